Background: an optimization exercise with open tools, aiming at small area. Do not read the settings as production practice.
In this exercise RTL edits were held to simulation tests only and were not proved equivalent to the original.
The runs stand in the order in which they began. Some may have run side by side, so a run need not build on the results above it, and the first need not be the original design.
The series may have gaps, and a smaller design here may also do less where the tests do not look.
Power is estimated from default activity; no workload was simulated.

`design.v`:
```
package mips_pkg;
  localparam int REG_W  = 5;
  localparam int DATA_W = 32;
  localparam int TY_W   = 4;
  localparam logic [TY_W-1:0] TY_NOP  = 4'd0;
  localparam logic [TY_W-1:0] TY_ADD  = 4'd1;
  localparam logic [TY_W-1:0] TY_SUB  = 4'd2;
  localparam logic [TY_W-1:0] TY_AND  = 4'd3;
  localparam logic [TY_W-1:0] TY_OR   = 4'd4;
  localparam logic [TY_W-1:0] TY_SLT  = 4'd5;
  localparam logic [TY_W-1:0] TY_ADDI = 4'd6;
  localparam logic [TY_W-1:0] TY_SW   = 4'd7;
  typedef struct packed {
    logic [DATA_W-1:0] a;
    logic [DATA_W-1:0] b;
    logic [REG_W-1:0]  src_a;
    logic [REG_W-1:0]  src_b;
    logic [REG_W-1:0]  wb_tgt;
    logic [TY_W-1:0]   itype;
    logic [15:0]       sw_off;
  } id_ex_t;
  function automatic logic is_rtype(input logic [TY_W-1:0] t);
    is_rtype = (t >= TY_ADD) && (t <= TY_SLT);
  endfunction
endpackage
module reg_file
(
  input  logic              clk,
  input  logic              rst_n,
  input  logic              we,
  input  logic [mips_pkg::REG_W-1:0]  waddr,
  input  logic [mips_pkg::DATA_W-1:0] wdata,
  input  logic [mips_pkg::REG_W-1:0]  raddr_a,
  output logic [mips_pkg::DATA_W-1:0] rdata_a,
  input  logic [mips_pkg::REG_W-1:0]  raddr_b,
  output logic [mips_pkg::DATA_W-1:0] rdata_b
);
  logic [mips_pkg::DATA_W-1:0] mem_q [32];
  logic              wr_ok;
  assign wr_ok = we && (waddr != '0);
  always_ff @(posedge clk or negedge rst_n) begin
    if (!rst_n) begin
      for (int i = 0; i < 32; i++) mem_q[i] <= '0;
    end else if (wr_ok) begin
      mem_q[waddr] <= wdata;
    end
  end
  always_comb begin
    rdata_a = mem_q[raddr_a];
    if (raddr_a == '0)
      rdata_a = '0;
    else if (wr_ok && waddr == raddr_a)
      rdata_a = wdata;
  end
  always_comb begin
    rdata_b = mem_q[raddr_b];
    if (raddr_b == '0)
      rdata_b = '0;
    else if (wr_ok && waddr == raddr_b)
      rdata_b = wdata;
  end
endmodule
module instruction_decode_stage
(
  input  logic              clk,
  input  logic              reset,
  input  logic              done_in_ID,
  input  logic              done_in_WB,
  input  logic              wb_en,
  input  logic [mips_pkg::REG_W-1:0]  wb_addr,
  input  logic [mips_pkg::DATA_W-1:0] wb_data,
  input  logic [mips_pkg::REG_W-1:0]  rs,
  input  logic [mips_pkg::REG_W-1:0]  rt,
  input  logic [mips_pkg::REG_W-1:0]  rd,
  input  logic [mips_pkg::DATA_W-1:0] imm,
  input  logic              has_rs,
  input  logic              has_rt,
  input  logic              has_rd,
  input  logic              has_imm,
  input  logic [mips_pkg::TY_W-1:0]   instr_type_IF,
  output logic [mips_pkg::DATA_W-1:0] A,
  output logic [mips_pkg::DATA_W-1:0] B,
  output logic [mips_pkg::REG_W-1:0]  sourceA,
  output logic [mips_pkg::REG_W-1:0]  sourceB,
  output logic [mips_pkg::REG_W-1:0]  wb_tgt_ID,
  output logic [mips_pkg::TY_W-1:0]   instr_type_ID,
  output logic [15:0]       sw_offset,
  output logic              done_ID,
  output logic              done_WB
);
  logic [mips_pkg::REG_W-1:0]  src_a;
  logic [mips_pkg::DATA_W-1:0] rdata_a;
  logic [mips_pkg::DATA_W-1:0] rdata_b;
  logic              is_r;
  logic              is_addi;
  logic              is_sw;
  mips_pkg::id_ex_t            ex_d;
  mips_pkg::id_ex_t            ex_q;
  logic              done_id_q;
  logic              done_wb_q;
  logic              unused_fields;
  assign unused_fields = has_rt ^ has_imm;
  assign src_a = has_rs ? rs : '0;
  reg_file u_rf (
    .clk     (clk),
    .rst_n   (reset),
    .we      (wb_en),
    .waddr   (wb_addr),
    .wdata   (wb_data),
    .raddr_a (src_a),
    .rdata_a (rdata_a),
    .raddr_b (rt),
    .rdata_b (rdata_b)
  );
  assign is_r    = !done_in_ID && mips_pkg::is_rtype(instr_type_IF);
  assign is_addi = !done_in_ID && (instr_type_IF == mips_pkg::TY_ADDI);
  assign is_sw   = !done_in_ID && (instr_type_IF == mips_pkg::TY_SW);
  always_comb begin
    ex_d = '0;
    unique case (1'b1)
      is_r: begin
        ex_d.a      = rdata_a;
        ex_d.src_a  = src_a;
        ex_d.b      = rdata_b;
        ex_d.src_b  = rt;
        ex_d.wb_tgt = has_rd ? rd : '0;
        ex_d.itype  = instr_type_IF;
      end
      is_addi: begin
        ex_d.a      = rdata_a;
        ex_d.src_a  = src_a;
        ex_d.b      = imm;
        ex_d.wb_tgt = rt;
        ex_d.itype  = mips_pkg::TY_ADDI;
      end
      is_sw: begin
        ex_d.a      = rdata_a;
        ex_d.src_a  = src_a;
        ex_d.b      = rdata_b;
        ex_d.src_b  = rt;
        ex_d.itype  = mips_pkg::TY_SW;
        ex_d.sw_off = imm[15:0];
      end
      default: ;
    endcase
  end
  always_ff @(posedge clk or negedge reset) begin
    if (!reset) begin
      ex_q      <= '0;
      done_id_q <= 1'b0;
      done_wb_q <= 1'b0;
    end else begin
      ex_q      <= ex_d;
      done_id_q <= done_id_q | done_in_ID;
      done_wb_q <= done_wb_q | done_in_WB;
    end
  end
  assign A             = ex_q.a;
  assign B             = ex_q.b;
  assign sourceA       = ex_q.src_a;
  assign sourceB       = ex_q.src_b;
  assign wb_tgt_ID     = ex_q.wb_tgt;
  assign instr_type_ID = ex_q.itype;
  assign sw_offset     = ex_q.sw_off;
  assign done_ID       = done_id_q;
  assign done_WB       = done_wb_q;
endmodule
```
`run.sh`:
```
#!/bin/bash
# synth_recipe.tcl (not shown) runs the flow's synth.tcl, then flattens the netlist and writes it again
# the make line also repeats each setting of config.mk as NAME=value (left out here)
make -C /OpenROAD-flow-scripts/flow DESIGN_CONFIG=/design/flow/config.mk WORK_HOME=/design/flow/orfs CLKGATE_MAP_FILE= SYNTH_SCRIPT=/design/flow/synth_recipe.tcl finish
```
`config.mk`:
```
export PLATFORM = sky130hd
export DESIGN_NAME = instruction_decode_stage
export DESIGN_NICKNAME = instruction_decode_stage
export VERILOG_FILES = /design/flow/design.v
export SDC_FILE = /design/flow/constraint.sdc
export NUM_CORES = 4
export LEC_CHECK = 0
export CAP_MARGIN = 20
export CORE_MARGIN = 2
export CORE_UTILIZATION = 40
export SLEW_MARGIN = 20
```
`constraint.sdc`:
```
create_clock -name core_clock -period 5.0 [get_ports {clk}]
set_input_delay 1.0000 -clock core_clock [delete_from_list [all_inputs] [get_ports {clk}]]
set_output_delay 1.0000 -clock core_clock [all_outputs]
set_load 0.01 [all_outputs]
```
==> impl_metrics.csv, run 1 <==
group,metric,value,unit
sta,finalSetupTns,0,ps
layout,final_common_cell,"dfrtp_1",
status,outcome,"timing/DRC/antenna clean",
clocking,htree_levels,3,
clocking,cts_buffers,116,
global_routing,track_usage,0.385,
route,antenna_left,0,
route,wl_met3,43100,um
sta,hold_violations,0,
sta,worst_slack,648,ps
layout,final_area,62800,um^2
synthesis,dominantRegCellSynth,"dfrtp_1",
sta,slew_viol_final,0,
place,place_congestion,0.978,
sta,max_slew_margin,0.115,
hold_path,worstHoldPathType,"input pin to async pin",
setup_path,critPathMaxFanout,21,
clocking,ctsLongestPathBuffers,3,
synthesis,synthesis.area,53300,um^2
synthesis,synthCells,4439,
sta,fin_crit,4350,ps
synthesis,async_flop_share,1.00,
setup_path,cp.arrival,4960,ps
pwr,intPower,17.7,mW
floorplan,num_rows,133,
route,firstDrtPassIters,17,
clocking,clkTransAtPathRegs,60,ps
global_routing,grt_pass1_vias,44776,
route,wire_per_inst,41.6,um
clocking,clock_sinks,1093,
setup_path,startpoint_type,"input pin",
sta,max_freq,230,MHz
pwr,power_density,394,nW/um^2
sta,fin_crit_sh,0.870,
setup_path,crit_required,5600,ps
synthesis,seq_area_frac_synth,0.513,
place,port_buffers,195,
sta,worstMarginPinSlew,1330,ps
layout,nets,4671,
floorplan,io_pins,198,
pwr,p_comb_frac,0.125,
synthesis,ys_ff_latch,1093,
synthesis,yosys_warnings,3,
clocking,clkLatencyLatePin,780,ps
floorplan,die_w,369,um
route,wl_met2,106000,um
sta,rsz0062_at_grt,"false",
sta,skew,30.5,ps
pwr,power,24.7,mW
floorplan,start_util,0.404,
layout,mostFrequentLayoutCells,"dfrtp_1 (1093), mux2_2 (990), a22oi_1 (795)",
floorplan,die_y,369,um
layout,layout-drive-gt1-share,0.349,
job,drv_cap,0,
pwr,power_switching,7.03,mW
route,vias,47518,
sta,finalSetupViolations,0,
global_routing,grt_max_degree,134,
floorplan,die_area,136000,um^2
layout,num-fill-cells,11808,
clocking,cts-hold-fix-buffers,0,
synthesis,syn_nets,4536,
global_routing,grt_pass1_wl,366000,um
setup_path,end_kind,"register",
layout,synthToLayoutAreaGrowth,17.7,%
pwr,seqPwrFrac,0.485,
route,vias_per_cell,7.36,
route,top_layer,"met5",
floorplan,design.core.area,132000,um^2
synthesis,synth.distinct_cells,76,
pwr,swShare,0.284,
route,drc,0,
clocking,cts-resized-gates,0,
clocking,cts_tree,"done",
synthesis,synth-edff-count,0,
pwr,p_leak,27.5,nW
place,dp_hpwl,158000,um
clocking,root_buffer,"clkbuf_16",
layout,final_core_util,0.476,
place,dp_slack,311,ps
clocking,post_cts_buffers,0,
global_routing,overflow,0,
place,post_dp_cell_area,58600,um^2
synthesis,synth.avg_cell_area,12.0,um^2
global_routing,antenna_found_initial,21,
route,dr.first_iter.drc_count,10499,
pwr,p_clk_frac,0.389,
setup_path,r2r_cells,5,
setup_path,crit_type,"input pin to register",
route,m1WireLength,99400,um
pwr,ir_drop,0.000302,V
route,drt_wl_total,268000,um
## area by class of cell
| cell class | instances | area [um^2] | share of cell area |
|---|---|---|---|
| clock inverters | 67 | 912 | 0.0145 |
| clock buffers | 151 | 3280 | 0.0522 |
| repair buffers | 490 | 4670 | 0.0744 |
| inverters | 2 | 7.51 | 0.000120 |
| flip-flops and latches | 1093 | 27400 | 0.436 |
| diodes | 30 | 75.1 | 0.00120 |
| multi-input cells | 2871 | 24300 | 0.387 |
| well taps | 1755 | 2200 | 0.0350 |
## layer usage
metal,vias up,GRT usage
met5,-,0.00178
met1,23870,0.501
met2,4827,0.521
li1,17408,-
met3,1403,0.174
met4,10,0.227
## worst paths after layout
kind	slack, ps	from	to
worst max-delay path	650	rt[2]	ex_q[39]
worst max register to register	2540	u_rf.mem_q[30][27]	ex_q[62]
worst min register to register	460	done_wb_q	done_wb_q
max in group asynchronous	3370	reset	u_rf.mem_q[9][16]
min in group core_clock	460	done_wb_q	done_wb_q
worst min-delay path	240	reset	ex_q[19]
## cells in the mapped netlist (all sizes together) (7+ instances only)
library cell  instances  area (um^2)
a2111oi              57          559
a21oi                29          145
a222oi               40          400
a22o                  8         70.1
a22oi               795         5970
a31oi                28          175
a32oi                 8         70.1
and2                 67          422
and3                173         1080
buf                 230         1160
clkbuf              243          917
dfrtp              1093        27400
mux2                997        11200
nand2               100          378
nand2b               10         70.1
nand3                95          480
nand4               133          832
nand4b                7         61.3
nor2                101          419
nor2b                 8         50.1
nor3                 36          221
nor4                 41          257
o21ai                39          195
o31ai                32          240
## power by group through the flow
stage	combinational, mW	sequential (mW)	clock, mW
floorplan	1.97	11.5	0
global placement	2.93	12.0	0
detailed placement	3.01	12.0	0
CTS	3.02	11.9	9.63
global route	3.27	12.1	9.99
finish	3.10	12.0	9.63
## flip-flops by register name (all words and copies together) (netlist names)
register / cells
u_rf.mem_q: 992
ex_q: 99
done_wb_q: 1
done_id_q: 1
## worst max-delay path, stage by stage
cell             delay, ps
clkdlybuf4s50_1        970
nor2b_4               1030
and2_2                 630
buf_4                  460
a22oi_1                150
nand4_1                130
nor4_1                  60
o31ai_1                480
## cell families (layout without fill, tap and decap cells)
kind of cell    Yosys count  in the layout  share of synthesized area
xor+xnor                  9              9                    0.00148
mux                    1001           1001                      0.211
flops                  1093           1093                      0.513
buf+inv                 475            710                     0.0391
compound gates         1057           1057                      0.150
simple gates            803            803                     0.0854
other cells               1             31                  0.0000703
## stage by stage
step / hold slack (ps) / cells
3_3_place_gp: 449 / 6210
4_1_cts: 265 / 6428
2_1_floorplan: 479 / 4439
5_1_grt: 303 / 6430
3_5_place_dp: 454 / 6210
6_report: 243 / 6459
==> run 2, diff against run 1 <==
--- a/design.v
+++ b/design.v
@@ -26,37 +26,55 @@
 module reg_file
 (
-  input  logic              clk,
-  input  logic              rst_n,
-  input  logic              we,
+  input  logic                        clk,
+  input  logic                        rst_n,
+  input  logic                        we,
   input  logic [mips_pkg::REG_W-1:0]  waddr,
   input  logic [mips_pkg::DATA_W-1:0] wdata,
-  input  logic [mips_pkg::REG_W-1:0]  raddr_a,
+  input  logic [31:0]                 sel_a,
+  input  logic [31:0]                 sel_b,
+  output logic [31:0]                 wsel,     
+  output logic [31:0]                 vld,      
   output logic [mips_pkg::DATA_W-1:0] rdata_a,
-  input  logic [mips_pkg::REG_W-1:0]  raddr_b,
   output logic [mips_pkg::DATA_W-1:0] rdata_b
 );
   logic [mips_pkg::DATA_W-1:0] mem_q [32];
-  logic              wr_ok;
-  assign wr_ok = we && (waddr != '0);
+  logic [31:0]                 vld_q;
+  always_comb begin
+    for (int i = 0; i < 32; i++)
+      wsel[i] = we && (waddr == i[4:0]) && (i != 0);
+  end
+  assign vld = vld_q;
   always_ff @(posedge clk or negedge rst_n) begin
-    if (!rst_n) begin
-      for (int i = 0; i < 32; i++) mem_q[i] <= '0;
-    end else if (wr_ok) begin
-      mem_q[waddr] <= wdata;
+    if (!rst_n) vld_q <= '0;
+    else        vld_q <= vld_q | wsel;
+  end
+  for (genvar i = 1; i < 32; i++) begin : g_row
+    rf_row u_row (
+      .clk   (clk),
+      .load  (wsel[i]),
+      .hold  (!wsel[i]),
+      .wdata (wdata),
+      .q     (mem_q[i])
+    );
+  end
+  always_comb begin
+    rdata_a = '0;
+    rdata_b = '0;
+    for (int i = 1; i < 32; i++) begin
+      rdata_a = rdata_a | ({mips_pkg::DATA_W{sel_a[i]}} & mem_q[i]);
+      rdata_b = rdata_b | ({mips_pkg::DATA_W{sel_b[i]}} & mem_q[i]);
     end
   end
-  always_comb begin
-    rdata_a = mem_q[raddr_a];
-    if (raddr_a == '0)
-      rdata_a = '0;
-    else if (wr_ok && waddr == raddr_a)
-      rdata_a = wdata;
-  end
-  always_comb begin
-    rdata_b = mem_q[raddr_b];
-    if (raddr_b == '0)
-      rdata_b = '0;
-    else if (wr_ok && waddr == raddr_b)
-      rdata_b = wdata;
+endmodule
+module rf_row
+(
+  input  logic                        clk,
+  input  logic                        load,
+  input  logic                        hold,
+  input  logic [mips_pkg::DATA_W-1:0] wdata,
+  output logic [mips_pkg::DATA_W-1:0] q
+);
+  always_ff @(posedge clk) begin
+    q <= ({mips_pkg::DATA_W{load}} & wdata) | ({mips_pkg::DATA_W{hold}} & q);
   end
 endmodule
@@ -92,14 +110,28 @@
   logic [mips_pkg::DATA_W-1:0] rdata_a;
   logic [mips_pkg::DATA_W-1:0] rdata_b;
+  logic [31:0]       wsel, vld, sel_a, sel_b;
   logic              is_r;
   logic              is_addi;
   logic              is_sw;
-  mips_pkg::id_ex_t            ex_d;
-  mips_pkg::id_ex_t            ex_q;
+  logic              use_a, use_b;
+  logic              byp_a, byp_b;
+  mips_pkg::id_ex_t  ex_d;
+  mips_pkg::id_ex_t  ex_q;
   logic              done_id_q;
   logic              done_wb_q;
-  logic              unused_fields;
-  assign unused_fields = has_rt ^ has_imm;
   assign src_a = has_rs ? rs : '0;
+  assign is_r    = !done_in_ID && mips_pkg::is_rtype(instr_type_IF);
+  assign is_addi = !done_in_ID && (instr_type_IF == mips_pkg::TY_ADDI);
+  assign is_sw   = !done_in_ID && (instr_type_IF == mips_pkg::TY_SW);
+  assign use_a   = is_r || is_addi || is_sw;
+  assign use_b   = is_r || is_sw;
+  assign byp_a = wsel[src_a];
+  assign byp_b = wsel[rt];
+  always_comb begin
+    for (int i = 0; i < 32; i++) begin
+      sel_a[i] = use_a && !byp_a && vld[i] && (src_a == i[4:0]);
+      sel_b[i] = use_b && !byp_b && vld[i] && (rt == i[4:0]);
+    end
+  end
   reg_file u_rf (
     .clk     (clk),
@@ -108,40 +140,22 @@
     .waddr   (wb_addr),
     .wdata   (wb_data),
-    .raddr_a (src_a),
+    .sel_a   (sel_a),
+    .sel_b   (sel_b),
+    .wsel    (wsel),
+    .vld     (vld),
     .rdata_a (rdata_a),
-    .raddr_b (rt),
     .rdata_b (rdata_b)
   );
-  assign is_r    = !done_in_ID && mips_pkg::is_rtype(instr_type_IF);
-  assign is_addi = !done_in_ID && (instr_type_IF == mips_pkg::TY_ADDI);
-  assign is_sw   = !done_in_ID && (instr_type_IF == mips_pkg::TY_SW);
   always_comb begin
-    ex_d = '0;
-    unique case (1'b1)
-      is_r: begin
-        ex_d.a      = rdata_a;
-        ex_d.src_a  = src_a;
-        ex_d.b      = rdata_b;
-        ex_d.src_b  = rt;
-        ex_d.wb_tgt = has_rd ? rd : '0;
-        ex_d.itype  = instr_type_IF;
-      end
-      is_addi: begin
-        ex_d.a      = rdata_a;
-        ex_d.src_a  = src_a;
-        ex_d.b      = imm;
-        ex_d.wb_tgt = rt;
-        ex_d.itype  = mips_pkg::TY_ADDI;
-      end
-      is_sw: begin
-        ex_d.a      = rdata_a;
-        ex_d.src_a  = src_a;
-        ex_d.b      = rdata_b;
-        ex_d.src_b  = rt;
-        ex_d.itype  = mips_pkg::TY_SW;
-        ex_d.sw_off = imm[15:0];
-      end
-      default: ;
-    endcase
+    ex_d        = '0;
+    ex_d.a      = rdata_a | ({mips_pkg::DATA_W{use_a && byp_a}} & wb_data);
+    ex_d.b      = rdata_b | ({mips_pkg::DATA_W{use_b && byp_b}} & wb_data)
+                          | ({mips_pkg::DATA_W{is_addi}} & imm);
+    if (use_a) ex_d.src_a = src_a;
+    if (use_b) ex_d.src_b = rt;
+    if (is_r)    ex_d.wb_tgt = has_rd ? rd : '0;
+    if (is_addi) ex_d.wb_tgt = rt;
+    if (use_a)   ex_d.itype  = instr_type_IF;
+    if (is_sw)   ex_d.sw_off = imm[15:0];
   end
   always_ff @(posedge clk or negedge reset) begin
--- a/config.mk
+++ b/config.mk
@@ -10,2 +10,3 @@
 export CORE_UTILIZATION = 40
 export SLEW_MARGIN = 20
+export SYNTH_HIERARCHICAL = 1
==> impl_metrics.csv, run 2 <==
group,metric,value,unit
status,outcome,"finished with violations",
status,failed_checks,"setup timing",
setup_path,end_kind,"register",
clocking,cts_tree,"done",
setup_path,crit_required,5620,ps
route,wl_met3,28400,um
sta,worstMarginPinSlew,1150,ps
global_routing,track_usage,0.329,
sta,worst_slack,-1.25,ps
clocking,clkLatencyLatePin,750,ps
setup_path,startpoint_type,"input pin",
floorplan,num_rows,126,
synthesis,synthCells,4296,
floorplan,design.core.area,118000,um^2
floorplan,die_y,350,um
setup_path,critPathMaxFanout,20,
place,post_dp_cell_area,54000,um^2
layout,final_common_cell,"a22o_1",
global_routing,antenna_found_initial,14,
layout,layout-drive-gt1-share,0.192,
route,m1WireLength,82800,um
setup_path,critical-path-slowest-cell,"clkdlybuf4s50_1",
route,drc,0,
floorplan,die_w,350,um
setup_path,cp.buffers_inverters,7,
place,dp_hpwl,139000,um
setup_path,cp_slowest_stage_delay,620,ps
floorplan,io_pins,198,
route,drt_wl_total,209000,um
sta,hold_violations,0,
place,place_congestion,1.02,
hold_path,worstHoldPathType,"input pin to async pin",
layout,mostFrequentLayoutCells,"a22o_1 (999), dfxtp_1 (992), a22oi_1 (768)",
sta,max_freq,200,MHz
sta,max_slew_margin,0.228,
pwr,power_density,406,nW/um^2
pwr,ir_drop,0.000347,V
global_routing,grt_pass1_wl,298000,um
sta,fin_crit,5000,ps
route,top_layer,"met5",
clocking,ctsLongestPathBuffers,3,
floorplan,start_util,0.404,
clocking,cts_buffers,117,
clocking,cts-hold-fix-buffers,0,
layout,synthToLayoutAreaGrowth,21.9,%
route,antenna_left,0,
synthesis,yosys_warnings,10,
synthesis,synth.avg_cell_area,11.1,um^2
setup_path,crit_type,"input pin to register",
setup_path,cp_cell_sequence,"clkdlybuf4s50_1 -> nand2b_1 -> nor2_2 -> nand2_1 -> buf_4 -> inv_1 -> mux2i_1 -> a21oi_1 -> o22ai_1 -> o32ai_4 -> buf_6 -> buf_4 -> nor4b_2 -> buf_12 -> buf_4 -> a22oi_1 -> nand3_1 -> or4_1 -> a31o_1",
clocking,clkTransAtPathRegs,60,ps
pwr,p_leak,24.4,nW
route,vias,44112,
layout,final_area,58200,um^2
route,dr.first_iter.drc_count,7363,
route,vias_per_cell,6.98,
clocking,clock_sinks,1124,
route,wl_met2,88900,um
global_routing,grt_max_degree,71,
sta,fin_crit_sh,1.00,
global_routing,overflow,0,
global_routing,grt_pass1_vias,41825,
clocking,root_buffer,"clkbuf_16",
sta,skew,46.5,ps
job,drv_cap,0,
route,wire_per_inst,33.2,um
sta,hold_slack,287,ps
layout,reg_top3,"u_rf.g_row.u_row.q x992, ex_q x99, u_rf.vld_q x31",
pwr,power,23.7,mW
sta,finalSetupViolations,1,
synthesis,syn_nets,4393,
setup_path,cpMostUsedCell,"buf_4",
sta,slew_viol_final,0,
floorplan,die_area,122000,um^2
layout,largest_reg_flops,992,
layout,largest_register,"u_rf.g_row.u_row.q",
sta,rsz0062_at_grt,"true",
setup_path,critPathTopFamily,"buffers and inverters",
synthesis,synthesis.area,47800,um^2
place,port_buffers,195,
route,firstDrtPassIters,9,
setup_path,cp.arrival,5620,ps
clocking,htree_levels,3,
layout,nets,4773,
[run 2: worst paths after layout]
kind	end	cells after the start	start	slack, ps
max reg2reg	ex_q[43]	8	u_rf.vld_q[7]	2070
min	ex_q[94]	1	reset	290
max	ex_q[77]	19	wb_addr[0]	-1
max in group asynchronous	ex_q[15]	2	reset	3660
min in group core_clock	done_wb_q	1	done_wb_q	470
min reg2reg	done_wb_q	1	done_wb_q	470
[run 2: timing repair]
| action | 4_1_cts | 5_1_grt |
|---|---|---|
| pin swaps | 0 | 2 |
| hold endpoints to repair | 0 | 0 |
| setup buffers | 0 | 3 |
| gates resized for setup | 5 | 13 |
| endpoints found under the setup margin | 5 | 61 |
[run 2: routing by layer]
layer	global-route usage	vias up
met5	0	-
met4	0.133	6
met3	0.111	577
met2	0.484	3203
met1	0.439	21929
li1	-	18397
[run 2: power by group]
group	internal [mW]	switching (mW)
Clock	5.45	3.91
Combinational	1.31	0.964
Sequential	10.6	1.39
[run 2: cell type report]
class / count / area (um^2)
flip-flops and latches: 1124 / 23200
well taps: 1536 / 1920
diodes: 4 / 10.0
clock inverters: 49 / 582
clock buffers: 171 / 3560
inverters: 70 / 263
repair buffers: 677 / 6890
multi-input cells: 2686 / 21900
fillers: 10740 / 60000
[run 2: through the flow]
step                setup TNS (ps)  instances  worst slack [ps]  utilization
floorplan                        0       4296               571            -
global placement            -43760       6089              -781        0.456
detailed placement          -41490       6090              -847        0.457
CTS                              0       6310              14.5        0.492
global route                 -12.8       6313             -12.5        0.493
finish                       -1.25       6317             -1.25        0.493
==> run 3, diff against run 2 <==
--- a/design.v
+++ b/design.v
@@ -31,13 +31,9 @@
   input  logic [mips_pkg::REG_W-1:0]  waddr,
   input  logic [mips_pkg::DATA_W-1:0] wdata,
-  input  logic [31:0]                 sel_a,
-  input  logic [31:0]                 sel_b,
   output logic [31:0]                 wsel,     
   output logic [31:0]                 vld,      
-  output logic [mips_pkg::DATA_W-1:0] rdata_a,
-  output logic [mips_pkg::DATA_W-1:0] rdata_b
-);
-  logic [mips_pkg::DATA_W-1:0] mem_q [32];
-  logic [31:0]                 vld_q;
+  output logic [31:0][mips_pkg::DATA_W-1:0] mem
+);
+  logic [31:0] vld_q;
   always_comb begin
     for (int i = 0; i < 32; i++)
@@ -49,4 +45,5 @@
     else        vld_q <= vld_q | wsel;
   end
+  assign mem[0] = '0;
   for (genvar i = 1; i < 32; i++) begin : g_row
     rf_row u_row (
@@ -55,14 +52,6 @@
       .hold  (!wsel[i]),
       .wdata (wdata),
-      .q     (mem_q[i])
+      .q     (mem[i])
     );
-  end
-  always_comb begin
-    rdata_a = '0;
-    rdata_b = '0;
-    for (int i = 1; i < 32; i++) begin
-      rdata_a = rdata_a | ({mips_pkg::DATA_W{sel_a[i]}} & mem_q[i]);
-      rdata_b = rdata_b | ({mips_pkg::DATA_W{sel_b[i]}} & mem_q[i]);
-    end
   end
 endmodule
@@ -78,4 +67,48 @@
     q <= ({mips_pkg::DATA_W{load}} & wdata) | ({mips_pkg::DATA_W{hold}} & q);
   end
+endmodule
+module rd_bit #(
+  parameter int N = 32
+) (
+  input  logic [N-1:0] s,
+  input  logic [N-1:0] d,
+  output logic         y
+);
+  localparam int G = N / 3;
+  localparam int R = N % 3;
+  localparam int T = G + (R != 0);
+  logic [T-1:0] g;
+  for (genvar k = 0; k < G; k++) begin : g_aoi
+    aoi222 u_aoi (
+      .a0 (s[3*k]),   .b0 (d[3*k]),
+      .a1 (s[3*k+1]), .b1 (d[3*k+1]),
+      .a2 (s[3*k+2]), .b2 (d[3*k+2]),
+      .y  (g[k])
+    );
+  end
+  if (R == 2) begin : g_r2
+    aoi22 u_aoi (
+      .a0 (s[3*G]),   .b0 (d[3*G]),
+      .a1 (s[3*G+1]), .b1 (d[3*G+1]),
+      .y  (g[G])
+    );
+  end else if (R == 1) begin : g_r1
+    assign g[G] = !(s[3*G] && d[3*G]);
+  end
+  assign y = !(&g);
+endmodule
+module aoi222
+(
+  input  logic a0, b0, a1, b1, a2, b2,
+  output logic y
+);
+  assign y = !((a0 && b0) || (a1 && b1) || (a2 && b2));
+endmodule
+module aoi22
+(
+  input  logic a0, b0, a1, b1,
+  output logic y
+);
+  assign y = !((a0 && b0) || (a1 && b1));
 endmodule
 module instruction_decode_stage
@@ -108,7 +141,12 @@
 );
   logic [mips_pkg::REG_W-1:0]  src_a;
+  logic [31:0][mips_pkg::DATA_W-1:0] mem;
+  logic [31:0]       wsel, vld;
+  logic [31:0]       sel_a;           
+  logic [32:0]       sel_b;           
+  logic [mips_pkg::DATA_W-1:0][31:0] dat_a;
+  logic [mips_pkg::DATA_W-1:0][32:0] dat_b;
   logic [mips_pkg::DATA_W-1:0] rdata_a;
   logic [mips_pkg::DATA_W-1:0] rdata_b;
-  logic [31:0]       wsel, vld, sel_a, sel_b;
   logic              is_r;
   logic              is_addi;
@@ -126,12 +164,4 @@
   assign use_a   = is_r || is_addi || is_sw;
   assign use_b   = is_r || is_sw;
-  assign byp_a = wsel[src_a];
-  assign byp_b = wsel[rt];
-  always_comb begin
-    for (int i = 0; i < 32; i++) begin
-      sel_a[i] = use_a && !byp_a && vld[i] && (src_a == i[4:0]);
-      sel_b[i] = use_b && !byp_b && vld[i] && (rt == i[4:0]);
-    end
-  end
   reg_file u_rf (
     .clk     (clk),
@@ -140,18 +170,48 @@
     .waddr   (wb_addr),
     .wdata   (wb_data),
-    .sel_a   (sel_a),
-    .sel_b   (sel_b),
     .wsel    (wsel),
     .vld     (vld),
-    .rdata_a (rdata_a),
-    .rdata_b (rdata_b)
+    .mem     (mem)
   );
+  assign byp_a = wb_en && (wb_addr == src_a) && (src_a != '0);
+  assign byp_b = wb_en && (wb_addr == rt) && (rt != '0);
+  logic [3:0] hi_a, hi_b;
+  logic [7:0] lo_a, lo_b;
   always_comb begin
-    ex_d        = '0;
-    ex_d.a      = rdata_a | ({mips_pkg::DATA_W{use_a && byp_a}} & wb_data);
-    ex_d.b      = rdata_b | ({mips_pkg::DATA_W{use_b && byp_b}} & wb_data)
-                          | ({mips_pkg::DATA_W{is_addi}} & imm);
-    if (use_a) ex_d.src_a = src_a;
-    if (use_b) ex_d.src_b = rt;
+    for (int j = 0; j < 4; j++) begin
+      hi_a[j] = use_a && !byp_a && (src_a[4:3] == j[1:0]);
+      hi_b[j] = use_b && !byp_b && (rt[4:3] == j[1:0]);
+    end
+    for (int k = 0; k < 8; k++) begin
+      lo_a[k] = (src_a[2:0] == k[2:0]);
+      lo_b[k] = (rt[2:0] == k[2:0]);
+    end
+    for (int i = 1; i < 32; i++) begin
+      sel_a[i-1] = hi_a[i/8] && lo_a[i%8] && vld[i];
+      sel_b[i-1] = hi_b[i/8] && lo_b[i%8] && vld[i];
+    end
+    sel_a[31] = use_a && byp_a;
+    sel_b[31] = use_b && byp_b;
+    sel_b[32] = is_addi;
+  end
+  for (genvar b = 0; b < mips_pkg::DATA_W; b++) begin : g_rd
+    always_comb begin
+      for (int i = 1; i < 32; i++) begin
+        dat_a[b][i-1] = mem[i][b];
+        dat_b[b][i-1] = mem[i][b];
+      end
+      dat_a[b][31] = wb_data[b];
+      dat_b[b][31] = wb_data[b];
+      dat_b[b][32] = imm[b];
+    end
+    rd_bit #(.N(32)) u_rd_a (.s(sel_a), .d(dat_a[b]), .y(rdata_a[b]));
+    rd_bit #(.N(33)) u_rd_b (.s(sel_b), .d(dat_b[b]), .y(rdata_b[b]));
+  end
+  always_comb begin
+    ex_d   = '0;
+    ex_d.a = rdata_a;
+    ex_d.b = rdata_b;
+    if (use_a)   ex_d.src_a  = src_a;
+    if (use_b)   ex_d.src_b  = rt;
     if (is_r)    ex_d.wb_tgt = has_rd ? rd : '0;
     if (is_addi) ex_d.wb_tgt = rt;
==> flow/run.sh (new file) <==
#!/bin/bash
# The standard layout (standard.sh: the standard flow's synthesis and ORFS flow,
# unchanged power grid and tap cells), with two changes:
#  - ports are buffered with sky130_fd_sc_hd__buf_1 instead of the
#    default delay buffer;
#  - clock tree synthesis inserts no dummy loads.
# The make output goes to flow_make.log; each ORFS step keeps its own log
# under orfs/logs/.
set -euo pipefail
bash standard.sh \
  "BUFFER_PORTS_ARGS=-buffer_cell sky130_fd_sc_hd__buf_1" \
  "CTS_ARGS=-sink_clustering_enable -repair_clock_nets -buf_list sky130_fd_sc_hd__clkbuf_16 -sink_clustering_size 20 -sink_clustering_max_diameter 60 -dont_use_dummy_load" \
  finish > flow_make.log 2>&1
==> standard.sh (new file) <==
#!/bin/bash
# synth_recipe.tcl (not shown) runs the flow's synth.tcl, then flattens the netlist and writes it again
# the make line also repeats each setting of config.mk as NAME=value (left out here)
make -C /OpenROAD-flow-scripts/flow DESIGN_CONFIG=/design/flow/config.mk WORK_HOME=/design/flow/orfs CLKGATE_MAP_FILE= SYNTH_SCRIPT=/design/flow/synth_recipe.tcl "${@:-finish}"
--- a/config.mk
+++ b/config.mk
@@ -8,5 +8,10 @@
 export CAP_MARGIN = 20
 export CORE_MARGIN = 2
-export CORE_UTILIZATION = 40
+export CORE_UTILIZATION = 60
+export CTS_BUF_LIST = sky130_fd_sc_hd__clkbuf_16
+export CTS_CLUSTER_DIAMETER = 60
+export CTS_CLUSTER_SIZE = 20
+export GPL_TIMING_DRIVEN = 0
+export SETUP_SLACK_MARGIN = 0.15
 export SLEW_MARGIN = 20
 export SYNTH_HIERARCHICAL = 1
removed: run.sh
==> impl_metrics.csv, run 3 <==
group,metric,value,unit
layout,final_cells,5059,
route,drt_wl_total,195000,um
clocking,root_buffer,"clkbuf_16",
pwr,swShare,0.273,
layout,synthToLayoutAreaGrowth,14.8,%
layout,final_area,52200,um^2
place,post_dp_cell_area,50300,um^2
global_routing,grt_pass1_vias,41604,
setup_path,crit_required,5520,ps
sta,hold_violations,0,
global_routing,grt_pass1_wl,282000,um
layout,final_core_util,0.699,
pwr,intPower,14.5,mW
place,dpl.cell_count,4974,
clocking,cts_buffers,75,
clocking,htree_levels,3,
pwr,power,20.0,mW
place,place_congestion,1.03,
floorplan,die_y,279,um
floorplan,die_w,279,um
sta,max_slew_margin,0.179,
sta,max_freq,213,MHz
global_routing,antenna_found_initial,17,
global_routing,overflow,0,
route,wire_per_inst,38.6,um
clocking,cts-resized-gates,0,
clocking,post_cts_buffers,0,
pwr,p_clk_frac,0.285,
setup_path,cp.arrival,5220,ps
setup_path,startpoint_type,"input pin",
route,drc,0,
route,vias,44170,
global_routing,grt_max_degree,34,
clocking,clkTransAtPathRegs,80,ps
layout,reg_top3,"u_rf.g_row.u_row.q x992, ex_q x99, u_rf.vld_q x31",
route,firstDrtPassIters,14,
pwr,ir_drop,0.000296,V
layout,nets,4179,
clocking,cts-hold-fix-buffers,0,
layout,largest_reg_flops,992,
synthesis,yosys_warnings,9,
floorplan,die_area,78000,um^2
synthesis,synthCells,3681,
setup_path,crit_type,"input pin to register",
hold_path,worstHoldPathType,"input pin to async pin",
floorplan,io_pins,198,
setup_path,critPathMaxFanout,10,
clocking,cts_tree,"done",
sta,hold_slack,307,ps
job,drv_cap,0,
synthesis,syn_nets,3778,
route,antenna_left,0,
synthesis,synth.avg_cell_area,12.3,um^2
place,port_buffers,192,
global_routing,track_usage,0.482,
place,dp_slack,-373,ps
layout,final_common_cell,"dfxtp_1",
pwr,power_switching,5.45,mW
sta,fin_crit,4700,ps
status,outcome,"timing/DRC/antenna clean",
sta,skew,55.8,ps
synthesis,synthesis.area,45500,um^2
layout,mostFrequentLayoutCells,"dfxtp_1 (992), a22o_1 (935), a222oi_1 (672)",
pwr,seqPwrFrac,0.604,
layout,layout-drive-gt1-share,0.159,
pwr,p_leak,21.1,nW
setup_path,cp_cell_sequence,"buf_1 -> xor2_1 -> nor4_4 -> buf_2 -> a211oi_4 -> buf_8 -> a222oi_1 -> nand4_1 -> or3_1",
setup_path,cp.buffers_inverters,3,
sta,finalSetupViolations,0,
floorplan,design.core.area,74700,um^2
setup_path,critical-path-slowest-cell,"nand4_1",
sta,finalSetupTns,0,ps
route,vias_per_cell,8.73,
sta,fin_crit_sh,0.940,
sta,rsz0062_at_grt,"false",
layout,largest_register,"u_rf.g_row.u_row.q",
place,dp_hpwl,136000,um
route,dr.first_iter.drc_count,11283,
setup_path,cp_slowest_stage_delay,730,ps
floorplan,start_util,0.609,
floorplan,num_rows,100,
pwr,power_density,383,nW/um^2
setup_path,critPathTopFamily,"simple AND/OR/NAND/NOR gates",
sta,worstMarginPinSlew,1230,ps
clocking,clock_sinks,1124,
clocking,ctsLongestPathBuffers,3,
sta,slew_viol_final,0,
pwr,p_comb_frac,0.111,
setup_path,end_kind,"register",
clocking,clkLatencyLatePin,650,ps
sta,worst_slack,302,ps
==> run 3: area by class of cell <==
type | count | area (um^2)
sequential | 1124 | 23200
fill | 5321 | 22500
multi-input combinational | 2305 | 20700
timing repair buffer | 324 | 2820
buffer | 247 | 2400
clock buffer | 75 | 1880
tap | 969 | 1210
antenna | 10 | 25.0
inverter | 5 | 18.8
==> run 3: worst register-to-register path, cell delays in order (launching register included) <==
cell,delay (ps)
dfrtp_1,460
nand2_1,130
a2111oi_4,50
buf_4,240
buf_6,170
buf_4,200
a222oi_1,500
nand4_1,530
or3_1,630
==> run 3: final timing paths <==
| path | from | to | slack (ps) | depth (start not counted) |
|---|---|---|---|---|
| worst max-delay path | wb_addr[3] | ex_q[95] | 300 | 9 |
| worst min-delay path | reset | ex_q[19] | 310 | 1 |
| worst max register to register | u_rf.vld_q[21] | ex_q[68] | 1910 | 8 |
| worst min register to register | done_wb_q | done_wb_q | 470 | 1 |
| max in group asynchronous | reset | ex_q[30] | 3570 | 4 |
| min in group core_clock | done_wb_q | done_wb_q | 470 | 1 |
==> run 3: layer usage <==
layer	track usage	wire, um
met1	0.606	66400
met2	0.694	79800
met3	0.155	30900
met4	0.352	18000
met5	0.00188	28
==> run 3: power by group through the flow <==
stage	clock network, mW	logic (mW)	registers, mW
after global routing	5.97	2.35	12.2
after global placement	0	1.95	11.9
final	5.70	2.21	12.1
after CTS	5.66	2.16	11.9
after detailed placement	0	2.15	12.1
after floorplan	0	1.49	11.7
==> run 4, diff against run 3 <==
--- a/flow/run.sh
+++ b/flow/run.sh
@@ -10,4 +10,4 @@
 bash standard.sh \
   "BUFFER_PORTS_ARGS=-buffer_cell sky130_fd_sc_hd__buf_1" \
-  "CTS_ARGS=-sink_clustering_enable -repair_clock_nets -buf_list sky130_fd_sc_hd__clkbuf_16 -sink_clustering_size 20 -sink_clustering_max_diameter 60 -dont_use_dummy_load" \
+  "CTS_ARGS=-sink_clustering_enable -repair_clock_nets -buf_list sky130_fd_sc_hd__clkbuf_4 -sink_clustering_size 10 -sink_clustering_max_diameter 40 -dont_use_dummy_load" \
   finish > flow_make.log 2>&1
==> config.mk (replaced) <==
export PLATFORM = sky130hd
export DESIGN_NAME = instruction_decode_stage
export DESIGN_NICKNAME = instruction_decode_stage
export VERILOG_FILES = /design/flow/design.v
export SDC_FILE = /design/flow/constraint.sdc
export NUM_CORES = 4
export LEC_CHECK = 0
export CAP_MARGIN = 10
export CORE_MARGIN = 2
export CORE_UTILIZATION = 60
export CTS_BUF_LIST = sky130_fd_sc_hd__clkbuf_4
export CTS_CLUSTER_DIAMETER = 40
export CTS_CLUSTER_SIZE = 10
export GPL_TIMING_DRIVEN = 0
export SETUP_SLACK_MARGIN = 0.15
export SLEW_MARGIN = 10
export SYNTH_HIERARCHICAL = 1
==> impl_metrics.csv, run 4 <==
group,metric,value,unit
synthesis,synth.avg_cell_area,12.3,um^2
setup_path,critical-path-slowest-cell,"nor4_2",
layout,final_common_cell,"dfxtp_1",
synthesis,synthesis.area,45500,um^2
pwr,p_comb_frac,0.118,
pwr,power_switching,5.37,mW
clocking,clkLatencyLatePin,1080,ps
global_routing,overflow,0,
global_routing,antenna_found_initial,9,
clocking,htree_levels,4,
synthesis,syn_nets,3778,
route,dr.first_iter.drc_count,11670,
status,outcome,"timing/DRC/antenna clean",
synthesis,synthCells,3681,
clocking,clock_sinks,1124,
sta,finalSetupTns,0,ps
route,vias_per_cell,8.65,
global_routing,grt_pass1_vias,42181,
layout,largest_reg_flops,992,
place,port_buffers,192,
layout,largest_register,"u_rf.g_row.u_row.q",
pwr,ir_drop,0.000248,V
sta,slew_viol_final,0,
setup_path,cp_slowest_stage_delay,870,ps
sta,fin_crit,4490,ps
place,dp_slack,-318,ps
floorplan,die_y,279,um
clocking,cts_tree,"done",
sta,hold_violations,0,
setup_path,cp_cell_sequence,"buf_1 -> xor2_1 -> nor4_2 -> buf_2 -> a211oi_4 -> buf_6 -> buf_8 -> a222oi_1 -> nand4_1 -> or3_1",
setup_path,startpoint_type,"input pin",
route,drt_wl_total,195000,um
floorplan,start_util,0.609,
route,firstDrtPassIters,13,
sta,max_freq,223,MHz
pwr,p_clk_frac,0.233,
layout,synthToLayoutAreaGrowth,12.7,%
route,drc,0,
job,drv_cap,0,
route,antenna_left,0,
sta,max_slew_margin,0.174,
route,wire_per_inst,38.1,um
floorplan,design.core.area,74700,um^2
floorplan,num_rows,100,
pwr,power_density,362,nW/um^2
clocking,post_cts_buffers,0,
setup_path,critPathMaxFanout,16,
sta,rsz0062_at_grt,"false",
global_routing,grt_pass1_wl,281000,um
clocking,ctsLongestPathBuffers,3,
sta,fin_crit_sh,0.897,
pwr,intPower,13.2,mW
sta,skew,102,ps
global_routing,track_usage,0.481,
clocking,cts-resized-gates,0,
setup_path,cp.arrival,5350,ps
pwr,swShare,0.289,
setup_path,crit_type,"input pin to register",
pwr,seqPwrFrac,0.649,
layout,layout-drive-gt1-share,0.170,
pwr,p_leak,20.8,nW
layout,mostFrequentLayoutCells,"dfxtp_1 (992), a22o_1 (935), a222oi_1 (672)",
sta,worstMarginPinSlew,1230,ps
clocking,root_buffer,"clkbuf_4",
clocking,clkTransAtPathRegs,100,ps
route,vias,44222,
layout,reg_top3,"u_rf.g_row.u_row.q x992, ex_q x99, u_rf.vld_q x31",
clocking,cts_buffers,147,
floorplan,io_pins,198,
layout,nets,4234,
setup_path,crit_required,5860,ps
floorplan,die_w,279,um
hold_path,worstHoldPathType,"input pin to register",
sta,finalSetupViolations,0,
sta,worst_slack,515,ps
floorplan,die_area,78000,um^2
global_routing,grt_max_degree,40,
place,place_congestion,1.03,
setup_path,end_kind,"register",
place,dp_hpwl,136000,um
synthesis,yosys_warnings,9,
-- run 4: repair_timing --
action | CTS | global route
endpoints found under the hold margin | 12 | 0
hold buffers | 1 | 0
endpoints found under the setup margin | 0 | 0
-- run 4: final cells by class --
cell class                 count  area (um^2)
inverter                       5         18.8
timing repair buffer         307         2660
sequential                  1124        23200
clock buffer                 147         1100
fill                        5466        23500
buffer                       247         2400
tap                          969         1210
antenna                        7         17.5
multi-input combinational   2305        20600
-- run 4: layer usage --
metal / wire length (um) / vias up / track usage
li1: - / 17330 / -
met1: 65900 / 21134 / 0.604
met2: 79400 / 4718 / 0.686
met3: 31100 / 1034 / 0.158
met4: 18200 / 6 / 0.365
met5: 66 / - / 0.00438
-- run 4: path summary, 6_finish.rpt --
| path | start | to | slack [ps] | cells after the start |
|---|---|---|---|---|
| worst min register to register | done_wb_q | done_wb_q | 480 | 1 |
| worst max register to register | u_rf.vld_q[18] | ex_q[37] | 1910 | 7 |
| max in group asynchronous | reset | ex_q[30] | 3500 | 5 |
| min in group asynchronous | reset | ex_q[7] | 400 | 2 |
| worst max-delay path | wb_addr[3] | ex_q[74] | 510 | 10 |
| worst min-delay path | done_in_WB | done_wb_q | 160 | 2 |
-- run 4: per-stage QoR --
step           hold slack, ps  instance area [um^2]   util  std cells  power (mW)
6_report                  164                 51200  0.686       5111        18.6
5_1_grt                   157                 51200  0.686       5108        19.2
4_1_cts                   126                 51200  0.686       5104        18.4
3_5_place_dp              459                 50100  0.671       4956        14.3
3_3_place_gp              452                 47400  0.635       4842        13.9
2_1_floorplan             441                 45500      -       3681        13.2
-- run 4: power by group through the flow --
stage	clock, mW	sequential [mW]	combinational, mW
floorplan	0	11.7	1.49
global placement	0	11.9	1.95
detailed placement	0	12.1	2.14
CTS	4.30	11.9	2.15
global route	4.64	12.2	2.34
finish	4.33	12.0	2.20
-- run 4: worst max-delay path: cells and delay by family --
| kind | cells | cell delay (ps) |
|---|---|---|
| buf+inv | 4 | 1530 |
| xor+xnor | 1 | 170 |
| compound gates | 2 | 860 |
| simple gates | 3 | 1760 |
==> run 5, diff against run 4 <==
--- a/design.v
+++ b/design.v
@@ -47,11 +47,13 @@
   assign mem[0] = '0;
   for (genvar i = 1; i < 32; i++) begin : g_row
-    rf_row u_row (
-      .clk   (clk),
-      .load  (wsel[i]),
-      .hold  (!wsel[i]),
-      .wdata (wdata),
-      .q     (mem[i])
-    );
+    for (genvar k = 0; k < 8; k++) begin : g_seg
+      rf_row u_row (
+        .clk   (clk),
+        .load  (wsel[i]),
+        .hold  (!wsel[i]),
+        .wdata (wdata[4*k +: 4]),
+        .q     (mem[i][4*k +: 4])
+      );
+    end
   end
 endmodule
@@ -61,9 +63,9 @@
   input  logic                        load,
   input  logic                        hold,
-  input  logic [mips_pkg::DATA_W-1:0] wdata,
-  output logic [mips_pkg::DATA_W-1:0] q
+  input  logic [3:0]                  wdata,
+  output logic [3:0]                  q
 );
   always_ff @(posedge clk) begin
-    q <= ({mips_pkg::DATA_W{load}} & wdata) | ({mips_pkg::DATA_W{hold}} & q);
+    q <= ({4{load}} & wdata) | ({4{hold}} & q);
   end
 endmodule
==> flow/run.sh (replaced) <==
#!/bin/bash
# The standard layout (standard.sh: the standard flow's synthesis and ORFS flow,
# unchanged power grid and tap cells), with these changes:
#  - ports are buffered with sky130_fd_sc_hd__buf_1 instead of the
#    default delay buffer;
#  - clock tree synthesis uses clkbuf_8 clusters of up to 16 sinks and inserts no
#    dummy loads;
#  - after global routing, repair_timing -recover_power downsizes gates
#    off the critical paths (RECOVER_POWER=100).
# The make output goes to flow_make.log; each ORFS step keeps its own log
# under orfs/logs/.
set -euo pipefail
bash standard.sh \
  "BUFFER_PORTS_ARGS=-buffer_cell sky130_fd_sc_hd__buf_1" \
  "CTS_ARGS=-sink_clustering_enable -repair_clock_nets -buf_list sky130_fd_sc_hd__clkbuf_8 -sink_clustering_size 16 -sink_clustering_max_diameter 50 -dont_use_dummy_load" \
  RECOVER_POWER=100 \
  finish > flow_make.log 2>&1
--- a/config.mk
+++ b/config.mk
@@ -9,7 +9,7 @@
 export CORE_MARGIN = 2
 export CORE_UTILIZATION = 60
-export CTS_BUF_LIST = sky130_fd_sc_hd__clkbuf_4
-export CTS_CLUSTER_DIAMETER = 40
-export CTS_CLUSTER_SIZE = 10
+export CTS_BUF_LIST = sky130_fd_sc_hd__clkbuf_8
+export CTS_CLUSTER_DIAMETER = 50
+export CTS_CLUSTER_SIZE = 16
 export GPL_TIMING_DRIVEN = 0
 export SETUP_SLACK_MARGIN = 0.15
==> impl_metrics.csv, run 5 <==
group,metric,value,unit
setup_path,r2r_cells,7,
layout,largest_register,"u_rf.g_row.g_seg.u_row.q",
sta,fin_crit,5270,ps
global_routing,grt_max_degree,38,
route,vias,45451,
layout,num-fill-cells,5063,
route,wire_per_inst,42.3,um
clocking,cts_buffers,105,
synthesis,synth.avg_cell_area,12.4,um^2
sta,rsz0062_at_grt,"false",
route,antenna_left,0,
setup_path,crit_required,5680,ps
place,place_congestion,1.04,
synthesis,syn_nets,3592,
setup_path,cp.arrival,5950,ps
clocking,clkLatencyLatePin,820,ps
setup_path,cp_slowest_stage_delay,1730,ps
floorplan,num_rows,98,
synthesis,synthesis.area,43300,um^2
pwr,p_leak,20.0,nW
route,firstDrtPassIters,15,
sta,worst_slack,-270,ps
hold_path,holdPathStages,2,
setup_path,startpoint_type,"input pin",
clocking,post_cts_buffers,0,
global_routing,antenna_found_initial,21,
synthesis,synthCells,3495,
floorplan,die_y,273,um
sta,hold_violations,0,
place,post_dp_cell_area,50000,um^2
route,drt_wl_total,209000,um
sta,hold_slack,402,ps
floorplan,start_util,0.605,
job,drv_cap,41,
setup_path,critPathMaxFanout,18,
synthesis,yosys_warnings,9,
clocking,htree_levels,3,
clocking,ctsLongestPathBuffers,3,
layout,final_area,50500,um^2
place,dpl.cell_count,4823,
pwr,ir_drop,0.000282,V
layout,synthToLayoutAreaGrowth,16.6,%
clocking,clkTransAtPathRegs,100,ps
sta,max_freq,190,MHz
route,dr.first_iter.drc_count,11416,
route,drc,0,
global_routing,track_usage,0.542,
place,dp_slack,-229,ps
floorplan,die_w,273,um
sta,max_slew_margin,-1.01,
clocking,cts_tree,"done",
floorplan,io_pins,198,
sta,skew,97.8,ps
layout,final_cells,4941,
pwr,power_density,379,nW/um^2
global_routing,overflow,0,
layout,nets,4077,
layout,final_common_cell,"a22o_1",
place,port_buffers,192,
status,failed_checks,"capacitance limit, slew limit, setup timing",
clocking,cts-hold-fix-buffers,0,
place,dp_hpwl,138000,um
status,outcome,"finished with violations",
layout,layout-drive-gt1-share,0.115,
sta,slew_viol_final,851,
global_routing,grt_pass1_vias,44799,
hold_path,worstHoldPathType,"input pin to register",
setup_path,end_kind,"register",
layout,largest_reg_flops,992,
pwr,power,19.1,mW
global_routing,grt_pass1_wl,299000,um
clocking,root_buffer,"clkbuf_8",
route,vias_per_cell,9.20,
sta,fin_crit_sh,1.05,
clocking,clock_sinks,1124,
layout,mostFrequentLayoutCells,"a22o_1 (997), dfxtp_1 (992), a222oi_1 (672)",
layout,reg_top3,"u_rf.g_row.g_seg.u_row.q x992, ex_q x99, u_rf.vld_q x31",
setup_path,cpMostUsedCell,"clkbuf_1",
sta,worstMarginPinSlew,3010,ps
setup_path,critical-path-slowest-cell,"nor2_1",
floorplan,design.core.area,71500,um^2
floorplan,die_area,74300,um^2
setup_path,cp_cell_sequence,"clkbuf_1 -> clkbuf_1 -> nand4bb_1 -> nor2_1 -> clkbuf_1 -> a22o_1",
clocking,cts-resized-gates,0,
sta,finalSetupViolations,38,
setup_path,crit_type,"input pin to register",
==> run 5: power by group <==
group	switching [mW]	leakage, nW	internal [mW]
logic	0.994	9.30	1.18
clock network	3.03	0.755	1.86
registers	1.42	10.0	10.6
total	5.44	20.0	13.7
==> run 5: critical path: cells and delay by family <==
family / cells / cell delay [ps]
buffers and inverters: 3 / 2400
and+or+nand+nor: 2 / 2150
AOI/OAI and AO/OA: 1 / 360
==> run 5: path summary, 6_finish.rpt <==
kind	slack, ps	end	start
max	-270	u_rf.g_row[16].g_seg[7].u_row.q[1]	wb_addr[4]
min	400	done_wb_q	done_in_WB
max reg2reg	1470	ex_q[59]	u_rf.vld_q[4]
min reg2reg	480	done_wb_q	done_wb_q
max in group asynchronous	860	u_rf.vld_q[12]	reset
min in group asynchronous	640	ex_q[2]	reset
==> run 5: layer usage <==
metal | GRT usage | share of wire | vias up
li1 | - | - | 16973
met1 | 0.638 | 0.32 | 21668
met2 | 0.746 | 0.39 | 5169
met3 | 0.237 | 0.18 | 1619
met4 | 0.476 | 0.11 | 22
met5 | 0.0180 | 0.0011 | -
==> run 5: final cells by class <==
| cell class | instances | area (um^2) | share of cell area |
|---|---|---|---|
| inverter | 5 | 18.8 | 0.000372 |
| antenna | 13 | 32.5 | 0.000645 |
| sequential | 1124 | 23200 | 0.459 |
| tap | 950 | 1190 | 0.0236 |
| buffer | 61 | 282 | 0.00558 |
| timing repair buffer | 378 | 3690 | 0.0731 |
| clock buffer | 105 | 1450 | 0.0286 |
| multi-input combinational | 2305 | 20600 | 0.409 |
==> run 5: per-stage QoR <==
| step | utilization | TNS (ps) |
|---|---|---|
| floorplan | - | 0 |
| global placement | 0.632 | -675180 |
| detailed placement | 0.700 | -2030 |
| CTS | 0.720 | 0 |
| global route | 0.706 | 0 |
| finish | 0.706 | -4680 |
==> run 6, diff against run 5 <==
--- a/design.v
+++ b/design.v
@@ -47,13 +47,11 @@
   assign mem[0] = '0;
   for (genvar i = 1; i < 32; i++) begin : g_row
-    for (genvar k = 0; k < 8; k++) begin : g_seg
-      rf_row u_row (
-        .clk   (clk),
-        .load  (wsel[i]),
-        .hold  (!wsel[i]),
-        .wdata (wdata[4*k +: 4]),
-        .q     (mem[i][4*k +: 4])
-      );
-    end
+    rf_row u_row (
+      .clk   (clk),
+      .load  (wsel[i]),
+      .hold  (!wsel[i]),
+      .wdata (wdata),
+      .q     (mem[i])
+    );
   end
 endmodule
@@ -63,9 +61,9 @@
   input  logic                        load,
   input  logic                        hold,
-  input  logic [3:0]                  wdata,
-  output logic [3:0]                  q
+  input  logic [mips_pkg::DATA_W-1:0] wdata,
+  output logic [mips_pkg::DATA_W-1:0] q
 );
   always_ff @(posedge clk) begin
-    q <= ({4{load}} & wdata) | ({4{hold}} & q);
+    q <= ({mips_pkg::DATA_W{load}} & wdata) | ({mips_pkg::DATA_W{hold}} & q);
   end
 endmodule
==> impl_metrics.csv, run 6 <==
group,metric,value,unit
floorplan,die_y,279,um
global_routing,track_usage,0.481,
route,wire_per_inst,38.5,um
floorplan,die_area,78000,um^2
clocking,clkTransAtPathRegs,90,ps
hold_path,worstHoldPathType,"input pin to async pin",
clocking,ctsLongestPathBuffers,3,
pwr,ir_drop,0.000322,V
sta,max_slew_margin,-0.397,
status,outcome,"finished with violations",
global_routing,antenna_found_initial,10,
sta,slew_viol_final,95,
global_routing,grt_max_degree,40,
sta,max_freq,209,MHz
sta,fin_crit_sh,0.956,
layout,largest_reg_flops,992,
global_routing,overflow,0,
route,wl_met3,30500,um
sta,skew,80.0,ps
floorplan,io_pins,198,
route,antenna_left,0,
clocking,htree_levels,3,
synthesis,synth.avg_cell_area,12.3,um^2
synthesis,synthesis.area,45500,um^2
clocking,clkLatencyLatePin,790,ps
clocking,clock_sinks,1124,
route,vias,44030,
sta,hold_violations,0,
synthesis,syn_nets,3778,
layout,largest_register,"u_rf.g_row.u_row.q",
setup_path,cp.arrival,5460,ps
sta,finalSetupTns,0,ps
job,drv_cap,6,
floorplan,die_w,279,um
setup_path,r2r_slack,1490,ps
place,port_buffers,192,
floorplan,start_util,0.609,
place,dp_hpwl,136000,um
setup_path,startpoint_type,"input pin",
setup_path,r2r-start,"u_rf.vld_q[5]",
clocking,root_buffer,"clkbuf_8",
route,m1WireLength,66500,um
pwr,p_leak,20.2,nW
setup_path,r2r_end,"ex_q[43]",
route,wl_met2,79700,um
floorplan,num_rows,100,
clocking,cts_buffers,106,
layout,final_common_cell,"dfxtp_1",
setup_path,crit_type,"input pin to register",
layout,synthToLayoutAreaGrowth,11.3,%
synthesis,yosys_warnings,9,
route,top_layer,"met5",
layout,final_core_util,0.677,
pwr,power_density,378,nW/um^2
sta,finalSetupViolations,0,
setup_path,end_kind,"register",
route,firstDrtPassIters,14,
layout,mostFrequentLayoutCells,"dfxtp_1 (992), a22o_1 (935), a222oi_1 (672)",
layout,layout-drive-gt1-share,0.129,
route,vias_per_cell,8.69,
status,failed_checks,"capacitance limit, slew limit",
setup_path,critPathMaxFanout,16,
setup_path,crit_required,5680,ps
clocking,cts_tree,"done",
route,drt_wl_total,195000,um
sta,fin_crit,4780,ps
layout,nets,4192,
clocking,post_cts_buffers,0,
setup_path,r2r_cells,6,
route,drc,0,
route,dr.first_iter.drc_count,11616,
layout,reg_top3,"u_rf.g_row.u_row.q x992, ex_q x99, u_rf.vld_q x31",
sta,rsz0062_at_grt,"false",
global_routing,grt_pass1_wl,282000,um
synthesis,synthCells,3681,
floorplan,design.core.area,74700,um^2
place,place_congestion,1.03,
global_routing,grt_pass1_vias,42070,
sta,worstMarginPinSlew,2100,ps
run 6: changes by cell type in the layout (fill, tap and decap cells not counted), sizes merged:
cell,delta
clkbuf,+74
diode,-6
buf,+41
run 6: worst max-delay path by stage:
stage,from,endpoint,slack [ps]
6_report,instr_type_IF[3],ex_q[43],220
5_1_grt,instr_type_IF[2],ex_q[95],210
4_1_cts,wb_addr[3],ex_q[76],480
2_1_floorplan,instr_type_IF[0],ex_q[67],860
3_5_place_dp,wb_addr[3],ex_q[74],-320
3_3_place_gp,reset,ex_q[88],-3290
run 6: layout make-up:
cell class	count	area (um^2)
sequential	1124	23200
clock buffer	106	1460
fill	5611	24100
tap	969	1210
multi-input combinational	2305	20600
timing repair buffer	306	2580
buffer	247	1550
antenna	7	17.5
inverter	5	18.8
run 6: timing repair:
item,4_1_cts,5_1_grt
gates resized for setup,0,1
hold buffers,0,0
endpoints found under the setup margin,0,1
run 6: worst max-delay path, stage by stage:
cell      delay, ps
buf_1           110
nor2_1          530
clkbuf_1        470
o21ai_2         410
a211oi_1       1390
clkbuf_1        830
a222oi_1        170
nand4_1         250
or3_1           260
run 6: power by group:
| part | switching, mW | leakage, nW | internal, mW | total [mW] |
|---|---|---|---|---|
| Sequential | 1.42 | 10.0 | 10.6 | 12.1 |
| Clock | 3.00 | 0.762 | 1.88 | 4.88 |
| Combinational | 0.975 | 9.45 | 1.20 | 2.17 |
| Total | 5.39 | 20.2 | 13.7 | 19.1 |
run 6: metrics by stage:
stage	worst slack, ps	power, mW	cell area (um^2)	instances	hold WS (ps)
2_1_floorplan	858	13.2	45500	3681	441
3_3_place_gp	-3290	13.9	47400	4842	452
3_5_place_dp	-318	14.3	50100	4956	459
4_1_cts	479	18.9	51600	5062	105
5_1_grt	213	19.6	50600	5065	265
6_report	221	19.1	50600	5069	204
run 6: routing by layer:
| layer | GRT usage | up-vias |
|---|---|---|
| met3 | 0.159 | 1041 |
| li1 | - | 17195 |
| met1 | 0.600 | 21234 |
| met4 | 0.361 | 8 |
| met2 | 0.692 | 4552 |
| met5 | 0.00438 | - |
==> run 7, diff against run 6 <==
==> flow/run.sh (replaced) <==
#!/bin/bash
# The standard layout (standard.sh: the standard flow's synthesis and ORFS flow,
# unchanged power grid and tap cells), with these changes:
#  - ports are buffered with sky130_fd_sc_hd__buf_1 instead of the
#    default delay buffer;
#  - clock tree synthesis uses clkbuf_8 clusters of up to 16 sinks and
#    inserts no dummy loads;
#  - after global routing, repair_timing -recover_power downsizes gates
#    off the critical paths (RECOVER_POWER=100), then repair_design fixes
#    any slew or capacitance violation that leaves (flow/grt_hook.tcl).
# The make output goes to flow_make.log; each ORFS step keeps its own log
# under orfs/logs/.
set -euo pipefail
here=$(pwd)
bash standard.sh \
  "BUFFER_PORTS_ARGS=-buffer_cell sky130_fd_sc_hd__buf_1" \
  "CTS_ARGS=-sink_clustering_enable -repair_clock_nets -buf_list sky130_fd_sc_hd__clkbuf_8 -sink_clustering_size 16 -sink_clustering_max_diameter 50 -dont_use_dummy_load" \
  RECOVER_POWER=100 \
  "PRE_GLOBAL_ROUTE_TCL=$here/flow/grt_hook.tcl" \
  finish > flow_make.log 2>&1
==> flow/grt_hook.tcl (new file) <==
# Sourced by ORFS's global_route.tcl before global routing (PRE_GLOBAL_ROUTE_TCL).
# Replaces recover_power_helper: after repair_timing -recover_power has
# downsized gates off the critical paths, repair_design runs again so that
# no net is left with a max-slew or max-capacitance violation, and the
# cells are legalised again. The caller wraps this in an incremental
# global route.
proc recover_power_helper { } {
  if { $::env(RECOVER_POWER) == 0 } {
    return
  }
  puts "Percent of paths optimized $::env(RECOVER_POWER)"
  log_cmd repair_timing -verbose -recover_power $::env(RECOVER_POWER) \
    -setup_margin $::env(SETUP_SLACK_MARGIN)
  repair_design_helper
  log_cmd detailed_placement
  report_tns
  report_wns
}
--- a/config.mk
+++ b/config.mk
@@ -6,5 +6,5 @@
 export NUM_CORES = 4
 export LEC_CHECK = 0
-export CAP_MARGIN = 10
+export CAP_MARGIN = 20
 export CORE_MARGIN = 2
 export CORE_UTILIZATION = 60
@@ -14,4 +14,4 @@
 export GPL_TIMING_DRIVEN = 0
 export SETUP_SLACK_MARGIN = 0.15
-export SLEW_MARGIN = 10
+export SLEW_MARGIN = 20
 export SYNTH_HIERARCHICAL = 1
==> impl_metrics.csv, run 7 <==
group,metric,value,unit
layout,largest_reg_flops,992,
setup_path,cp_slowest_stage_delay,660,ps
setup_path,startpoint_type,"input pin",
setup_path,cp.arrival,5350,ps
global_routing,antenna_found_initial,10,
layout,final_cells,5096,
synthesis,yosys_warnings,9,
sta,hold_slack,161,ps
sta,finalSetupTns,0,ps
sta,rsz0062_at_grt,"false",
layout,synthToLayoutAreaGrowth,11.8,%
synthesis,synthCells,3681,
route,drc,0,
clocking,ctsLongestPathBuffers,3,
setup_path,r2r_slack,1680,ps
sta,max_freq,210,MHz
layout,final_common_cell,"dfxtp_1",
setup_path,critPathTopFamily,"buffers and inverters",
sta,fin_crit_sh,0.951,
layout,mostFrequentLayoutCells,"dfxtp_1 (992), a22o_1 (935), a222oi_1 (672)",
sta,skew,73.2,ps
global_routing,grt_max_degree,34,
setup_path,worstSetupPathDepth,10,
clocking,cts_buffers,106,
route,antenna_left,0,
global_routing,overflow,0,
floorplan,die_y,279,um
synthesis,synthesis.area,45500,um^2
global_routing,top_usage_layer,"met2",
floorplan,io_pins,198,
setup_path,end_kind,"register",
clocking,root_buffer,"clkbuf_8",
sta,worstMarginPinSlew,1290,ps
floorplan,num_rows,100,
sta,max_slew_margin,0.134,
global_routing,track_usage,0.481,
setup_path,critPathMaxFanout,16,
sta,slew_viol_final,0,
setup_path,crit_required,5600,ps
clocking,htree_levels,3,
setup_path,cp.buffers_inverters,4,
pwr,p_leak,20.4,nW
route,wire_per_inst,38.3,um
pwr,ir_drop,0.000300,V
clocking,clock_sinks,1124,
job,drv_cap,0,
status,outcome,"timing/DRC/antenna clean",
layout,reg_top3,"u_rf.g_row.u_row.q x992, ex_q x99, u_rf.vld_q x31",
layout,seq_area,23200,um^2
route,vias,44244,
floorplan,die_w,279,um
setup_path,cp_cell_sequence,"clkbuf_1 -> xor2_1 -> nor4_4 -> buf_2 -> a211oi_4 -> clkbuf_2 -> buf_8 -> a222oi_1 -> nand4_1 -> or3_1",
synthesis,syn_nets,3778,
route,drt_wl_total,195000,um
place,port_buffers,192,
global_routing,grt_use_met2,0.694,
layout,multiInputGateArea,20600,um^2
global_routing,use_met3,0.150,
sta,fin_crit,4750,ps
layout,largest_register,"u_rf.g_row.u_row.q",
route,vias_per_cell,8.68,
synthesis,synth.avg_cell_area,12.3,um^2
place,place_congestion,1.03,
sta,finalSetupViolations,0,
clocking,cts_tree,"done",
setup_path,critical-path-slowest-cell,"nor4_4",
setup_path,crit_type,"input pin to register",
clocking,clkLatencyLatePin,790,ps
clocking,cts-hold-fix-buffers,0,
pwr,power_density,376,nW/um^2
pwr,power,19.1,mW
setup_path,r2r-start,"u_rf.vld_q[13]",
clocking,clkTransAtPathRegs,100,ps
setup_path,r2r_cells,7,
setup_path,cp-endpoint,"ex_q[69]",
global_routing,grt_pass1_wl,282000,um
clocking,post_cts_buffers,0,
floorplan,start_util,0.609,
layout,nets,4214,
place,dp_hpwl,136000,um
global_routing,met1_usage,0.607,
hold_path,worstHoldPathType,"input pin to async pin",
route,dr.first_iter.drc_count,10892,
route,firstDrtPassIters,14,
setup_path,r2r_end,"ex_q[55]",
layout,layout-drive-gt1-share,0.135,
sta,hold_violations,0,
clocking,cts-resized-gates,0,
layout,num-fill-cells,5557,
global_routing,grt_pass1_vias,41763,
floorplan,design.core.area,74700,um^2
setup_path,critPathLaunch,"wb_addr[3]",
place,dpl.cell_count,4974,
floorplan,die_area,78000,um^2
run 7: worst min path at each step:
stage                    endpoint  cells past startpoint  slack, ps
finish                   ex_q[19]                      1        160
global route             ex_q[19]                      1        200
CTS                      ex_q[19]                      1        180
detailed placement      done_wb_q                      1        460
global placement        done_id_q                      1        450
floorplan           u_rf.vld_q[2]                      1        440
run 7: final cells by class:
cell class / instances / share of cell area
Antenna cell: 12 / 0.000591
Buffer: 247 / 0.0305
Clock buffer: 106 / 0.0287
Inverter: 5 / 0.000369
Multi-Input combinational cell: 2305 / 0.405
Sequential cell: 1124 / 0.456
Tap cell: 969 / 0.0239
Timing Repair Buffer: 328 / 0.0552
run 7: metrics by stage:
| step | util | setup WS (ps) | instance area [um^2] |
|---|---|---|---|
| after floorplan | - | 858 | 45500 |
| after global placement | 0.635 | -3290 | 47400 |
| after detailed placement | 0.673 | -373 | 50300 |
| after CTS | 0.692 | 413 | 51700 |
| after global routing | 0.680 | 297 | 50800 |
| final | 0.680 | 247 | 50800 |
run 7: worst register-to-register path: cells and delay by family, from the launching register on:
kind / cells / cell delay, ps
compound gates: 3 / 1210
buf+inv: 1 / 710
flops: 1 / 400
simple gates: 3 / 900
run 7: power by group:
part | total (mW) | internal [mW] | leakage (nW) | switching (mW)
clock | 4.86 | 1.88 | 0.762 | 2.98
combinational | 2.19 | 1.21 | 9.61 | 0.977
sequential | 12.1 | 10.6 | 10.0 | 1.42
run 7: metal layers:
layer	wire (um)	vias to the layer above
li1	-	17250
met1	65900	21336
met3	31100	1028
met4	18700	2
met5	8	-
met2	79500	4628
==> run 8, diff against run 7 <==
==> flow/run.sh (replaced) <==
#!/bin/bash
# The standard layout (standard.sh: the standard flow's synthesis and ORFS flow,
# unchanged power grid and tap cells), with two changes:
#  - ports are buffered with sky130_fd_sc_hd__buf_1 instead of the
#    default delay buffer;
#  - clock tree synthesis uses clkbuf_8 clusters of up to 16 sinks and
#    inserts no dummy loads.
# The make output goes to flow_make.log; each ORFS step keeps its own log
# under orfs/logs/.
set -euo pipefail
bash standard.sh \
  "BUFFER_PORTS_ARGS=-buffer_cell sky130_fd_sc_hd__buf_1" \
  "CTS_ARGS=-sink_clustering_enable -repair_clock_nets -buf_list sky130_fd_sc_hd__clkbuf_8 -sink_clustering_size 16 -sink_clustering_max_diameter 50 -dont_use_dummy_load" \
  finish > flow_make.log 2>&1
--- a/config.mk
+++ b/config.mk
@@ -6,5 +6,5 @@
 export NUM_CORES = 4
 export LEC_CHECK = 0
-export CAP_MARGIN = 20
+export CAP_MARGIN = 10
 export CORE_MARGIN = 2
 export CORE_UTILIZATION = 60
@@ -14,4 +14,4 @@
 export GPL_TIMING_DRIVEN = 0
 export SETUP_SLACK_MARGIN = 0.15
-export SLEW_MARGIN = 20
+export SLEW_MARGIN = 10
 export SYNTH_HIERARCHICAL = 1
removed: flow/grt_hook.tcl
==> impl_metrics.csv, run 8 <==
group,metric,value,unit
clocking,post_cts_buffers,0,
clocking,cts_buffers,106,
route,vias_per_cell,8.69,
sta,hold_violations,0,
setup_path,r2r-start,"u_rf.vld_q[18]",
route,firstDrtPassIters,13,
clocking,clock_sinks,1124,
pwr,intPower,13.7,mW
sta,worstMarginPinSlew,1220,ps
synthesis,syn_nets,3778,
setup_path,cp.arrival,5190,ps
job,drv_cap,0,
pwr,power_switching,5.38,mW
setup_path,critPathLaunch,"wb_addr[2]",
pwr,seqPwrFrac,0.630,
route,drt_wl_total,195000,um
pwr,p_clk_frac,0.254,
layout,reg_top3,"u_rf.g_row.u_row.q x992, ex_q x99, u_rf.vld_q x31",
setup_path,critPathMaxFanout,16,
pwr,power_density,370,nW/um^2
global_routing,grt_max_degree,40,
status,outcome,"timing/DRC/antenna clean",
setup_path,r2r_cells,7,
synthesis,synthCells,3681,
synthesis,yosys_warnings,9,
place,port_buffers,192,
floorplan,num_rows,100,
layout,final_common_cell,"dfxtp_1",
floorplan,die_y,279,um
setup_path,crit_required,5590,ps
place,dp_hpwl,136000,um
sta,max_slew_margin,0.186,
route,dr.first_iter.drc_count,11361,
global_routing,track_usage,0.481,
global_routing,grt_pass1_vias,42070,
route,top_layer,"met5",
hold_path,worstHoldPathType,"input pin to async pin",
floorplan,die_w,279,um
layout,num-fill-cells,5446,
clocking,cts_tree,"done",
setup_path,crit_type,"input pin to register",
sta,skew,85.2,ps
route,vias,43999,
layout,mostFrequentLayoutCells,"dfxtp_1 (992), a22o_1 (935), a222oi_1 (672)",
floorplan,io_pins,198,
layout,layout-drive-gt1-share,0.161,
pwr,power,19.1,mW
route,drc,0,
pwr,p_leak,20.9,nW
setup_path,startpoint_type,"input pin",
floorplan,design.core.area,74700,um^2
layout,nets,4192,
place,place_congestion,1.03,
synthesis,synthesis.area,45500,um^2
sta,max_freq,217,MHz
global_routing,grt_pass1_wl,282000,um
floorplan,die_area,78000,um^2
clocking,root_buffer,"clkbuf_8",
clocking,clkTransAtPathRegs,90,ps
pwr,p_comb_frac,0.115,
route,wl_met2,79200,um
pwr,swShare,0.282,
clocking,cts-hold-fix-buffers,0,
sta,worst_slack,397,ps
layout,largest_register,"u_rf.g_row.u_row.q",
sta,fin_crit,4600,ps
route,wire_per_inst,38.5,um
pwr,ir_drop,0.000316,V
clocking,cts-resized-gates,0,
sta,slew_viol_final,0,
clocking,ctsLongestPathBuffers,3,
clocking,htree_levels,3,
sta,fin_crit_sh,0.921,
layout,synthToLayoutAreaGrowth,13.5,%
layout,largest_reg_flops,992,
route,m1WireLength,66100,um
floorplan,start_util,0.609,
route,wl_met3,30900,um
synthesis,synth.avg_cell_area,12.3,um^2
global_routing,overflow,0,
setup_path,end_kind,"register",
global_routing,antenna_found_initial,10,
route,antenna_left,0,
sta,finalSetupViolations,0,
clocking,clkLatencyLatePin,800,ps
place,dp_slack,-318,ps
sta,rsz0062_at_grt,"false",
-- run 8: final cells by class --
cell class	instances	area, um^2	area share
inverter	5	18.8	0.000364
antenna	4	10.0	0.000194
multi-input combinational	2305	20700	0.401
tap	969	1210	0.0235
timing repair buffer	306	2650	0.0514
sequential	1124	23200	0.449
buffer	247	2400	0.0466
clock buffer	106	1460	0.0283
-- run 8: worst max-delay path, stage by stage --
cell and delay, ps:
buf_1 500, xor2_1 210, nor4_4 610, buf_2 560, a211oi_4 150, buf_8 200, buf_8 170, a222oi_1 640
nand4_1 490, or3_1 610
-- run 8: path summary, 6_finish.rpt --
path	endpoint	slack (ps)
max reg2reg	ex_q[63]	1930
min in group core_clock	done_wb_q	430
max	ex_q[69]	400
min	ex_q[12]	110
max in group asynchronous	ex_q[30]	3800
min reg2reg	done_wb_q	470
-- run 8: power groups by stage --
stage	Combinational, mW	Sequential (mW)	Clock [mW]
2_1_floorplan	1.49	11.7	0
3_3_place_gp	1.95	11.9	0
3_5_place_dp	2.14	12.1	0
4_1_cts	2.15	11.9	4.82
5_1_grt	2.34	12.2	5.15
6_report	2.20	12.0	4.86
-- run 8: metrics by stage --
step | cells | area, um^2 | setup TNS, ps | hold WS [ps] | utilization
global route | 5065 | 51600 | 0 | 123 | 0.690
finish | 5066 | 51600 | 0 | 113 | 0.690
global placement | 4842 | 47400 | -615220 | 452 | 0.635
floorplan | 3681 | 45500 | 0 | 441 | -
detailed placement | 4956 | 50100 | -3040 | 459 | 0.671
CTS | 5062 | 51600 | 0 | 105 | 0.690
-- run 8: per-layer routing --
metal / vias to the layer above / global-route usage
li1: 17198 / -
met1: 21217 / 0.600
met3: 1057 / 0.159
met5: - / 0.00438
met2: 4517 / 0.692
met4: 10 / 0.361
==> run 9, diff against run 8 <==
==> flow/run.sh (replaced) <==
#!/bin/bash
# The standard layout (standard.sh: the standard flow's synthesis and ORFS flow,
# unchanged power grid and tap cells), with these changes:
#  - ports are buffered with sky130_fd_sc_hd__buf_1 instead of the
#    default delay buffer;
#  - clock tree synthesis uses clkbuf_4 clusters of up to 8 sinks and
#    inserts no dummy loads;
#  - after global routing, repair_timing -recover_power downsizes gates
#    off the critical paths (RECOVER_POWER=100), then repair_design fixes
#    any slew or capacitance violation that leaves (flow/grt_hook.tcl).
# The make output goes to flow_make.log; each ORFS step keeps its own log
# under orfs/logs/.
set -euo pipefail
here=$(pwd)
bash standard.sh \
  "BUFFER_PORTS_ARGS=-buffer_cell sky130_fd_sc_hd__buf_1" \
  "CTS_ARGS=-sink_clustering_enable -repair_clock_nets -buf_list sky130_fd_sc_hd__clkbuf_4 -sink_clustering_size 8 -sink_clustering_max_diameter 35 -dont_use_dummy_load" \
  RECOVER_POWER=100 \
  "PRE_GLOBAL_ROUTE_TCL=$here/flow/grt_hook.tcl" \
  finish > flow_make.log 2>&1
==> flow/grt_hook.tcl (new file) <==
# Sourced by ORFS's global_route.tcl before global routing (PRE_GLOBAL_ROUTE_TCL).
# Replaces recover_power_helper: after repair_timing -recover_power has
# downsized gates off the critical paths, repair_design runs again so that
# no net is left with a max-slew or max-capacitance violation, and the
# cells are legalised again. The caller wraps this in an incremental
# global route.
proc recover_power_helper { } {
  if { $::env(RECOVER_POWER) == 0 } {
    return
  }
  puts "Percent of paths optimized $::env(RECOVER_POWER)"
  log_cmd repair_timing -verbose -recover_power $::env(RECOVER_POWER) \
    -setup_margin $::env(SETUP_SLACK_MARGIN)
  repair_design_helper
  log_cmd detailed_placement
  report_tns
  report_wns
}
==> config.mk (replaced) <==
export PLATFORM = sky130hd
export DESIGN_NAME = instruction_decode_stage
export DESIGN_NICKNAME = instruction_decode_stage
export VERILOG_FILES = /design/flow/design.v
export SDC_FILE = /design/flow/constraint.sdc
export NUM_CORES = 4
export LEC_CHECK = 0
export CAP_MARGIN = 20
export CORE_MARGIN = 2
export CORE_UTILIZATION = 60
export CTS_BUF_LIST = sky130_fd_sc_hd__clkbuf_4
export CTS_CLUSTER_DIAMETER = 35
export CTS_CLUSTER_SIZE = 8
export GPL_TIMING_DRIVEN = 0
export SETUP_SLACK_MARGIN = 0.15
export SLEW_MARGIN = 20
export SYNTH_HIERARCHICAL = 1
==> impl_metrics.csv, run 9 <==
group,metric,value,unit
status,outcome,"timing/DRC/antenna clean",
clocking,ctsLongestPathBuffers,3,
clocking,cts-hold-fix-buffers,1,
floorplan,num_rows,100,
route,drt_wl_total,196000,um
clocking,clkTransAtPathRegs,90,ps
setup_path,startpoint_type,"input pin",
floorplan,die_y,279,um
sta,worstMarginPinSlew,1140,ps
floorplan,design.core.area,74700,um^2
setup_path,end_kind,"register",
route,vias_per_cell,8.62,
layout,final_area,50700,um^2
sta,rsz0062_at_grt,"false",
place,place_congestion,1.03,
global_routing,grt_max_degree,34,
pwr,power_density,373,nW/um^2
synthesis,yosys_warnings,9,
global_routing,grt_pass1_vias,42318,
pwr,swShare,0.289,
sta,max_freq,209,MHz
route,wire_per_inst,37.9,um
clocking,cts_buffers,175,
place,post_dp_cell_area,50300,um^2
place,dpl.cell_count,4974,
pwr,p_leak,20.4,nW
synthesis,syn_nets,3778,
route,drc,0,
sta,hold_violations,0,
pwr,seqPwrFrac,0.638,
layout,synthToLayoutAreaGrowth,11.5,%
setup_path,critPathMaxFanout,11,
floorplan,die_area,78000,um^2
layout,reg_top3,"u_rf.g_row.u_row.q x992, ex_q x99, u_rf.vld_q x31",
pwr,p_clk_frac,0.247,
clocking,clock_sinks,1124,
clocking,root_buffer,"clkbuf_4",
place,dp_hpwl,136000,um
sta,skew,122,ps
synthesis,synthesis.area,45500,um^2
floorplan,io_pins,198,
global_routing,overflow,0,
floorplan,die_w,279,um
sta,fin_crit_sh,0.958,
clocking,htree_levels,4,
job,drv_cap,0,
floorplan,start_util,0.609,
clocking,cts-resized-gates,0,
place,port_buffers,192,
pwr,ir_drop,0.000267,V
layout,nets,4283,
layout,largest_register,"u_rf.g_row.u_row.q",
hold_path,worstHoldPathType,"input pin to register",
pwr,power_switching,5.46,mW
layout,final_cells,5168,
route,dr.first_iter.drc_count,11440,
sta,fin_crit,4790,ps
global_routing,antenna_found_initial,11,
layout,mostFrequentLayoutCells,"dfxtp_1 (992), a22o_1 (935), a222oi_1 (672)",
route,antenna_left,0,
clocking,clkLatencyLatePin,1080,ps
pwr,p_comb_frac,0.116,
layout,num-fill-cells,5606,
layout,layout-drive-gt1-share,0.148,
setup_path,cp.arrival,5690,ps
global_routing,track_usage,0.485,
route,vias,44572,
synthesis,synth.avg_cell_area,12.3,um^2
layout,final_common_cell,"dfxtp_1",
clocking,cts_tree,"done",
sta,finalSetupViolations,0,
sta,hold_slack,160,ps
route,firstDrtPassIters,13,
sta,slew_viol_final,0,
setup_path,crit_required,5890,ps
clocking,post_cts_buffers,0,
setup_path,crit_type,"input pin to register",
sta,max_slew_margin,0.237,
layout,largest_reg_flops,992,
synthesis,synthCells,3681,
global_routing,grt_pass1_wl,283000,um
pwr,intPower,13.4,mW
sta,finalSetupTns,0,ps
## run 9: changes by cell type in the layout (fill, tap and decap cells not counted), sizes merged
| cell | previous run | this run |
|---|---|---|
| buf | 531 | 413 |
| clkbuf | 128 | 334 |
| diode | 4 | 15 |
| dlygate4sd3 | 0 | 1 |
| dlymetal6s2s | 0 | 2 |
## run 9: final cells by class
type | instances | area, um^2 | share of cell area
Multi-Input combinational cell | 2305 | 20600 | 0.406
Clock buffer | 175 | 1310 | 0.0259
Timing Repair Buffer | 328 | 2800 | 0.0553
Sequential cell | 1124 | 23200 | 0.457
Buffer | 247 | 1540 | 0.0304
Inverter | 5 | 18.8 | 0.000370
Antenna cell | 15 | 37.5 | 0.000741
Tap cell | 969 | 1210 | 0.0239
## run 9: through the flow
stage | utilization | total power [mW] | setup slack (ps)
2_1_floorplan | - | 13.2 | 858
3_3_place_gp | 0.635 | 13.9 | -3290
3_5_place_dp | 0.673 | 14.3 | -373
4_1_cts | 0.691 | 18.8 | 727
5_1_grt | 0.678 | 19.5 | 259
6_report | 0.678 | 18.9 | 208
## run 9: power groups by stage
stage                     Sequential [mW]  Clock [mW]  Combinational, mW
final                                12.1        4.66               2.19
after global routing                 12.2        5.00               2.33
after CTS                            11.9        4.65               2.16
after detailed placement             12.1           0               2.15
after global placement               11.9           0               1.95
after floorplan                      11.7           0               1.49
## run 9: worst paths after layout
path / from / to / slack (ps) / cells past startpoint
worst max-delay path: wb_addr[3] / ex_q[68] / 210 / 10
worst min-delay path: done_in_WB / done_wb_q / 160 / 2
worst max register to register: u_rf.vld_q[22] / ex_q[55] / 1810 / 6
worst min register to register: done_wb_q / done_wb_q / 480 / 1
max in group asynchronous: reset / ex_q[23] / 3230 / 6
min in group asynchronous: reset / ex_q[12] / 450 / 2
## run 9: layer usage
layer | track usage | part of all wire
met3 | 0.157 | 0.16
met5 | 0 | 0.00018
met2 | 0.696 | 0.41
met1 | 0.611 | 0.34
met4 | 0.356 | 0.093
## run 9: worst max-delay path: stages
cell,delay [ps]
clkbuf_1,480
xor2_1,170
nor4_2,920
buf_2,590
a211oi_4,110
dlymetal6s2s_1,540
buf_6,340
a222oi_1,530
nand4_1,410
or3_1,580
==> run 10, diff against run 9 <==
--- a/config.mk
+++ b/config.mk
@@ -6,5 +6,5 @@
 export NUM_CORES = 4
 export LEC_CHECK = 0
-export CAP_MARGIN = 20
+export CAP_MARGIN = 10
 export CORE_MARGIN = 2
 export CORE_UTILIZATION = 60
@@ -14,4 +14,4 @@
 export GPL_TIMING_DRIVEN = 0
 export SETUP_SLACK_MARGIN = 0.15
-export SLEW_MARGIN = 20
+export SLEW_MARGIN = 10
 export SYNTH_HIERARCHICAL = 1
==> impl_metrics.csv, run 10 <==
group,metric,value,unit
job,drv_cap,0,
sta,hold_violations,0,
setup_path,cpMostUsedCell,"clkbuf_1",
route,drc,0,
layout,reg_top3,"u_rf.g_row.u_row.q x992, ex_q x99, u_rf.vld_q x31",
floorplan,die_w,279,um
setup_path,cp_cell_sequence,"clkbuf_1 -> xor2_1 -> nor4_2 -> buf_2 -> a211oi_2 -> clkbuf_1 -> buf_8 -> a222oi_1 -> nand4_1 -> or3_1",
synthesis,syn_nets,3778,
route,dr.first_iter.drc_count,11457,
pwr,swShare,0.291,
global_routing,track_usage,0.483,
global_routing,grt_max_degree,40,
synthesis,synthCells,3681,
sta,finalSetupTns,0,ps
sta,fin_crit_sh,0.963,
place,place_congestion,1.03,
place,dp_hpwl,136000,um
clocking,clkLatencyLatePin,1100,ps
setup_path,crit_type,"input pin to register",
route,antenna_left,0,
clocking,htree_levels,4,
pwr,p_leak,20.3,nW
layout,num-fill-cells,5664,
route,drt_wl_total,195000,um
clocking,cts_tree,"done",
layout,final_common_cell,"dfxtp_1",
layout,mostFrequentLayoutCells,"dfxtp_1 (992), a22o_1 (935), a222oi_1 (672)",
setup_path,startpoint_type,"input pin",
pwr,seqPwrFrac,0.635,
global_routing,overflow,0,
global_routing,grt_pass1_vias,42592,
pwr,ir_drop,0.000250,V
setup_path,critPathMaxFanout,16,
sta,fin_crit,4810,ps
pwr,power,19.0,mW
pwr,power_density,375,nW/um^2
setup_path,cp_slowest_stage_delay,860,ps
setup_path,cp.arrival,5740,ps
pwr,intPower,13.4,mW
floorplan,io_pins,198,
floorplan,die_y,279,um
setup_path,critical-path-slowest-cell,"nor4_2",
sta,skew,99.7,ps
layout,largest_register,"u_rf.g_row.u_row.q",
global_routing,antenna_found_initial,11,
sta,rsz0062_at_grt,"false",
status,outcome,"timing/DRC/antenna clean",
setup_path,critPathTopFamily,"simple AND/OR/NAND/NOR gates",
floorplan,start_util,0.609,
pwr,power_switching,5.51,mW
clocking,root_buffer,"clkbuf_4",
floorplan,num_rows,100,
clocking,ctsLongestPathBuffers,3,
synthesis,yosys_warnings,9,
sta,max_freq,208,MHz
global_routing,grt_pass1_wl,282000,um
layout,seq_area,23200,um^2
pwr,p_clk_frac,0.250,
floorplan,die_area,78000,um^2
pwr,p_comb_frac,0.115,
route,wire_per_inst,37.9,um
place,port_buffers,192,
sta,worstMarginPinSlew,1240,ps
route,vias_per_cell,8.61,
setup_path,end_kind,"register",
clocking,clock_sinks,1124,
sta,finalSetupViolations,0,
sta,slew_viol_final,0,
hold_path,worstHoldPathType,"input pin to register",
route,firstDrtPassIters,14,
layout,nets,4267,
layout,largest_reg_flops,992,
layout,synthToLayoutAreaGrowth,11.1,%
layout,multiInputGateArea,20600,um^2
layout,layout-drive-gt1-share,0.145,
floorplan,design.core.area,74700,um^2
setup_path,crit_required,5920,ps
clocking,clkTransAtPathRegs,90,ps
sta,max_slew_margin,0.172,
route,vias,44336,
setup_path,r2r_slack,1800,ps
synthesis,synthesis.area,45500,um^2
clocking,cts_buffers,177,
setup_path,cp.buffers_inverters,4,
synthesis,synth.avg_cell_area,12.3,um^2
==> run 10: changes by cell type in the layout (fill, tap and decap cells not counted), moves of 2 or more <==
cell,previous run,this run
diode_2,15,11
clkbuf_4,175,177
buf_8,40,62
clkbuf_2,10,7
buf_6,108,95
buf_4,25,8
buf_16,23,11
clkbuf_1,149,147
dlymetal6s2s_1,2,0
buf_12,11,20
==> run 10: final cells by class <==
| cell class | instances | share of cell area |
|---|---|---|
| Inverter | 5 | 0.000372 |
| Tap cell | 969 | 0.0240 |
| Buffer | 247 | 0.0309 |
| Antenna cell | 11 | 0.000545 |
| Timing Repair Buffer | 310 | 0.0522 |
| Sequential cell | 1124 | 0.459 |
| Multi-Input combinational cell | 2305 | 0.407 |
| Clock buffer | 177 | 0.0263 |
==> run 10: power groups by stage <==
stage          sequential (mW)  combinational [mW]  clock [mW]
6_report                  12.0                2.17        4.74
5_1_grt                   12.2                2.32        5.05
4_1_cts                   11.9                2.15        4.68
3_5_place_dp              12.1                2.14           0
3_3_place_gp              11.9                1.95           0
2_1_floorplan             11.7                1.49           0
==> run 10: repair_timing <==
item                                   in CTS  in global routing
endpoints found under the hold margin      12                  0
setup buffers                               0                  0
hold buffers                                1                  0
resized for setup                           0                  0
==> run 10: through the flow <==
| step | setup WS (ps) | utilization | std cells | hold slack, ps | cell area, um^2 |
|---|---|---|---|---|---|
| after floorplan | 858 | - | 3681 | 441 | 45500 |
| after global placement | -3290 | 0.635 | 4842 | 452 | 47400 |
| after detailed placement | -318 | 0.671 | 4956 | 459 | 50100 |
| after CTS | 795 | 0.689 | 5134 | 93.2 | 51400 |
| after global routing | 315 | 0.676 | 5143 | 113 | 50500 |
| final | 185 | 0.676 | 5148 | 129 | 50500 |
==> run 10: metal layers <==
layer / up-vias / track usage / routed length [um]
li1: 17406 / - / -
met1: 21181 / 0.603 / 66100
met2: 4658 / 0.691 / 79100
met3: 1081 / 0.160 / 30700
met4: 10 / 0.364 / 18900
met5: - / 0.00625 / 108
==> run 10: final timing paths <==
kind,start,endpoint,depth (start not counted)
max,wb_addr[3],ex_q[74],10
min,done_in_WB,done_wb_q,2
max reg2reg,u_rf.vld_q[9],ex_q[44],6
min reg2reg,done_wb_q,done_wb_q,1
max in group asynchronous,reset,ex_q[58],6
min in group asynchronous,reset,ex_q[79],2
==> run 11, diff against run 10 <==
--- a/config.mk
+++ b/config.mk
@@ -13,5 +13,5 @@
 export CTS_CLUSTER_SIZE = 8
 export GPL_TIMING_DRIVEN = 0
-export SETUP_SLACK_MARGIN = 0.15
+export SETUP_SLACK_MARGIN = 0.1
 export SLEW_MARGIN = 10
 export SYNTH_HIERARCHICAL = 1
==> impl_metrics.csv, run 11 <==
group,metric,value,unit
place,dpl.cell_count,4956,
setup_path,cp.arrival,5740,ps
layout,largest_reg_flops,992,
route,drc,0,
layout,synthToLayoutAreaGrowth,11.1,%
clocking,clkLatencyLatePin,1100,ps
clocking,clock_sinks,1124,
floorplan,die_w,279,um
synthesis,syn_nets,3778,
floorplan,io_pins,198,
setup_path,crit_type,"input pin to register",
route,firstDrtPassIters,14,
layout,final_area,50500,um^2
global_routing,grt_max_degree,40,
setup_path,critPathMaxFanout,16,
sta,max_slew_margin,0.172,
place,place_congestion,1.03,
layout,reg_top3,"u_rf.g_row.u_row.q x992, ex_q x99, u_rf.vld_q x31",
job,drv_cap,0,
floorplan,start_util,0.609,
place,dp_hpwl,136000,um
sta,rsz0062_at_grt,"false",
clocking,clkTransAtPathRegs,90,ps
pwr,ir_drop,0.000250,V
clocking,htree_levels,4,
sta,skew,99.7,ps
setup_path,startpoint_type,"input pin",
setup_path,end_kind,"register",
global_routing,grt_pass1_vias,42592,
layout,layout-drive-gt1-share,0.145,
sta,fin_crit_sh,0.963,
synthesis,synth.avg_cell_area,12.3,um^2
layout,nets,4267,
route,dr.first_iter.drc_count,11457,
layout,mostFrequentLayoutCells,"dfxtp_1 (992), a22o_1 (935), a222oi_1 (672)",
route,drt_wl_total,195000,um
route,wire_per_inst,37.9,um
sta,finalSetupTns,0,ps
place,post_dp_cell_area,50100,um^2
place,port_buffers,192,
synthesis,synthCells,3681,
sta,slew_viol_final,0,
sta,finalSetupViolations,0,
synthesis,synthesis.area,45500,um^2
route,vias,44336,
pwr,power,19.0,mW
global_routing,track_usage,0.483,
clocking,ctsLongestPathBuffers,3,
floorplan,num_rows,100,
synthesis,yosys_warnings,9,
floorplan,design.core.area,74700,um^2
clocking,cts_buffers,177,
sta,hold_violations,0,
global_routing,overflow,0,
global_routing,antenna_found_initial,11,
sta,fin_crit,4810,ps
layout,final_cells,5148,
route,antenna_left,0,
sta,worstMarginPinSlew,1240,ps
layout,final_common_cell,"dfxtp_1",
layout,final_core_util,0.676,
pwr,p_leak,20.3,nW
place,dp_slack,-318,ps
setup_path,crit_required,5920,ps
route,vias_per_cell,8.61,
layout,largest_register,"u_rf.g_row.u_row.q",
status,outcome,"timing/DRC/antenna clean",
sta,max_freq,208,MHz
clocking,cts_tree,"done",
floorplan,die_area,78000,um^2
pwr,power_density,375,nW/um^2
sta,hold_slack,129,ps
sta,worst_slack,185,ps
hold_path,worstHoldPathType,"input pin to register",
global_routing,grt_pass1_wl,282000,um
floorplan,die_y,279,um
clocking,root_buffer,"clkbuf_4",
## run 11: cell type report
| class | count | area, um^2 |
|---|---|---|
| well taps | 969 | 1210 |
| flip-flops and latches | 1124 | 23200 |
| plain buffers | 247 | 1560 |
| fillers | 5664 | 24200 |
| inverters | 5 | 18.8 |
| diodes | 11 | 27.5 |
| clock buffers | 177 | 1330 |
| repair buffers | 310 | 2640 |
| multi-input cells | 2305 | 20600 |
## run 11: final timing paths
| check | slack [ps] | endpoint | startpoint | cells after the start |
|---|---|---|---|---|
| worst max-delay path | 190 | ex_q[74] | wb_addr[3] | 10 |
| worst min-delay path | 130 | done_wb_q | done_in_WB | 2 |
| worst max register to register | 1800 | ex_q[44] | u_rf.vld_q[9] | 6 |
| worst min register to register | 470 | done_wb_q | done_wb_q | 1 |
| max in group asynchronous | 2700 | ex_q[58] | reset | 6 |
| min in group asynchronous | 460 | ex_q[79] | reset | 2 |
## run 11: routing by layer
metal  vias up  global-route usage  share of wire
met5         -             0.00625        0.00055
li1      17406                   -              -
met2      4658               0.691           0.41
met3      1081               0.160           0.16
met4        10               0.364          0.097
met1     21181               0.603           0.34
## run 11: timing repair
action / 4_1_cts / 5_1_grt
setup buffers: 0 / 0
hold buffers: 1 / 0
resized for setup: 0 / 0
endpoints found under the hold margin: 12 / 0
## run 11: worst max-delay path, cell delays in order
cell and delay (ps):
clkbuf_1 510, xor2_1 180, nor4_2 860, buf_2 580, a211oi_2 380, clkbuf_1 400
buf_8 270, a222oi_1 590, nand4_1 390, or3_1 540
## run 11: power breakdown
group / switching, mW / internal, mW / total, mW / leakage (nW)
combinational: 0.971 / 1.20 / 2.17 / 9.48
sequential: 1.42 / 10.6 / 12.0 / 10.0
clock: 3.12 / 1.61 / 4.74 / 0.814
total: 5.51 / 13.4 / 19.0 / 20.3
==> run 12, diff against run 11 <==
--- a/config.mk
+++ b/config.mk
@@ -8,10 +8,10 @@
 export CAP_MARGIN = 10
 export CORE_MARGIN = 2
-export CORE_UTILIZATION = 60
+export CORE_UTILIZATION = 68
 export CTS_BUF_LIST = sky130_fd_sc_hd__clkbuf_4
 export CTS_CLUSTER_DIAMETER = 35
 export CTS_CLUSTER_SIZE = 8
 export GPL_TIMING_DRIVEN = 0
-export SETUP_SLACK_MARGIN = 0.1
+export SETUP_SLACK_MARGIN = 0.15
 export SLEW_MARGIN = 10
 export SYNTH_HIERARCHICAL = 1
==> impl_metrics.csv, run 12 <==
group,metric,value,unit
floorplan,io_pins,198,
global_routing,grt_max_degree,41,
floorplan,design.core.area,66000,um^2
route,wire_per_inst,39.5,um
sta,slew_viol_final,0,
route,firstDrtPassIters,15,
layout,mostFrequentLayoutCells,"dfxtp_1 (992), a22o_1 (935), a222oi_1 (672)",
setup_path,r2r_end,"ex_q[55]",
setup_path,end_kind,"register",
setup_path,crit_required,6040,ps
sta,worstMarginPinSlew,1220,ps
route,vias_per_cell,9.12,
clocking,cts_tree,"done",
setup_path,startpoint_type,"input pin",
layout,final_common_cell,"dfxtp_1",
setup_path,worstSetupPathDepth,10,
place,place_congestion,1.02,
global_routing,overflow,0,
sta,max_freq,207,MHz
clocking,cts_buffers,174,
floorplan,die_area,68900,um^2
clocking,post_cts_buffers,0,
place,post_dp_cell_area,50000,um^2
sta,fin_crit,4830,ps
job,drv_cap,0,
setup_path,cp-endpoint,"ex_q[87]",
setup_path,critPathMaxFanout,19,
synthesis,syn_nets,3778,
synthesis,yosys_warnings,9,
clocking,clock_sinks,1124,
clocking,clkLatencyLatePin,1200,ps
sta,rsz0062_at_grt,"false",
layout,seq_area,23200,um^2
status,outcome,"finished with violations",
layout,largest_register,"u_rf.g_row.u_row.q",
pwr,intPower,13.4,mW
layout,num-fill-cells,4202,
floorplan,num_rows,94,
route,dr.first_iter.drc_count,13082,
place,dp_hpwl,134000,um
clocking,cts-hold-fix-buffers,0,
setup_path,cp.arrival,5870,ps
floorplan,die_w,263,um
layout,final_cells,5045,
synthesis,synthCells,3681,
pwr,p_leak,20.3,nW
global_routing,track_usage,0.559,
place,dpl.cell_count,4851,
sta,max_slew_margin,0.186,
layout,multiInputGateArea,20600,um^2
place,port_buffers,192,
setup_path,cp.buffers_inverters,4,
sta,hold_slack,-308,ps
global_routing,grt_pass1_wl,290000,um
pwr,power,19.0,mW
clocking,root_buffer,"clkbuf_4",
setup_path,r2r-start,"u_rf.vld_q[3]",
setup_path,cp_cell_sequence,"clkbuf_1 -> xor2_1 -> nor4_2 -> buf_2 -> a211oi_2 -> buf_6 -> buf_16 -> a222oi_1 -> nand4_1 -> or3_1",
sta,skew,137,ps
layout,final_area,50400,um^2
status,failed_checks,"hold timing",
clocking,clkTransAtPathRegs,90,ps
hold_path,worstHoldPathType,"input pin to async pin",
route,antenna_left,0,
route,drc,0,
sta,hold_violations,39,
setup_path,critPathTopFamily,"simple AND/OR/NAND/NOR gates",
synthesis,synth.avg_cell_area,12.3,um^2
setup_path,crit_type,"input pin to register",
pwr,p_clk_frac,0.248,
floorplan,start_util,0.689,
pwr,swShare,0.292,
setup_path,critical-path-slowest-cell,"nand4_1",
pwr,power_density,376,nW/um^2
pwr,power_switching,5.55,mW
layout,nets,4263,
global_routing,grt_pass1_vias,44244,
layout,synthToLayoutAreaGrowth,10.9,%
setup_path,critPathLaunch,"wb_addr[2]",
sta,fin_crit_sh,0.966,
sta,finalSetupTns,0,ps
sta,worst_slack,168,ps
place,dp_slack,-332,ps
layout,layout-drive-gt1-share,0.144,
layout,final_core_util,0.764,
clocking,ctsLongestPathBuffers,3,
clocking,htree_levels,4,
route,drt_wl_total,200000,um
layout,reg_top3,"u_rf.g_row.u_row.q x992, ex_q x99, u_rf.vld_q x31",
setup_path,r2r_cells,7,
floorplan,die_y,263,um
global_routing,antenna_found_initial,22,
clocking,cts-resized-gates,0,
synthesis,synthesis.area,45500,um^2
layout,largest_reg_flops,992,
pwr,seqPwrFrac,0.635,
route,vias,46010,
sta,finalSetupViolations,0,
pwr,p_comb_frac,0.117,
setup_path,cp_slowest_stage_delay,900,ps
pwr,ir_drop,0.000322,V
setup_path,r2r_slack,1820,ps
-- run 12: worst min path at each step --
stage	from	to	cells after the start
floorplan	u_rf.vld_q[2]	u_rf.vld_q[2]	1
global placement	done_id_q	done_id_q	1
detailed placement	done_id_q	done_id_q	1
CTS	reset	ex_q[83]	1
global route	reset	ex_q[19]	1
finish	reset	ex_q[19]	1
-- run 12: area by class of cell --
type | instances | share of cell area
Sequential cell | 1124 | 0.460
Multi-Input combinational cell | 2305 | 0.408
Timing Repair Buffer | 309 | 0.0535
Buffer | 247 | 0.0302
Clock buffer | 174 | 0.0259
Tap cell | 864 | 0.0214
Antenna cell | 17 | 0.000844
Inverter | 5 | 0.000372
-- run 12: metal layers --
layer  track usage  part of all wire  vias up  routed length (um)
li1              -                 -    17413                   -
met1         0.677              0.32    21589               63400
met2         0.753              0.39     5485               77100
met3         0.262              0.18     1507               36900
met4         0.454              0.11       16               21900
met5       0.00762            0.0011        -                 220
-- run 12: power groups by stage --
stage / sequential (mW) / clock, mW / combinational, mW
2_1_floorplan: 11.7 / 0 / 1.49
3_3_place_gp: 11.9 / 0 / 1.95
3_5_place_dp: 12.1 / 0 / 2.16
4_1_cts: 11.9 / 4.58 / 2.17
5_1_grt: 12.2 / 4.95 / 2.34
6_report: 12.0 / 4.70 / 2.22

afterwards: timing with drivers on the ports:
Ports are ideal in the flow. The routed layouts listed here were re-timed in OpenROAD.
Step 1 sets driving cells, clkbuf_16 on the clock port and buf_2 on the other inputs (assumed; they add their load-dependent delay and slew).
Step 2, shift: input delay + t, output delay - t, t = (earliest + latest rising clock arrival at the registers) / 2. This alone moves slack from input paths to output paths.
Slacks: no drivers / after step 1 / after step 2; pairs: no drivers / after step 1.
run | t, ns | slack for setup (ns) | hold WS [ns]
run 1 | 0.841 | 0.648 / 0.666 / -0.174 | 0.243 / 0.211 / 0.463
run 2 | 0.796 | -0.001 / 0.029 / -0.768 | 0.287 / 0.250 / 0.468
run 3 | 0.704 | 0.302 / 0.332 / -0.372 | 0.307 / 0.256 / 0.475
run 4 | 1.093 | 0.515 / 0.556 / -0.537 | 0.164 / 0.120 / 0.477
run 5 | 0.836 | -0.270 / -0.229 / -1.065 | 0.402 / 0.364 / 0.476
run 6 | 0.821 | 0.221 / 0.262 / -0.559 | 0.204 / 0.168 / 0.473
run 7 | 0.819 | 0.247 / 0.207 / -0.612 | 0.161 / 0.114 / 0.478
run 8 | 0.827 | 0.397 / 0.436 / -0.391 | 0.113 / 0.065 / 0.471
run 9 | 1.099 | 0.208 / 0.222 / -0.876 | 0.160 / 0.113 / 0.477
run 10 | 1.116 | 0.185 / 0.228 / -0.889 | 0.129 / 0.082 / 0.471
run 11 | 1.116 | 0.185 / 0.228 / -0.889 | 0.129 / 0.082 / 0.471
run 12 | 1.196 | 0.168 / 0.206 / -0.990 | -0.308 / -0.356 / 0.477
For run 12, which loses most, drivers alone change the setup slack by +0.038 ns; drivers and shift together by -1.158 ns.
